From an optimization exercise on the open Yosys and OpenROAD flow, aimed at a short achievable clock period and few clock cycles; shortcuts taken in it are not production practice.
Only simulation tests tie the RTL to the original design; equivalence was not proved.
The runs stand in the order in which they began. Some may have run side by side, so a run need not build on the results above it, and the first need not be the original design.
The series may have gaps, and a smaller design here may also do less where the tests do not look.

[design/flow/config.mk]
export PLATFORM = sky130hd
export DESIGN_NAME = cpu
export DESIGN_NICKNAME = cpu
export VERILOG_FILES = /design/flow/design.v
export SDC_FILE = /design/flow/constraint.sdc
export NUM_CORES = 4
export LEC_CHECK = 0
export CAP_MARGIN = 20
export CORE_MARGIN = 2
export CORE_UTILIZATION = 40
export SLEW_MARGIN = 20
[design/flow/run.sh]
#!/bin/bash
# synth_recipe.tcl (not shown) runs the flow's synth.tcl, then flattens the netlist and writes it again
# the make line also repeats each setting of config.mk as NAME=value (left out here)
make -C /OpenROAD-flow-scripts/flow DESIGN_CONFIG=/design/flow/config.mk WORK_HOME=/design/flow/orfs CLKGATE_MAP_FILE= SYNTH_SCRIPT=/design/flow/synth_recipe.tcl finish
[design/flow/design.v]
    function automatic logic [5-1:0] writeDest(input logic [31:0] instr);
        writeDest = '0;     
        case (instr[31:26])
            opSpecial: begin
                if (instr[5:0] == fnAddu || instr[5:0] == fnSubu)
                    writeDest = instr[15:11];
            end
            opOri, opLui, opLw: writeDest = instr[20:16];
            opJal: writeDest = 5'(31);
            default: ;
        endcase
    endfunction
    function automatic logic [32-1:0] fwdPick(
        input logic [1:0]           sel,
        input logic [32-1:0] fileVal,
        input logic [32-1:0] exeVal,
        input logic [32-1:0] memVal,
        input logic [32-1:0] wbVal
    );
        case (sel)
            fwdExe: fwdPick = exeVal;
            fwdMem: fwdPick = memVal;
            fwdWb: fwdPick = wbVal;
            default: fwdPick = fileVal;
        endcase
    endfunction
`default_nettype none
package cpuPkg;
    typedef enum logic [5:0] {
        opSpecial = 6'b000000,
        opJal     = 6'b000011,
        opBeq     = 6'b000100,
        opOri     = 6'b001101,
        opLui     = 6'b001111,
        opLw      = 6'b100011,
        opSw      = 6'b101011
    } opcodeE;
    typedef enum logic [5:0] {
        fnSll  = 6'b000000,
        fnJr   = 6'b001000,
        fnAddu = 6'b100001,
        fnSubu = 6'b100011
    } functE;
    typedef enum logic [1:0] {aluAdd, aluSub, aluOr, aluLui} aluOpE;
    typedef enum logic [1:0] {wbAlu, wbMem, wbLink} wbSelE;
    typedef enum logic [1:0] {fwdReg, fwdExe, fwdMem, fwdWb} fwdSelE;
    typedef logic [1:0] tnewT;
    typedef struct packed {
        opcodeE                     op;
        logic [5-1:0] rs;
        logic [5-1:0] rt;
        logic [5-1:0] rd;
        logic [4:0]                 shamt;
        functE                      funct;
    } rFieldsT;
    typedef struct packed {
        opcodeE                     op;
        logic [5-1:0] rs;
        logic [5-1:0] rt;
        logic [15:0]                imm;
    } iFieldsT;
    typedef union packed {
        rFieldsT rFields;
        iFieldsT iFields;
    } instrWord;
endpackage
`default_nettype wire
`timescale 1ns/1ps
`default_nettype none
module regFile (
    input  wire                        clk,
    input  wire                        reset,
    input  wire  [5-1:0] rs,
    input  wire  [5-1:0] rt,
    output logic [32-1:0]       rsVal,
    output logic [32-1:0]       rtVal,
    input  wire                        we,
    input  wire  [5-1:0] dest,
    input  wire  [32-1:0]       wdata
);
    localparam int regCount = 1 << 5;
    logic [32-1:0] regs [regCount];
    assign rsVal = regs[rs];
    assign rtVal = regs[rt];
    always_ff @(posedge clk) begin
        if (reset) begin
            for (int i = 0; i < regCount; i++) begin
                regs[i] <= '0;
            end
        end else if (we && dest != '0) begin
            regs[dest] <= wdata;     
        end
    end
endmodule
`default_nettype wire
`timescale 1ns/1ps
`default_nettype none
import cpuPkg::*;
module fetchUnit (
    input  wire                  clk,
    input  wire                  reset,
    input  wire                  stall,
    input  wire                  redirect,
    input  wire  [32-1:0] redirectPc,
    input  wire  [32-1:0] instRdata,
    output logic [32-1:0] instAddr,
    output logic [31:0]             dInstr,
    output logic [32-1:0] dPc
);
    logic [32-1:0] pc;
    logic [32-1:0] nextPc;
    assign instAddr = pc;
    assign nextPc   = redirect ? redirectPc : pc + 4;
    always_ff @(posedge clk) begin
        if (reset) begin
            pc     <= 32'h3000;
            dInstr <= '0;     
        end else if (!stall) begin
            pc     <= nextPc;
            dInstr <= instRdata;
        end
    end
    always_ff @(posedge clk) begin
        if (!stall) begin
            dPc <= pc;
        end
    end
endmodule
`default_nettype wire
`timescale 1ns/1ps
`default_nettype none
import cpuPkg::*;
module decodeUnit (
    input  wire                        clk,
    input  wire                        reset,
    input  wire                        stall,
    input  wire  [31:0]        dInstr,
    input  wire  [32-1:0]       dPc,
    input  wire  [1:0]                dRsFwd,
    input  wire  [1:0]                dRtFwd,
    input  wire  [32-1:0]       eLinkData,
    input  wire  [32-1:0]       mFwdData,
    input  wire  [32-1:0]       wData,
    input  wire                        wWe,
    input  wire  [5-1:0] wDest,
    output logic                       redirect,
    output logic [32-1:0]       redirectPc,
    output logic [5-1:0] dRs,
    output logic [5-1:0] dRt,
    output logic [1:0]                       dRsTuse,
    output logic [1:0]                       dRtTuse,
    output logic [31:0]                   eInstr,
    output logic [32-1:0]       ePc,
    output logic [32-1:0]       eRsVal,
    output logic [32-1:0]       eRtVal,
    output logic [32-1:0]       eImm
);
    function automatic logic [5-1:0] writeDest(input logic [31:0] instr);
        writeDest = '0;     
        case (instr[31:26])
            opSpecial: begin
                if (instr[5:0] == fnAddu || instr[5:0] == fnSubu)
                    writeDest = instr[15:11];
            end
            opOri, opLui, opLw: writeDest = instr[20:16];
            opJal: writeDest = 5'(31);
            default: ;
        endcase
    endfunction
    function automatic logic [32-1:0] fwdPick(
        input logic [1:0]           sel,
        input logic [32-1:0] fileVal,
        input logic [32-1:0] exeVal,
        input logic [32-1:0] memVal,
        input logic [32-1:0] wbVal
    );
        case (sel)
            fwdExe: fwdPick = exeVal;
            fwdMem: fwdPick = memVal;
            fwdWb: fwdPick = wbVal;
            default: fwdPick = fileVal;
        endcase
    endfunction
    logic [5:0]               op;
    logic [5:0]                funct;
    logic                 isJr;
    logic [32-1:0] rsFile, rtFile;
    logic [32-1:0] rsVal, rtVal;
    logic [32-1:0] imm;
    logic [32-1:0] pcPlus4;
    assign op    = dInstr[31:26];
    assign funct = dInstr[5:0];
    assign dRs   = dInstr[25:21];
    assign dRt   = dInstr[20:16];
    assign isJr  = op == opSpecial && funct == fnJr;
    regFile regFile0 (
        .clk   (clk),
        .reset (reset),
        .rs    (dRs),
        .rt    (dRt),
        .rsVal (rsFile),
        .rtVal (rtFile),
        .we    (wWe),
        .dest  (wDest),
        .wdata (wData)
    );
    assign rsVal = fwdPick(dRsFwd, rsFile, eLinkData, mFwdData, wData);
    assign rtVal = fwdPick(dRtFwd, rtFile, eLinkData, mFwdData, wData);
    assign imm = (op == opOri || op == opLui) ? {16'b0, dInstr[15:0]}
                                              : {{16{dInstr[15:0][15]}}, dInstr[15:0]};
    always_comb begin
        dRsTuse = 2'd3;
        dRtTuse = 2'd3;
        case (op)
            opSpecial: begin
                if (isJr) dRsTuse = 2'd0;
                if (funct == fnAddu || funct == fnSubu) begin
                    dRsTuse = 2'd1;
                    dRtTuse = 2'd1;
                end
            end
            opBeq: begin
                dRsTuse = 2'd0;
                dRtTuse = 2'd0;
            end
            opOri, opLw: dRsTuse = 2'd1;
            opSw: begin
                dRsTuse = 2'd1;
                dRtTuse = 2'd1;     
            end
            default: ;
        endcase
    end
    assign pcPlus4  = dPc + 4;
    assign redirect = (op == opBeq && rsVal == rtVal) || op == opJal || isJr;
    always_comb begin
        if (isJr)
            redirectPc = rsVal;
        else if (op == opJal)
            redirectPc = {pcPlus4[31:28], dInstr[25:21], dInstr[20:16],
                          dInstr[15:0], 2'b00};
        else
            redirectPc = pcPlus4 + {imm[29:0], 2'b00};
    end
    always_ff @(posedge clk) begin
        if (reset || stall) begin
            eInstr <= '0;     
        end else begin
            eInstr <= dInstr;
        end
    end
    always_ff @(posedge clk) begin
        ePc    <= dPc;
        eRsVal <= rsVal;
        eRtVal <= rtVal;
        eImm   <= imm;
    end
endmodule
`default_nettype wire
`timescale 1ns/1ps
`default_nettype none
import cpuPkg::*;
module hazardUnit (
    input  wire  [5-1:0] dRs,
    input  wire  [5-1:0] dRt,
    input  wire  [1:0]                  dRsTuse,
    input  wire  [1:0]                  dRtTuse,
    input  wire  [5-1:0] eRs,
    input  wire  [5-1:0] eRt,
    input  wire  [5-1:0] eDest,
    input  wire  [1:0]                  eTnew,
    input  wire                        eWe,
    input  wire  [5-1:0] mDest,
    input  wire  [1:0]                  mTnew,
    input  wire                        mWe,
    input  wire  [5-1:0] wDest,
    input  wire                        wWe,
    output logic                       stall,
    output logic [1:0]                     dRsFwd,
    output logic [1:0]                     dRtFwd,
    output logic [1:0]                     eRsFwd,
    output logic [1:0]                     eRtFwd
);
    function automatic logic srcStalls(input logic [5-1:0] src, input logic [1:0] tuse);
        srcStalls = src != '0 && ((src == eDest && eWe && eTnew > tuse) ||
                                  (src == mDest && mWe && mTnew > tuse));
    endfunction
    function automatic logic [1:0] pickSource(input logic [5-1:0] src,
                                              input logic fromExe);
        if (src == '0) pickSource = fwdReg;
        else if (fromExe && src == eDest && eWe && eTnew == 2'd0) pickSource = fwdExe;
        else if (src == mDest && mWe && mTnew == 2'd0) pickSource = fwdMem;
        else if (src == wDest && wWe) pickSource = fwdWb;
        else pickSource = fwdReg;
    endfunction
    always_comb begin
        stall  = srcStalls(dRs, dRsTuse) || srcStalls(dRt, dRtTuse);
        dRsFwd = pickSource(dRs, 1'b1);
        dRtFwd = pickSource(dRt, 1'b1);
        eRsFwd = pickSource(eRs, 1'b0);     
        eRtFwd = pickSource(eRt, 1'b0);
    end
endmodule
`default_nettype wire
`timescale 1ns/1ps
`default_nettype none
import cpuPkg::*;
module executeUnit (
    input  wire                        clk,
    input  wire                        reset,
    input  wire  [31:0]        eInstr,
    input  wire  [32-1:0]       ePc,
    input  wire  [32-1:0]       eRsVal,
    input  wire  [32-1:0]       eRtVal,
    input  wire  [32-1:0]       eImm,
    input  wire  [1:0]                eRsFwd,
    input  wire  [1:0]                eRtFwd,
    input  wire  [32-1:0]       mFwdData,
    input  wire  [32-1:0]       wData,
    output logic [5-1:0] eRs,
    output logic [5-1:0] eRt,
    output logic [5-1:0] eDest,
    output logic [1:0]                       eTnew,
    output logic                       eWe,
    output logic [32-1:0]       eLinkData,
    output logic [31:0]                   mInstr,
    output logic [32-1:0]       mPc,
    output logic [32-1:0]       mAluRes,
    output logic [32-1:0]       mRtVal
);
    function automatic logic [5-1:0] writeDest(input logic [31:0] instr);
        writeDest = '0;     
        case (instr[31:26])
            opSpecial: begin
                if (instr[5:0] == fnAddu || instr[5:0] == fnSubu)
                    writeDest = instr[15:11];
            end
            opOri, opLui, opLw: writeDest = instr[20:16];
            opJal: writeDest = 5'(31);
            default: ;
        endcase
    endfunction
    function automatic logic [32-1:0] fwdPick(
        input logic [1:0]           sel,
        input logic [32-1:0] fileVal,
        input logic [32-1:0] exeVal,
        input logic [32-1:0] memVal,
        input logic [32-1:0] wbVal
    );
        case (sel)
            fwdExe: fwdPick = exeVal;
            fwdMem: fwdPick = memVal;
            fwdWb: fwdPick = wbVal;
            default: fwdPick = fileVal;
        endcase
    endfunction
    logic [1:0]                aluOp;
    logic                 useImm;
    logic [32-1:0] rsOp, rtOp, srcB, aluRes;
    assign eRs       = eInstr[25:21];
    assign eRt       = eInstr[20:16];
    assign eDest     = writeDest(eInstr);     
    assign eWe       = eDest != '0;
    assign eLinkData = ePc + 8;
    assign rsOp = fwdPick(eRsFwd, eRsVal, '0, mFwdData, wData);
    assign rtOp = fwdPick(eRtFwd, eRtVal, '0, mFwdData, wData);
    always_comb begin
        aluOp  = aluAdd;     
        useImm = 1'b1;
        eTnew  = 2'd1;
        case (eInstr[31:26])
            opSpecial: begin
                useImm = 1'b0;
                if (eInstr[5:0] == fnSubu) aluOp = aluSub;
            end
            opOri: aluOp = aluOr;
            opLui: aluOp = aluLui;
            opLw: eTnew = 2'd2;
            opJal: eTnew = 2'd0;     
            default: ;
        endcase
    end
    assign srcB = useImm ? eImm : rtOp;
    always_comb begin
        case (aluOp)
            aluAdd: aluRes = rsOp + srcB;
            aluSub: aluRes = rsOp - srcB;
            aluOr: aluRes = rsOp | srcB;
            default: aluRes = {srcB[15:0], 16'b0};
        endcase
    end
    always_ff @(posedge clk) begin
        if (reset) begin
            mInstr <= '0;
        end else begin
            mInstr <= eInstr;
        end
    end
    always_ff @(posedge clk) begin
        mPc     <= ePc;
        mAluRes <= aluRes;
        mRtVal  <= rtOp;
    end
endmodule
`default_nettype wire
`timescale 1ns/1ps
`default_nettype none
import cpuPkg::*;
module memoryUnit (
    input  wire                        clk,
    input  wire                        reset,
    input  wire  [31:0]        mInstr,
    input  wire  [32-1:0]       mPc,
    input  wire  [32-1:0]       mAluRes,
    input  wire  [32-1:0]       mRtVal,
    input  wire  [32-1:0]       dataRdata,
    output logic [32-1:0]       dataAddr,
    output logic [32-1:0]       dataWdata,
    output logic                       dataWe,
    output logic [5-1:0] mDest,
    output logic [1:0]                       mTnew,
    output logic                       mWe,
    output logic [32-1:0]       mFwdData,
    output logic [5-1:0] wDest,
    output logic                       wWe,
    output logic [32-1:0]       wData,
    output logic [32-1:0]       wPc
);
    function automatic logic [5-1:0] writeDest(input logic [31:0] instr);
        writeDest = '0;     
        case (instr[31:26])
            opSpecial: begin
                if (instr[5:0] == fnAddu || instr[5:0] == fnSubu)
                    writeDest = instr[15:11];
            end
            opOri, opLui, opLw: writeDest = instr[20:16];
            opJal: writeDest = 5'(31);
            default: ;
        endcase
    endfunction
    function automatic logic [32-1:0] fwdPick(
        input logic [1:0]           sel,
        input logic [32-1:0] fileVal,
        input logic [32-1:0] exeVal,
        input logic [32-1:0] memVal,
        input logic [32-1:0] wbVal
    );
        case (sel)
            fwdExe: fwdPick = exeVal;
            fwdMem: fwdPick = memVal;
            fwdWb: fwdPick = wbVal;
            default: fwdPick = fileVal;
        endcase
    endfunction
    logic [1:0]                wbSel;
    logic [32-1:0] linkData;
    logic [32-1:0] wbValue;
    assign dataAddr  = mAluRes;
    assign dataWdata = mRtVal;
    assign dataWe    = mInstr[31:26] == opSw;
    assign mDest    = writeDest(mInstr);
    assign mWe      = mDest != '0;
    assign mTnew    = (mInstr[31:26] == opLw) ? 2'd1 : 2'd0;
    assign linkData = mPc + 8;
    always_comb begin
        case (mInstr[31:26])
            opLw: wbSel = wbMem;
            opJal: wbSel = wbLink;
            default: wbSel = wbAlu;
        endcase
    end
    assign mFwdData = (wbSel == wbLink) ? linkData : mAluRes;
    assign wbValue  = (wbSel == wbMem) ? dataRdata : mFwdData;
    always_ff @(posedge clk) begin
        if (reset) begin
            wWe   <= 1'b0;
            wDest <= '0;
        end else begin
            wWe   <= mWe;
            wDest <= mDest;
        end
    end
    always_ff @(posedge clk) begin
        wData <= wbValue;
        wPc   <= mPc;
    end
endmodule
`default_nettype wire
`timescale 1ns/1ps
`default_nettype none
import cpuPkg::*;
module cpu (
    input  wire                        clk,
    input  wire                        reset,
    input  wire  [32-1:0]       instRdata,
    input  wire  [32-1:0]       dataRdata,
    output logic [32-1:0]       instAddr,
    output logic [32-1:0]       dataAddr,
    output logic [32-1:0]       dataWdata,
    output logic                       dataWe,
    output logic                       grfWe,
    output logic [5-1:0] grfAddr,
    output logic [32-1:0]       grfWdata,
    output logic [32-1:0]       wbPc
);
    logic                       stall;
    logic                       redirect;
    logic [32-1:0]       redirectPc;
    logic [31:0]                   dInstr, eInstr, mInstr;
    logic [32-1:0]       dPc, ePc, mPc, wPc;
    logic [1:0]                     dRsFwd, dRtFwd, eRsFwd, eRtFwd;
    logic [5-1:0] dRs, dRt, eRs, eRt;
    logic [1:0]                       dRsTuse, dRtTuse;
    logic [32-1:0]       eRsVal, eRtVal, eImm, eLinkData;
    logic [5-1:0] eDest, mDest, wDest;
    logic [1:0]                       eTnew, mTnew;
    logic                       eWe, mWe, wWe;
    logic [32-1:0]       mAluRes, mRtVal, mFwdData, wData;
    fetchUnit fetchUnit0 (.*);
    decodeUnit decodeUnit0 (.*);
    executeUnit executeUnit0 (.*);
    memoryUnit memoryUnit0 (.*);
    hazardUnit hazardUnit0 (.*);
    assign grfWe    = wWe;
    assign grfAddr  = wDest;
    assign grfWdata = wData;
    assign wbPc     = wPc;
endmodule
`default_nettype wire
[design/flow/constraint.sdc]
create_clock -name core_clock -period 8.0 [get_ports {clk}]
set_input_delay 1.6000 -clock core_clock [delete_from_list [all_inputs] [get_ports {clk}]]
set_output_delay 1.6000 -clock core_clock [all_outputs]
set_load 0.01 [all_outputs]
==> flow_summary.ini, run 1 <==
[outcome]
status = complete, no violations

[final_layout]
fill_cells = 17200
layout-drive-gt1-share_pct = 20.3
nets = 6330
final_core_utilization_pct = 46.1
area_growth_pct = 14.8

[run]
drv_cap = 0

[grt]
grt_max_degree = 110
grt_pass1_wl_um = 420000
grt_usage_pct = 29.9
grt_remaining_overflow = 0
grt_pass1_vias = 54000
antenna_found_initial = 21

[critical_path]
worst_path_max_delay_cell = nor4_1
start_kind = flop
path_class = flop to flop
slowest_delay_ns = 0.44
critPathMaxFanout = 40
cp.arrival_ns = 8.05
required_ns = 8.65
worst_path_most_repeated_cell = o21ai_0
worstSetupEndpointType = flop

[floorplanning]
start_util_pct = 40.1
dieArea_sq_um = 198000
fp-row-count = 162
fp.dieH_um = 445
dieWidth_um = 445
core_sq_um = 194000
io_pins = 233

[logic_synthesis]
yosys_most_used_dff = edfxtp_1
synth_edf_count = 1056
ys_async_sr_fraction_pct = 0
synth_seq_cells = 1458
yosysUniqueCellTypes = 89
avgSynthCellArea_sq_um = 12.9
synth_area_sq_um = 77900
synth-seq-area-share_pct = 51.0
yosysWarnings = 6
synthCells = 6048

[timing]
hold_viol = 0
fin_worst_skew_ns = 0.0685
slew_headroom_pct = 18.1
fin_tns_setup_ns = 0
rsz0062_at_grt = no
fin_crit_ns = 7.40
clock.fmax_mhz = 135
period_share_pct = 92.5
setup_viol = 0
worst_pin_slew_ns = 1.22
slew_viol_final = 0

[detailed_routing]
met3_length_um = 27200
wirelength_um = 298000
avgRoutedWirePerCell_um = 33.7
highest_layer = met5
wl_met1_um = 117000
drcViolationCount = 0
vias = 55100
dr.first_iter.drc_count = 7236
vias_per_cell = 6.21
final_antenna_net_count = 0
met2_length_um = 139000
drt_pass1_iterations = 8

[placed_design]
place_congestion = 1.02
place_hpwl_um = 201000
portBuffers = 232

[clock_tree]
h-tree-depth = 4
clock_path_buffers = 3
cts_made_buffers = 163
post_cts.repair.setup_buffers = 0
cts_sinks = 1458
clk_latency_ns = 0.86
cts_tree = done
clk_pin_slew_worst_paths_ns = 0.06
postCtsHoldBufs = 0
clockRootBuffer = clkbuf_16

[hold_path]
hp-class = flop to flop
==> layout by cell type (no fill, tap or decap), drive strengths merged, types with 32 or more instances in the layout <==
cell | synthesis | layout
edfxtp | 1056 | 1056
and2 | 868 | 868
mux4 | 640 | 640
dfxtp | 402 | 402
nand2 | 343 | 343
nor2 | 238 | 238
buf | 134 | 235
clkdlybuf4s50 | 0 | 231
nor3 | 217 | 217
clkbuf | 392 | 211
a21oi | 198 | 198
o21ai | 195 | 195
mux2i | 162 | 162
xor2 | 109 | 109
xnor2 | 105 | 105
inv | 92 | 102
nand3 | 89 | 89
ha | 78 | 78
and3 | 73 | 73
clkinv | 0 | 50
nor4 | 49 | 49
nor2b | 41 | 41
nand4 | 39 | 39
mux2 | 39 | 39
o211ai | 36 | 36
conb | 1 | 32
a31oi | 32 | 32
==> stage by stage <==
| step | hold slack [ns] | setup WS (ns) | instances | cell area, sq um |
|---|---|---|---|---|
| global placement | 0.368 | 0.655 | 8561 | 84000 |
| detailed placement | 0.357 | 0.600 | 8561 | 84000 |
| CTS | 0.372 | 0.523 | 8853 | 89400 |
| floorplan | 0.331 | 0.732 | 6079 | 78100 |
| global route | 0.398 | 0.0788 | 8853 | 89400 |
| finish | 0.375 | 0.601 | 8860 | 89500 |
==> area by class of cell <==
class / count / area, sq um / share of cell area [%]
clock buffers: 211 / 4420 / 4.95
clock inverters: 81 / 983 / 1.10
multi-input cells: 4003 / 36400 / 40.7
flip-flops and latches: 1458 / 39800 / 44.5
repair buffers: 466 / 4310 / 4.82
inverters: 92 / 349 / 0.390
well taps: 2542 / 3180 / 3.56
diodes: 7 / 17.5 / 0.0196
==> synth_stat cells, drive strengths merged (11+ instances only) <==
master | count | area share, %
o31ai | 20 | 0.20
nor2 | 238 | 1.1
o21ai | 195 | 1.3
mux2i | 162 | 2.1
o22ai | 16 | 0.13
edfxtp | 1056 | 41
xnor2 | 105 | 1.2
mux4 | 640 | 18
ha | 78 | 1.3
nand2 | 343 | 1.7
a21o | 21 | 0.20
o211ai | 36 | 0.35
nand3 | 89 | 0.57
and4 | 24 | 0.27
o311ai | 13 | 0.15
o21a | 19 | 0.18
a31oi | 32 | 0.26
nand2b | 16 | 0.13
nand4 | 39 | 0.31
nor4 | 49 | 0.52
or3 | 22 | 0.18
a211oi | 31 | 0.30
nor3 | 217 | 1.4
and2 | 868 | 7.0
a221oi | 11 | 0.12
a21oi | 198 | 1.3
a22oi | 24 | 0.24
buf | 134 | 0.77
clkbuf | 392 | 1.9
a32oi | 13 | 0.15
nor2b | 41 | 0.33
mux2 | 39 | 0.56
or4 | 16 | 0.16
xor2 | 109 | 1.2
inv | 92 | 0.44
and3 | 73 | 0.59
dfxtp | 402 | 10
==> flip-flops by register name, summed over array words and instances, names as in the netlist, 32 cells and up, named ones only <==
register	flops
decodeUnit0.eRtVal	32
memoryUnit0.wData	32
executeUnit0.mAluRes	32
decodeUnit0.eRsVal	32
fetchUnit0.dPc	32
memoryUnit0.wPc	32
fetchUnit0.pc	32
fetchUnit0.dInstr	32
decodeUnit0.regFile0.regs	1024
decodeUnit0.ePc	32
executeUnit0.mRtVal	32
executeUnit0.mPc	32
==> cells by family (layout without fill, tap and decap cells) <==
family                     Yosys count  after routing  share of synthesized area [%]
muxes                              841            841                           21.1
AOI/OAI and AO/OA                  753            753                           6.30
xor gates and xnor gates           214            214                           2.40
DFF                               1458           1458                           51.0
other                                1             39                        0.00481
adders and majority gates           80             80                           1.30
and+or+nand+nor                   2083           2083                           14.7
buffers and inverters              618            850                           3.10
==> critical path, delay by kind of cell (launching register included) <==
family	cells	cell delay [ns]
compound gates	16	3.90
xor+xnor	2	0.30
fa+ha+maj	2	0.55
buf+inv	2	0.60
flops	1	0.41
simple gates	7	1.46
==> what timing repair did <==
| item | in CTS | in global routing |
|---|---|---|
| hold endpoints to repair | 0 | 0 |
| resized for setup | 0 | 1 |
| endpoints found under the setup margin | 0 | 2 |
==> worst paths after layout <==
kind                           start                       end  slack (ns)  cells past startpoint
max          executeUnit0.mInstr[29]  executeUnit0.mAluRes[30]        0.60                     29
min                fetchUnit0.dPc[1]        decodeUnit0.ePc[1]        0.37                      0
max reg2reg  executeUnit0.mInstr[29]  executeUnit0.mAluRes[30]        0.60                     29
min reg2reg        fetchUnit0.dPc[1]        decodeUnit0.ePc[1]        0.37                      0
==> routing by layer <==
metal / up-vias / global-route usage (%)
met1: 28300 / 39.6
met3: 567 / 6.29
met5: - / 0
li1: 23200 / -
met4: 8 / 13.2
met2: 2942 / 47.3
Testbench counts, summed over its fixed seeds: cycles 110,507.
Power of run 1 is not shown: the default activity estimate is doubtful for this run.
==> inputs of run 2 (changes only) <==
==> design/flow/design.v (replaced) <==
`default_nettype none
package cpuPkg;
    typedef enum logic [5:0] {
        opSpecial = 6'b000000,
        opJal     = 6'b000011,
        opBeq     = 6'b000100,
        opOri     = 6'b001101,
        opLui     = 6'b001111,
        opLw      = 6'b100011,
        opSw      = 6'b101011
    } opcodeE;
    typedef enum logic [5:0] {
        fnSll  = 6'b000000,
        fnJr   = 6'b001000,
        fnAddu = 6'b100001,
        fnSubu = 6'b100011
    } functE;
    typedef enum logic [1:0] {aluAdd, aluSub, aluOr, aluLui} aluOpE;
    typedef enum logic [1:0] {wbAlu, wbMem, wbLink} wbSelE;
    typedef enum logic [1:0] {fwdReg, fwdExe, fwdMem, fwdWb} fwdSelE;
    typedef logic [1:0] tnewT;
    typedef struct packed {
        opcodeE                     op;
        logic [5-1:0] rs;
        logic [5-1:0] rt;
        logic [5-1:0] rd;
        logic [4:0]                 shamt;
        functE                      funct;
    } rFieldsT;
    typedef struct packed {
        opcodeE                     op;
        logic [5-1:0] rs;
        logic [5-1:0] rt;
        logic [15:0]                imm;
    } iFieldsT;
    typedef union packed {
        rFieldsT rFields;
        iFieldsT iFields;
    } instrWord;
endpackage
`default_nettype wire
`timescale 1ns/1ps
`default_nettype none
module regFile (
    input  wire                  clk,
    input  wire                  clr,
    input  wire  [31:1]          rsSel,
    input  wire  [31:1]          rtSel,
    output logic [32-1:0] rsVal,
    output logic [32-1:0] rtVal,
    input  wire  [31:1]          weSel,
    input  wire  [32-1:0] wdata
);
    logic [32-1:0] regs [1:31];
    always_comb begin
        rsVal = '0;
        rtVal = '0;
        for (int i = 1; i < 32; i++) begin
            rsVal = rsVal | ({32{rsSel[i]}} & regs[i]);
            rtVal = rtVal | ({32{rtSel[i]}} & regs[i]);
        end
    end
    always_ff @(posedge clk) begin
        for (int i = 1; i < 32; i++) begin
            if (clr)
                regs[i] <= '0;
            else if (weSel[i])
                regs[i] <= wdata;
        end
    end
endmodule
`default_nettype wire
`timescale 1ns/1ps
`default_nettype none
module fastAdd (
    input  wire  [31:0] a,
    input  wire  [31:0] b,
    input  wire         cin,
    output logic [31:0] sum
);
    logic [31:0] p, g;
    logic [31:0] gl [6];
    logic [31:0] pl [6];
    assign p = a ^ b;
    assign g = a & b;
    always_comb begin
        gl[0] = g;
        pl[0] = p;
        gl[0][0] = g[0] | (p[0] & cin);
        for (int l = 0; l < 5; l++) begin
            for (int i = 0; i < 32; i++) begin
                if (i >= (1 << l)) begin
                    gl[l + 1][i] = gl[l][i] | (pl[l][i] & gl[l][i - (1 << l)]);
                    pl[l + 1][i] = pl[l][i] & pl[l][i - (1 << l)];
                end else begin
                    gl[l + 1][i] = gl[l][i];
                    pl[l + 1][i] = pl[l][i];
                end
            end
        end
    end
    assign sum = p ^ {gl[5][30:0], cin};
endmodule
`default_nettype wire
`timescale 1ns/1ps
`default_nettype none
module cpu (
    input  wire                        clk,
    input  wire                        reset,
    input  wire  [32-1:0]       instRdata,
    input  wire  [32-1:0]       dataRdata,
    output logic [32-1:0]       instAddr,
    output logic [32-1:0]       dataAddr,
    output logic [32-1:0]       dataWdata,
    output logic                       dataWe,
    output logic                       grfWe,
    output logic [5-1:0] grfAddr,
    output logic [32-1:0]       grfWdata,
    output logic [32-1:0]       wbPc
);
    localparam logic [5:0] opSpecial = 6'h00;
    localparam logic [5:0] opJal     = 6'h03;
    localparam logic [5:0] opBeq     = 6'h04;
    localparam logic [5:0] opOri     = 6'h0d;
    localparam logic [5:0] opLui     = 6'h0f;
    localparam logic [5:0] opLw      = 6'h23;
    localparam logic [5:0] opSw      = 6'h2b;
    localparam logic [5:0] fnJr      = 6'h08;
    localparam logic [5:0] fnAddu    = 6'h21;
    localparam logic [5:0] fnSubu    = 6'h23;
    function automatic logic readsRs(input logic [31:0] ins);
        case (ins[31:26])
            opSpecial: readsRs = ins[5:0] == fnAddu || ins[5:0] == fnSubu || ins[5:0] == fnJr;
            opOri, opLw, opSw: readsRs = 1'b1;
            opBeq: readsRs = ins[25:21] != ins[20:16];
            default: readsRs = 1'b0;
        endcase
    endfunction
    function automatic logic readsRt(input logic [31:0] ins);
        case (ins[31:26])
            opSpecial: readsRt = ins[5:0] == fnAddu || ins[5:0] == fnSubu;
            opSw: readsRt = 1'b1;
            opBeq: readsRt = ins[25:21] != ins[20:16];
            default: readsRt = 1'b0;
        endcase
    endfunction
    function automatic logic [31:1] oneHot(input logic [4:0] r);
        for (int i = 1; i < 32; i++) oneHot[i] = r == 5'(i);
    endfunction
    logic resetQ;
    always_ff @(posedge clk) resetQ <= reset;
    logic [31:0] pc;
    logic        dValid, stallQ;
    logic [31:0] dInstr, dPc, dPc4;
    logic [31:1] dRsSel, dRtSel;
    logic [31:0] eA, eAx, eBx, eS, ePc, eTarget;
    logic        eAfwdM, eBfwdM, eSfwdM, eSfwdL;
    logic        eSub, eOr, eLw, eSw, eBr, eJr, eWe;
    logic [4:0]  eDest;
    logic [31:0] mRes, mS, mPc;
    logic        mLw, mSw, mWe;
    logic [4:0]  mDest;
    logic [31:0] wData, wPc;
    logic        wWe;
    logic [4:0]  wDest;
    logic [31:1] wSel;
    logic [31:0] link;     
    logic [5:0]  op, fn;
    logic [4:0]  rs, rt, rd;
    logic        isAddu, isSubu, isJr, isOri, isLui, isLw, isSw, isBeq, isJal;
    logic        useRs, useRt, beqSame;
    logic [4:0]  dDest;
    logic [31:0] rfA, rfB, rsVal, rtVal, mVal;
    logic [31:0] sImm, brTarget, dPc8;
    logic        eq;       
    logic        eqRR;     
    assign op = dInstr[31:26];
    assign fn = dInstr[5:0];
    assign rs = dInstr[25:21];
    assign rt = dInstr[20:16];
    assign rd = dInstr[15:11];
    assign isAddu = dValid && op == opSpecial && fn == fnAddu;
    assign isSubu = dValid && op == opSpecial && fn == fnSubu;
    assign isJr   = dValid && op == opSpecial && fn == fnJr;
    assign isOri  = dValid && op == opOri;
    assign isLui  = dValid && op == opLui;
    assign isLw   = dValid && op == opLw;
    assign isSw   = dValid && op == opSw;
    assign isBeq  = dValid && op == opBeq;
    assign isJal  = dValid && op == opJal;
    assign beqSame = isBeq && rs == rt;     
    assign useRs   = dValid && readsRs(dInstr);
    assign useRt   = dValid && readsRt(dInstr);
    logic beqZero, fused;
    assign beqZero = isBeq && !beqSame && (rs == '0 || rt == '0);
    assign fused   = beqZero && eWe && eSub && !eAfwdM && !eBfwdM &&
                     eDest == (rt == '0 ? rs : rt);
    always_comb begin
        dDest = '0;
        if (isAddu || isSubu) dDest = rd;
        else if (isOri || isLui || isLw) dDest = rt;
        else if (isJal) dDest = 5'd31;
    end
    regFile regFile0 (
        .clk   (clk),
        .clr   (resetQ),
        .rsSel (dRsSel),
        .rtSel (dRtSel),
        .rsVal (rfA),
        .rtVal (rfB),
        .weSel (wSel),
        .wdata (wData)
    );
    assign mVal  = mLw ? dataRdata : mRes;
    assign rsVal = (mWe && mDest == rs) ? mVal : (wWe && wDest == rs) ? wData : rfA;
    assign rtVal = (mWe && mDest == rt) ? mVal : (wWe && wDest == rt) ? wData : rfB;
    assign sImm = {{16{dInstr[15]}}, dInstr[15:0]};
    fastAdd brAdd (.a(dPc4), .b({sImm[29:0], 2'b00}), .cin(1'b0), .sum(brTarget));
    fastAdd pc8Add (.a(dPc4), .b(32'd4), .cin(1'b0), .sum(dPc8));
    logic stall;
    assign stall = stallQ && dValid;
    logic        dRedirect;
    logic [31:0] dTarget;
    assign dRedirect = isJal || isJr || beqSame || (fused && eqRR);
    always_comb begin
        if (isJal)     dTarget = {dPc4[31:28], dInstr[25:0], 2'b00};
        else if (isJr) dTarget = link;
        else           dTarget = brTarget;
    end
    logic [31:0] sumRR, sumMR, sumRM0, sumRM, sumMM, aluRes, aOp, sOp;
    logic        mispredict;
    logic [31:0] eRedirectPc;
    fastAdd addRR (.a(eA), .b(eBx), .cin(eSub), .sum(sumRR));
    fastAdd addMR (.a(mRes), .b(eBx), .cin(eSub), .sum(sumMR));
    fastAdd addRM (.a(eAx), .b(mRes), .cin(1'b0), .sum(sumRM0));
    assign sumRM = sumRM0 ^ {32{eSub}};
    assign sumMM = eSub ? '0 : {mRes[30:0], 1'b0};
    always_comb begin
        case ({eAfwdM, eBfwdM})
            2'b00:   aluRes = eOr ? (eA | eBx) : sumRR;
            2'b10:   aluRes = eOr ? (mRes | eBx) : sumMR;
            2'b01:   aluRes = sumRM;
            default: aluRes = sumMM;
        endcase
    end
    assign eqRR = eAx == eBx;
    always_comb begin
        case ({eAfwdM, eBfwdM})
            2'b00:   eq = eqRR;
            2'b10:   eq = mRes == eBx;
            2'b01:   eq = eA == mRes;
            default: eq = 1'b1;
        endcase
    end
    assign aOp = eAfwdM ? mRes : eA;
    assign sOp = eSfwdL ? dataRdata : eSfwdM ? mRes : eS;
    assign mispredict  = (eBr && eq) || (eJr && !eq);
    assign eRedirectPc = eJr ? aOp : eTarget;
    logic [31:0] pc4;
    fastAdd pc4Add (.a(pc), .b(32'd4), .cin(1'b0), .sum(pc4));
    assign instAddr = pc;
    always_ff @(posedge clk) begin
        if (reset) begin
            pc     <= 32'h3000;
            dValid <= 1'b0;
            stallQ <= 1'b0;
        end else begin
            if (mispredict) begin
                pc     <= eRedirectPc;
                dValid <= 1'b0;
            end else if (!stall) begin
                pc     <= dRedirect ? dTarget : pc4;
                dValid <= 1'b1;
            end
            stallQ <= !stall && isLw && dDest != '0 &&
                      ((readsRs(instRdata) && instRdata[25:21] == dDest) ||
                       (readsRt(instRdata) && instRdata[31:26] != opSw &&
                        instRdata[20:16] == dDest));
        end
    end
    always_ff @(posedge clk) begin
        if (!stall) begin
            dInstr <= instRdata;
            dPc    <= pc;
            dPc4   <= pc4;
            dRsSel <= oneHot(instRdata[25:21]);
            dRtSel <= oneHot(instRdata[20:16]);
        end
    end
    always_ff @(posedge clk) begin
        if (resetQ)
            link <= '0;
        else if (isJal)
            link <= dPc8;
    end
    logic go;
    assign go = !stall;
    always_ff @(posedge clk) begin
        if (reset) begin
            eLw  <= 1'b0;
            eSw  <= 1'b0;
            eBr  <= 1'b0;
            eJr  <= 1'b0;
            eWe  <= 1'b0;
        end else begin
            eLw  <= go && isLw;
            eSw  <= go && isSw;
            eBr  <= go && isBeq && !beqSame && !fused;
            eJr  <= go && isJr;
            eWe  <= go && dDest != '0;
        end
    end
    always_ff @(posedge clk) begin
        eDest   <= dDest;
        eSub    <= isSubu;
        eOr     <= isOri || isLui;
        ePc     <= dPc;
        eTarget <= brTarget;
        eA      <= isJal ? dPc8 : isLui ? '0 : rsVal;
        eAx     <= isSubu ? ~rsVal : rsVal;
        eBx     <= isSubu ? ~rtVal :
                   (isAddu || isBeq) ? rtVal :
                   isJr ? link :
                   isLui ? {dInstr[15:0], 16'b0} :
                   isOri ? {16'b0, dInstr[15:0]} :
                   isJal ? '0 : sImm;
        eS      <= rtVal;
        eAfwdM  <= useRs && eWe && !eLw && eDest == rs;
        eBfwdM  <= useRt && !isSw && eWe && !eLw && eDest == rt;
        eSfwdM  <= isSw && eWe && !eLw && eDest == rt;
        eSfwdL  <= isSw && eWe && eLw && eDest == rt;
    end
    always_ff @(posedge clk) begin
        if (reset) begin
            mLw <= 1'b0;
            mSw <= 1'b0;
            mWe <= 1'b0;
        end else begin
            mLw <= eLw;
            mSw <= eSw;
            mWe <= eWe;
        end
    end
    always_ff @(posedge clk) begin
        mDest <= eDest;
        mRes  <= aluRes;
        mS    <= sOp;
        mPc   <= ePc;
    end
    assign dataAddr  = mRes;
    assign dataWdata = mS;
    assign dataWe    = mSw;
    always_ff @(posedge clk) begin
        if (reset) begin
            wWe  <= 1'b0;
            wSel <= '0;
        end else begin
            wWe  <= mWe;
            wSel <= mWe ? oneHot(mDest) : '0;
        end
    end
    always_ff @(posedge clk) begin
        wDest <= mDest;
        wData <= mLw ? dataRdata : mRes;
        wPc   <= mPc;
    end
    assign grfWe    = wWe;
    assign grfAddr  = wDest;
    assign grfWdata = wData;
    assign wbPc     = wPc;
endmodule
`default_nettype wire
--- a/design/flow/config.mk
+++ b/design/flow/config.mk
@@ -5,7 +5,9 @@
 export SDC_FILE = /design/flow/constraint.sdc
 export NUM_CORES = 4
 export LEC_CHECK = 0
+export ABC_CLOCK_PERIOD_IN_PS = 2500
 export CAP_MARGIN = 20
 export CORE_MARGIN = 2
 export CORE_UTILIZATION = 40
+export SETUP_SLACK_MARGIN = 5
 export SLEW_MARGIN = 20
==> run 2 against run 1 <==
  * Clock-buffer cell count rose by 46
  * Non-clock buffer count rose by 369
  * Design area rose by 8.2%
  * Via count grew 40%
  * Sequential share of layout area fell by 8.7 points
  * Global-route usage is 10 points higher
  * Core utilization up 3.6 points
  * Die area increased by 0.69%
  * First-iteration DRC count up 86%
  * Synthesized cell count increased by 38%
  * Register-to-register slack improved by 3.8 ns
  * Fmax increased by 110%
==> flow_summary.ini, run 2 <==
[final_layout]
fill_cells = 17900
top_register = regFile0.regs
layout-drive-gt1-share_pct = 18.3
nets = 8873
fin_cells = 11400
area_growth_pct = 23.3
final_common_cell = dfxtp_1
largest_reg_flops = 992
layout_common_cells = 1303 x dfxtp_1, 1297 x nor2_1, 1092 x mux2i_1

[timing]
setup_viol = 0
worst_pin_slew_ns = 1.33
slew_headroom_pct = 11.5
fin_tns_setup_ns = 0
fin_crit_ns = 3.57
rsz0062_at_grt = yes
slew_viol_final = 0
fin_worst_skew_ns = 0.0556
period_share_pct = 44.6
clock.fmax_mhz = 280
hold_viol = 0

[hold_path]
holdPathStages = 0
hp-class = flop to flop
worstHoldStart = ePc[22]
holdPathEnd = mPc[22]

[detailed_routing]
vias = 77200
wirelength_um = 417000
dr.first_iter.drc_count = 13500
final_antenna_net_count = 0
avgRoutedWirePerCell_um = 36.5
vias_per_cell = 6.77
drt_pass1_iterations = 13
drcViolationCount = 0

[critical_path]
critPathMaxFanout = 7
timing.rr.end = pc[28]
cp.arrival_ns = 4.30
slowest_delay_ns = 0.48
required_ns = 8.73
crit_chain = buf_12 > clkinv_8 > ha_4 > buf_12 > buf_4 > mux2i_1 > xnor2_1 > nor4_4 > nand3_2 > o31ai_4 > mux2i_4 > buf_12 > buf_12 > buf_16 > a211oi_2 > a31oi_1 > o32ai_2
start_kind = flop
worstSetupEndpointType = flop
worst_path_max_delay_cell = nor4_4
r2r_start = eAfwdM
ff2ff_path_depth = 17
path_class = flop to flop
regToRegSetupSlack_ns = 4.43
worst_path_most_repeated_cell = buf_12

[clock_tree]
clk_pin_slew_worst_paths_ns = 0.06
cts_sinks = 1626
cts_made_buffers = 179
clk_latency_ns = 0.88
clockRootBuffer = clkbuf_16
clock_path_buffers = 3
h-tree-depth = 4
cts_tree = done

[logic_synthesis]
synthTopCellsByCount = 1470 x dfxtp_1, 1317 x nor2_1, 1101 x mux2i_1
synth_area_sq_um = 78500
ys_async_sr_fraction_pct = 0
synth_edf_count = 156
synth-seq-area-share_pct = 43.5
synth_top_cell_by_area = dfxtp_1
synth.area.top_cells = dfxtp_1 37%, mux2i_1 14%, nor2_1 6.3%
yosysUniqueCellTypes = 96
yosys_most_used_dff = dfxtp_1
avgSynthCellArea_sq_um = 9.40
yosysTopAreaCellShare_pct = 37.5
yosysMostFrequentCell = dfxtp_1
yosysWarnings = 6
synthCells = 8345
synth_seq_cells = 1626

[placed_design]
place_hpwl_um = 241000
place_congestion = 1.00
dp_cells = 10700
portBuffers = 232

[outcome]
status = complete, no violations

[floorplanning]
dieWidth_um = 447
start_util_pct = 40.2
io_pins = 233
core_sq_um = 195000
dieArea_sq_um = 200000
fp-row-count = 162
fp.dieH_um = 447

[run]
drv_cap = 0

[grt]
grt_pass1_wl_um = 564000
grt_pass1_vias = 71000
grt_usage_pct = 39.9
grt_max_degree = 238
grt_remaining_overflow = 0
antenna_found_initial = 30
run 2: final cells by class:
cell class,count,area [sq um],share of cell area (%)
repair inverters,1,5.00,0.00517
flip-flops and latches,1626,34700,35.8
diodes,21,52.6,0.0543
repair buffers,835,8810,9.10
clock inverters,72,1020,1.05
clock buffers,257,5190,5.36
well taps,2624,3280,3.39
multi-input cells,5792,43100,44.5
inverters,176,682,0.704
run 2: timing repair:
action	in CTS	in global routing
gates cloned	47	6
pin swaps	101	137
endpoints found under the setup margin	350	229
setup buffers	247	82
gates resized for setup	1431	311
hold buffers	0	0
run 2: routing by layer:
layer | vias up | wire [um] | GRT usage [%]
li1 | 31100 | - | -
met1 | 36900 | 145000 | 47.3
met2 | 6820 | 165000 | 55.6
met3 | 2314 | 60500 | 16.2
met4 | 32 | 45400 | 33.8
met5 | - | 722 | 1.22
run 2: logic make-up (layout without fill, tap and decap cells):
kind of cell / after synthesis / after routing / synth area share (%)
simple gates: 2208 / 2211 / 12.3
compound gates: 1944 / 1944 / 18.6
flops: 1626 / 1626 / 43.5
mux: 1105 / 1105 / 14.1
buf+inv: 930 / 1341 / 4.64
xor+xnor: 336 / 336 / 3.75
fa+ha+maj: 196 / 196 / 3.18
other cells: 0 / 21 / 0
run 2: critical path, delay by kind of cell, from the launching register on:
family	cells	cell delay, ns
AOI/OAI and AO/OA	4	0.70
xor gates and xnor gates	1	0.13
adders and majority gates	1	0.20
buffers and inverters	7	0.88
DFF	1	0.35
muxes	2	0.51
and+or+nand+nor	2	0.63
run 2: stage by stage:
step / area [sq um] / util (%) / hold slack (ns) / setup WS (ns)
after global placement: 83100 / 42.6 / 0.310 / 2.91
after CTS: 94700 / 48.6 / 0.323 / 4.53
after floorplan: 78500 / - / 0.310 / 5.01
after global routing: 96800 / 49.6 / 0.326 / 4.44
final: 96800 / 49.6 / 0.321 / 4.43
after detailed placement: 83100 / 42.6 / 0.312 / 2.87
run 2: worst max path at each step:
stage	from	endpoint	cells after the start
2_1_floorplan	dInstr[15]	pc[29]	11
3_3_place_gp	eAfwdM	pc[23]	15
3_5_place_dp	eAfwdM	pc[23]	15
4_1_cts	eAfwdM	pc[3]	16
5_1_grt	eAfwdM	pc[28]	18
6_report	eAfwdM	pc[28]	17
Testbench counts for the RTL of run 2, summed over its fixed seeds: cycles 103,921.
Power of run 2 is not shown: the default activity estimate is doubtful for this run.
==> inputs of run 3 (changes only) <==
--- a/design/flow/design.v
+++ b/design/flow/design.v
@@ -75,31 +75,34 @@
 module fastAdd (
     input  wire  [31:0] a,
     input  wire  [31:0] b,
-    input  wire         cin,
+    input  wire         inv,
     output logic [31:0] sum
 );
-    logic [31:0] p, g;
+    logic [31:0] t, g, c;
     logic [31:0] gl [6];
-    logic [31:0] pl [6];
-    assign p = a ^ b;
+    logic [31:0] tl [6];
+    assign t = a | b;
     assign g = a & b;
     always_comb begin
         gl[0] = g;
-        pl[0] = p;
-        gl[0][0] = g[0] | (p[0] & cin);
+        tl[0] = t;
         for (int l = 0; l < 5; l++) begin
             for (int i = 0; i < 32; i++) begin
                 if (i >= (1 << l)) begin
-                    gl[l + 1][i] = gl[l][i] | (pl[l][i] & gl[l][i - (1 << l)]);
-                    pl[l + 1][i] = pl[l][i] & pl[l][i - (1 << l)];
+                    gl[l + 1][i] = gl[l][i] | (tl[l][i] & gl[l][i - (1 << l)]);
+                    tl[l + 1][i] = tl[l][i] & tl[l][i - (1 << l)];
                 end else begin
                     gl[l + 1][i] = gl[l][i];
-                    pl[l + 1][i] = pl[l][i];
+                    tl[l + 1][i] = tl[l][i];
                 end
             end
         end
+        gl[1][1] = g[1] | ((t[1] & a[0]) & b[0]);
+    end
+    assign c = {gl[5][30:0], 1'b0};
+    always_comb begin
+        for (int i = 0; i < 32; i++) sum[i] = a[i] ^ (b[i] ^ (c[i] ^ inv));
     end
-    assign sum = p ^ {gl[5][30:0], cin};
 endmodule
 `default_nettype wire
 `timescale 1ns/1ps
@@ -144,6 +147,16 @@
             default: readsRt = 1'b0;
         endcase
     endfunction
+    function automatic logic addsRs(input logic [31:0] ins);
+        case (ins[31:26])
+            opSpecial: addsRs = ins[5:0] == fnAddu || ins[5:0] == fnSubu;
+            opOri, opLw, opSw: addsRs = 1'b1;
+            default: addsRs = 1'b0;
+        endcase
+    endfunction
+    function automatic logic addsRt(input logic [31:0] ins);
+        addsRt = ins[31:26] == opSpecial && (ins[5:0] == fnAddu || ins[5:0] == fnSubu);
+    endfunction
     function automatic logic [31:1] oneHot(input logic [4:0] r);
         for (int i = 1; i < 32; i++) oneHot[i] = r == 5'(i);
     endfunction
@@ -151,14 +164,19 @@
     always_ff @(posedge clk) resetQ <= reset;
     logic [31:0] pc;
     logic        dValid, stallQ;
+    logic        dRsHitM, dRsHitW, dRtHitM, dRtHitW;     
     logic [31:0] dInstr, dPc, dPc4;
     logic [31:1] dRsSel, dRtSel;
-    logic [31:0] eA, eAx, eBx, eS, ePc, eTarget;
+    logic [31:0] eA, eAx, eB, eS, ePc, eTarget;
     logic        eAfwdM, eBfwdM, eSfwdM, eSfwdL;
+    logic        eAfwdL, eBfwdL;     
     logic        eSub, eOr, eLw, eSw, eBr, eJr, eWe;
     logic [4:0]  eDest;
     logic [31:0] mRes, mS, mPc;
     logic        mLw, mSw, mWe;
+    logic        mBr, mJr, mL, mEqE, mBothL;
+    logic [31:0] mOther, mTarget, mJrPc;
+    logic [31:0] wLoad;     
     logic [4:0]  mDest;
     logic [31:0] wData, wPc;
     logic        wWe;
@@ -212,11 +230,11 @@
         .wdata (wData)
     );
     assign mVal  = mLw ? dataRdata : mRes;
-    assign rsVal = (mWe && mDest == rs) ? mVal : (wWe && wDest == rs) ? wData : rfA;
-    assign rtVal = (mWe && mDest == rt) ? mVal : (wWe && wDest == rt) ? wData : rfB;
+    assign rsVal = dRsHitM ? mVal : dRsHitW ? wData : rfA;
+    assign rtVal = dRtHitM ? mVal : dRtHitW ? wData : rfB;
     assign sImm = {{16{dInstr[15]}}, dInstr[15:0]};
-    fastAdd brAdd (.a(dPc4), .b({sImm[29:0], 2'b00}), .cin(1'b0), .sum(brTarget));
-    fastAdd pc8Add (.a(dPc4), .b(32'd4), .cin(1'b0), .sum(dPc8));
+    fastAdd brAdd (.a(dPc4), .b({sImm[29:0], 2'b00}), .inv(1'b0), .sum(brTarget));
+    fastAdd pc8Add (.a(dPc4), .b(32'd4), .inv(1'b0), .sum(dPc8));
     logic stall;
     assign stall = stallQ && dValid;
     logic        dRedirect;
@@ -227,37 +245,47 @@
         else if (isJr) dTarget = link;
         else           dTarget = brTarget;
     end
-    logic [31:0] sumRR, sumMR, sumRM0, sumRM, sumMM, aluRes, aOp, sOp;
+    logic [31:0] sumRR, sumMRa, sumMRs, sumRM, sumMM, aluRes, aOp, sOp;
     logic        mispredict;
     logic [31:0] eRedirectPc;
-    fastAdd addRR (.a(eA), .b(eBx), .cin(eSub), .sum(sumRR));
-    fastAdd addMR (.a(mRes), .b(eBx), .cin(eSub), .sum(sumMR));
-    fastAdd addRM (.a(eAx), .b(mRes), .cin(1'b0), .sum(sumRM0));
-    assign sumRM = sumRM0 ^ {32{eSub}};
+    fastAdd addRR  (.a(eAx), .b(eB), .inv(eSub), .sum(sumRR));
+    fastAdd addRM  (.a(eAx), .b(mRes), .inv(eSub), .sum(sumRM));
+    fastAdd addMRa (.a(mRes), .b(eB), .inv(1'b0), .sum(sumMRa));
+    fastAdd addMRs (.a(~mRes), .b(eB), .inv(1'b1), .sum(sumMRs));
     assign sumMM = eSub ? '0 : {mRes[30:0], 1'b0};
     always_comb begin
         case ({eAfwdM, eBfwdM})
-            2'b00:   aluRes = eOr ? (eA | eBx) : sumRR;
-            2'b10:   aluRes = eOr ? (mRes | eBx) : sumMR;
+            2'b00:   aluRes = eOr ? (eA | eB) : sumRR;
+            2'b10:   aluRes = eOr ? (mRes | eB) : eSub ? sumMRs : sumMRa;
             2'b01:   aluRes = sumRM;
             default: aluRes = sumMM;
         endcase
     end
-    assign eqRR = eAx == eBx;
+    logic [31:0] xRR;
+    assign xRR  = eAx ^ eB;
+    assign eqRR = eSub ? &xRR : ~|xRR;
     always_comb begin
         case ({eAfwdM, eBfwdM})
             2'b00:   eq = eqRR;
-            2'b10:   eq = mRes == eBx;
+            2'b10:   eq = mRes == eB;
             2'b01:   eq = eA == mRes;
             default: eq = 1'b1;
         endcase
     end
     assign aOp = eAfwdM ? mRes : eA;
     assign sOp = eSfwdL ? dataRdata : eSfwdM ? mRes : eS;
-    assign mispredict  = (eBr && eq) || (eJr && !eq);
-    assign eRedirectPc = eJr ? aOp : eTarget;
+    logic [31:0] bOp;
+    logic        eL, mispredictM, eqM;
+    assign bOp = eBfwdM ? mRes : eB;
+    assign eL  = eAfwdL || eBfwdL;
+    assign eqM         = mL ? (mBothL || wLoad == mOther) : mEqE;
+    assign mispredictM = (mBr && eqM) || (mJr && !eqM);
+    assign mispredict  = mispredictM;
+    assign eRedirectPc = !mJr ? mTarget : mL ? wLoad : mJrPc;
+    logic go;
+    assign go = !stall && !mispredictM;
     logic [31:0] pc4;
-    fastAdd pc4Add (.a(pc), .b(32'd4), .cin(1'b0), .sum(pc4));
+    fastAdd pc4Add (.a(pc), .b(32'd4), .inv(1'b0), .sum(pc4));
     assign instAddr = pc;
     always_ff @(posedge clk) begin
         if (reset) begin
@@ -272,12 +300,20 @@
                 pc     <= dRedirect ? dTarget : pc4;
                 dValid <= 1'b1;
             end
-            stallQ <= !stall && isLw && dDest != '0 &&
-                      ((readsRs(instRdata) && instRdata[25:21] == dDest) ||
-                       (readsRt(instRdata) && instRdata[31:26] != opSw &&
-                        instRdata[20:16] == dDest));
+            stallQ <= go && isLw && dDest != '0 &&
+                      ((addsRs(instRdata) && instRdata[25:21] == dDest) ||
+                       (addsRt(instRdata) && instRdata[20:16] == dDest));
         end
     end
+    logic [4:0] nextRs, nextRt;
+    assign nextRs = stall ? rs : instRdata[25:21];
+    assign nextRt = stall ? rt : instRdata[20:16];
+    always_ff @(posedge clk) begin
+        dRsHitM <= eWe && eDest == nextRs;
+        dRsHitW <= mWe && mDest == nextRs;
+        dRtHitM <= eWe && eDest == nextRt;
+        dRtHitW <= mWe && mDest == nextRt;
+    end
     always_ff @(posedge clk) begin
         if (!stall) begin
             dInstr <= instRdata;
@@ -291,10 +327,8 @@
         if (resetQ)
             link <= '0;
         else if (isJal)
-            link <= dPc8;
+            link <= dPc8;     
     end
-    logic go;
-    assign go = !stall;
     always_ff @(posedge clk) begin
         if (reset) begin
             eLw  <= 1'b0;
@@ -317,28 +351,33 @@
         ePc     <= dPc;
         eTarget <= brTarget;
         eA      <= isJal ? dPc8 : isLui ? '0 : rsVal;
-        eAx     <= isSubu ? ~rsVal : rsVal;
-        eBx     <= isSubu ? ~rtVal :
-                   (isAddu || isBeq) ? rtVal :
+        eAx     <= isSubu ? ~rsVal : isJal ? dPc8 : isLui ? '0 : rsVal;
+        eB      <= (isAddu || isSubu || isBeq) ? rtVal :
                    isJr ? link :
                    isLui ? {dInstr[15:0], 16'b0} :
                    isOri ? {16'b0, dInstr[15:0]} :
                    isJal ? '0 : sImm;
         eS      <= rtVal;
         eAfwdM  <= useRs && eWe && !eLw && eDest == rs;
+        eAfwdL  <= useRs && eWe && eLw && eDest == rs;
+        eBfwdL  <= useRt && !isSw && eWe && eLw && eDest == rt;
         eBfwdM  <= useRt && !isSw && eWe && !eLw && eDest == rt;
         eSfwdM  <= isSw && eWe && !eLw && eDest == rt;
         eSfwdL  <= isSw && eWe && eLw && eDest == rt;
     end
     always_ff @(posedge clk) begin
         if (reset) begin
-            mLw <= 1'b0;
-            mSw <= 1'b0;
-            mWe <= 1'b0;
+            mLw  <= 1'b0;
+            mSw  <= 1'b0;
+            mWe  <= 1'b0;
+            mBr  <= 1'b0;
+            mJr  <= 1'b0;
         end else begin
-            mLw <= eLw;
-            mSw <= eSw;
-            mWe <= eWe;
+            mLw  <= eLw;
+            mSw  <= eSw;
+            mWe  <= eWe;
+            mBr  <= eBr;
+            mJr  <= eJr;
         end
     end
     always_ff @(posedge clk) begin
@@ -346,6 +385,12 @@
         mRes  <= aluRes;
         mS    <= sOp;
         mPc   <= ePc;
+        mOther  <= eAfwdL ? bOp : aOp;
+        mBothL  <= eAfwdL && eBfwdL;
+        mL      <= eL;
+        mEqE    <= eq;
+        mTarget <= eTarget;
+        mJrPc   <= aOp;
     end
     assign dataAddr  = mRes;
     assign dataWdata = mS;
@@ -362,6 +407,7 @@
     always_ff @(posedge clk) begin
         wDest <= mDest;
         wData <= mLw ? dataRdata : mRes;
+        wLoad <= dataRdata;
         wPc   <= mPc;
     end
     assign grfWe    = wWe;
--- a/design/flow/config.mk
+++ b/design/flow/config.mk
@@ -5,9 +5,9 @@
 export SDC_FILE = /design/flow/constraint.sdc
 export NUM_CORES = 4
 export LEC_CHECK = 0
-export ABC_CLOCK_PERIOD_IN_PS = 2500
 export CAP_MARGIN = 20
 export CORE_MARGIN = 2
 export CORE_UTILIZATION = 40
 export SETUP_SLACK_MARGIN = 5
 export SLEW_MARGIN = 20
+export SYNTH_HIERARCHICAL = 1
==> run 3 against run 2 <==
  * The layout now fails its checks (max-capacitance violations, max-slew violations)
  * Cell count up 21%
  * Fmax up 6.4%
  * Critical path depth down 7
  * Clock skew down 0.0053 ns
  * Sequential cell count up 143
  * Via count up 11%
  * Critical path type unchanged
  * Critical endpoint is now pc[1]
  * Largest cell class unchanged
  * Highest routed layer unchanged
==> flow_summary.ini, run 3 <==
[final_layout]
layout-drive-gt1-share_pct = 18.4
final_common_cell = nor2_1
top_register = regFile0.regs
multiInputGateArea_sq_um = 54000
fill_cells = 20800
layout_common_cells = 1447 x nor2_1, 1427 x dfxtp_1, 1175 x mux2i_1
nets = 10700
largest_reg_flops = 992
seq_area_sq_um = 37500
area_growth_pct = 22.9

[timing]
fin_worst_skew_ns = 0.0503
clock.fmax_mhz = 298
slew_headroom_pct = -0.530
fin_crit_ns = 3.35
hold_viol = 0
fin_tns_setup_ns = 0
worst_pin_slew_ns = 1.50
period_share_pct = 41.9
rsz0062_at_grt = yes
slew_viol_final = 12
setup_viol = 0

[logic_synthesis]
synth.area.top_cells = dfxtp_1 36%, mux2i_1 13%, a22oi_1 6.7%
synth_edf_count = 158
synth_top_cell_by_area = dfxtp_1
synthCells = 9946
yosys_most_used_dff = dfxtp_1
synth_seq_cells = 1769
synth-seq-area-share_pct = 40.7
ys_async_sr_fraction_pct = 0
synth_area_sq_um = 90800
yosysUniqueCellTypes = 75
yosysTopAreaCellShare_pct = 35.5
yosysMostFrequentCell = dfxtp_1
yosysWarnings = 12
avgSynthCellArea_sq_um = 9.13
synthTopCellsByCount = 1611 x dfxtp_1, 1471 x nor2_1, 1205 x mux2i_1

[placed_design]
place_hpwl_um = 247000
portBuffers = 232
place_congestion = 0.989

[detailed_routing]
dr.first_iter.drc_count = 12400
vias_per_cell = 6.22
avgRoutedWirePerCell_um = 30.2
vias = 85600
wirelength_um = 416000
drcViolationCount = 0
final_antenna_net_count = 0
drt_pass1_iterations = 8

[floorplanning]
fp-row-count = 174
start_util_pct = 40.3
fp.dieH_um = 481
dieWidth_um = 481
io_pins = 233
dieArea_sq_um = 231000
core_sq_um = 225000

[grt]
grt_pass1_wl_um = 579000
grt_usage_pct = 34.3
grt_max_degree = 225
antenna_found_initial = 33
grt_pass1_vias = 79200
grt_remaining_overflow = 0

[critical_path]
required_ns = 8.76
worstSetupEndpointType = flop
cp_num_buf_inv = 3
critPathMaxFanout = 3
start_kind = flop
worst_path_max_delay_cell = or4_4
cp.arrival_ns = 4.12
worst_path_most_repeated_cell = buf_4
path_class = flop to flop
crit_family = simple AND/OR/NAND/NOR gates
crit_chain = or4_4 > or3b_4 > a41oi_4 > nand4_1 > buf_4 > a211o_4 > buf_12 > buf_4 > a222oi_1 > o31ai_1
slowest_delay_ns = 0.62

[clock_tree]
clockRootBuffer = clkbuf_16
clock_path_buffers = 3
cts_sinks = 1769
h-tree-depth = 4
cts_tree = done
cts_made_buffers = 194
clk_pin_slew_worst_paths_ns = 0.06
postCtsHoldBufs = 0
clk_latency_ns = 0.91

[outcome]
so.violations = max-capacitance violations, max-slew violations
status = failed layout checks

[run]
drv_cap = 1

[hold_path]
hp-class = flop to flop
## run 3: changes by cell type after synthesis, sizes merged, moves of 165 or more
cell / previous run / this run
a221oi: 317 / 152
ha: 190 / 4
a22o: 277 / 96
xnor2: 247 / 634
nand2: 269 / 670
a22oi: 371 / 819
## run 3: kinds of logic after synthesis
logic type	after synthesis	synth area share, %
multiplexers	1267	14.0
flip-flops	1769	40.7
buffers and inverters	846	3.70
AO/OA/AOI/OAI	2233	18.6
adder cells (fa/ha/maj)	74	0.827
AND/OR/NAND/NOR	2957	14.4
other	2	0.00827
XOR/XNOR	798	7.69
## run 3: cell type report
type / count / area share, %
antenna: 12 / 0.0269
multi-input combinational: 7631 / 48.4
clock buffer: 277 / 5.02
timing repair inverter: 1 / 0.00785
timing repair buffer: 909 / 8.25
clock inverter: 79 / 0.967
tap: 2992 / 3.35
inverter: 88 / 0.371
sequential: 1769 / 33.6
## run 3: metal layers
metal	global-route usage (%)	vias up	part of all wire, %
li1	-	37100	-
met3	9.77	1575	12
met1	42.2	41200	37
met2	51.3	5641	42
met4	24.6	24	8.6
met5	0.787	-	0.094
## run 3: per-module statistics from Yosys (local to each module, per instance)
module / copies in the design / cells
regFile: 1 / 4772
fastAdd: 7 / 314
cpu: 1 / 2976
## run 3: path summary, 6_finish.rpt
check	startpoint	end	slack [ns]	cells past startpoint
worst min-delay path	ePc[27]	mPc[27]	0.32	0
worst min register to register	ePc[27]	mPc[27]	0.32	0
worst max-delay path	dInstr[30]	pc[1]	4.65	10
worst max register to register	dInstr[30]	pc[1]	4.65	10
## run 3: per-stage QoR
step | cell area, sq um | hold WS [ns] | util, % | cells | setup slack, ns
final | 112000 | 0.316 | 49.5 | 13800 | 4.65
after global routing | 112000 | 0.327 | 49.5 | 13800 | 4.59
after CTS | 109000 | 0.317 | 48.5 | 13600 | 4.77
after detailed placement | 96800 | 0.312 | 43.0 | 12900 | 4.08
after global placement | 96800 | 0.310 | 43.0 | 12900 | 4.08
after floorplan | 92100 | 0.310 | - | 10200 | 4.29
## run 3: repair_timing
action,CTS,global route
resized for setup,1395,305
endpoints found under the hold margin,0,0
setup buffers,329,106
endpoints found under the setup margin,421,177
gates cloned,37,3
pin swaps,110,138
Testbench counts for the RTL of run 3, summed over its fixed seeds: cycles 103,163.
Power of run 3 is not shown: the default activity estimate is doubtful for this run.
==> inputs of run 4 (changes only) <==
--- a/design/flow/design.v
+++ b/design/flow/design.v
@@ -72,37 +72,47 @@
 `default_nettype wire
 `timescale 1ns/1ps
 `default_nettype none
-module fastAdd (
+module aluUnit (
+    input  wire  [31:0] eA,
+    input  wire  [31:0] eAx,
+    input  wire  [31:0] eB,
+    input  wire  [31:0] mRes,
+    input  wire         sub,
+    input  wire         orOp,
+    input  wire         fwdA,     
+    input  wire         fwdB,     
+    output logic [31:0] res
+);
+    logic [31:0] sumRR, sumRM, sumMRa, sumMRs;
+    assign sumRR  = (eAx + eB) ^ {32{sub}};
+    assign sumRM  = (eAx + mRes) ^ {32{sub}};
+    assign sumMRa = mRes + eB;
+    assign sumMRs = ~(~mRes + eB);
+    always_comb begin
+        case ({fwdA, fwdB})
+            2'b00:   res = orOp ? (eA | eB) : sumRR;
+            2'b10:   res = orOp ? (mRes | eB) : sub ? sumMRs : sumMRa;
+            2'b01:   res = sumRM;
+            default: res = sub ? '0 : {mRes[30:0], 1'b0};
+        endcase
+    end
+endmodule
+module sameUnit (
+    input  wire  [31:0] x,
+    input  wire  [31:0] y,
+    input  wire         inverted,
+    output logic        same
+);
+    logic [31:0] d;
+    assign d    = x ^ y;
+    assign same = inverted ? &d : ~|d;
+endmodule
+module targetAdd (
     input  wire  [31:0] a,
-    input  wire  [31:0] b,
-    input  wire         inv,
+    input  wire  [29:0] b,
     output logic [31:0] sum
 );
-    logic [31:0] t, g, c;
-    logic [31:0] gl [6];
-    logic [31:0] tl [6];
-    assign t = a | b;
-    assign g = a & b;
-    always_comb begin
-        gl[0] = g;
-        tl[0] = t;
-        for (int l = 0; l < 5; l++) begin
-            for (int i = 0; i < 32; i++) begin
-                if (i >= (1 << l)) begin
-                    gl[l + 1][i] = gl[l][i] | (tl[l][i] & gl[l][i - (1 << l)]);
-                    tl[l + 1][i] = tl[l][i] & tl[l][i - (1 << l)];
-                end else begin
-                    gl[l + 1][i] = gl[l][i];
-                    tl[l + 1][i] = tl[l][i];
-                end
-            end
-        end
-        gl[1][1] = g[1] | ((t[1] & a[0]) & b[0]);
-    end
-    assign c = {gl[5][30:0], 1'b0};
-    always_comb begin
-        for (int i = 0; i < 32; i++) sum[i] = a[i] ^ (b[i] ^ (c[i] ^ inv));
-    end
+    assign sum = a + {b, 2'b00};
 endmodule
 `default_nettype wire
 `timescale 1ns/1ps
@@ -233,8 +243,8 @@
     assign rsVal = dRsHitM ? mVal : dRsHitW ? wData : rfA;
     assign rtVal = dRtHitM ? mVal : dRtHitW ? wData : rfB;
     assign sImm = {{16{dInstr[15]}}, dInstr[15:0]};
-    fastAdd brAdd (.a(dPc4), .b({sImm[29:0], 2'b00}), .inv(1'b0), .sum(brTarget));
-    fastAdd pc8Add (.a(dPc4), .b(32'd4), .inv(1'b0), .sum(dPc8));
+    targetAdd brAdd (.a(dPc4), .b(sImm[29:0]), .sum(brTarget));
+    assign dPc8 = dPc4 + 32'd4;
     logic stall;
     assign stall = stallQ && dValid;
     logic        dRedirect;
@@ -245,25 +255,21 @@
         else if (isJr) dTarget = link;
         else           dTarget = brTarget;
     end
-    logic [31:0] sumRR, sumMRa, sumMRs, sumRM, sumMM, aluRes, aOp, sOp;
+    logic [31:0] aluRes, aOp, sOp;
     logic        mispredict;
     logic [31:0] eRedirectPc;
-    fastAdd addRR  (.a(eAx), .b(eB), .inv(eSub), .sum(sumRR));
-    fastAdd addRM  (.a(eAx), .b(mRes), .inv(eSub), .sum(sumRM));
-    fastAdd addMRa (.a(mRes), .b(eB), .inv(1'b0), .sum(sumMRa));
-    fastAdd addMRs (.a(~mRes), .b(eB), .inv(1'b1), .sum(sumMRs));
-    assign sumMM = eSub ? '0 : {mRes[30:0], 1'b0};
-    always_comb begin
-        case ({eAfwdM, eBfwdM})
-            2'b00:   aluRes = eOr ? (eA | eB) : sumRR;
-            2'b10:   aluRes = eOr ? (mRes | eB) : eSub ? sumMRs : sumMRa;
-            2'b01:   aluRes = sumRM;
-            default: aluRes = sumMM;
-        endcase
-    end
-    logic [31:0] xRR;
-    assign xRR  = eAx ^ eB;
-    assign eqRR = eSub ? &xRR : ~|xRR;
+    aluUnit alu0 (
+        .eA   (eA),
+        .eAx  (eAx),
+        .eB   (eB),
+        .mRes (mRes),
+        .sub  (eSub),
+        .orOp (eOr),
+        .fwdA (eAfwdM),
+        .fwdB (eBfwdM),
+        .res  (aluRes)
+    );
+    sameUnit sameRR (.x(eAx), .y(eB), .inverted(eSub), .same(eqRR));
     always_comb begin
         case ({eAfwdM, eBfwdM})
             2'b00:   eq = eqRR;
@@ -285,7 +291,7 @@
     logic go;
     assign go = !stall && !mispredictM;
     logic [31:0] pc4;
-    fastAdd pc4Add (.a(pc), .b(32'd4), .inv(1'b0), .sum(pc4));
+    assign pc4 = pc + 32'd4;
     assign instAddr = pc;
     always_ff @(posedge clk) begin
         if (reset) begin
==> run 4 against run 3 <==
  * The run now finishes clean
  * Area after synthesis decreased by 6.4%
  * First-iteration DRC count decreased by 7.4%
  * Design area decreased by 9.2%
  * Cell count decreased by 12%
  * Sequential share of layout area increased by 3.3 points
  * Non-clock buffer count decreased by 189
  * Fmax increased by 1.4%
  * Synthesized cell count decreased by 9.4%
  * Worst hold slack improved by 0.0015 ns
  * Sequential cell count decreased by 2
  * Die area decreased by 6.3%
  * Global-route usage decreased by 0.71 points
  * Highest routed layer unchanged
==> flow_summary.ini, run 4 <==
[logic_synthesis]
ys_async_sr_fraction_pct = 0
synth_top_cell_by_area = dfxtp_1
yosysWarnings = 10
yosys_most_used_dff = dfxtp_1
synth-seq-area-share_pct = 43.4
synthTopCellsByCount = 1611 x dfxtp_1, 1356 x nor2_1, 1211 x mux2i_1
synth.area.top_cells = dfxtp_1 38%, mux2i_1 14%, a22oi_1 7.1%
yosysTopAreaCellShare_pct = 37.9
synth_area_sq_um = 85000
synth_edf_count = 156
yosysUniqueCellTypes = 100
yosysMostFrequentCell = dfxtp_1
synth_seq_cells = 1767
synthCells = 9008
avgSynthCellArea_sq_um = 9.44

[detailed_routing]
final_antenna_net_count = 0
vias_per_cell = 6.42
vias = 77900
drt_pass1_iterations = 11
dr.first_iter.drc_count = 11500
drcViolationCount = 0
wirelength_um = 384000
avgRoutedWirePerCell_um = 31.6

[final_layout]
final_common_cell = dfxtp_1
fill_cells = 19500
postLayoutCellArea_sq_um = 101000
multiInputGateArea_sq_um = 46400
largest_reg_flops = 992
seq_area_sq_um = 37400
area_growth_pct = 19.2
fin_cells = 12100
top_register = regFile0.regs
layout_common_cells = 1437 x dfxtp_1, 1344 x nor2_1, 1187 x mux2i_1
nets = 9426
layout-drive-gt1-share_pct = 17.2

[timing]
hold_viol = 0
fin_crit_ns = 3.31
rsz0062_at_grt = yes
fin_worst_skew_ns = 0.0346
fin_tns_setup_ns = 0
period_share_pct = 41.4
setup_viol = 0
slew_viol_final = 0
slew_headroom_pct = 16.2
clock.fmax_mhz = 302
worst_pin_slew_ns = 1.26

[critical_path]
worstSetupEndpointType = flop
cp.arrival_ns = 4.02
start_kind = flop
critPathMaxFanout = 5
required_ns = 8.71
path_class = flop to flop

[clock_tree]
cts_sinks = 1767
cts_made_buffers = 183
clk_pin_slew_worst_paths_ns = 0.06
clock_path_buffers = 3
postCtsHoldBufs = 0
cts_tree = done
clk_latency_ns = 0.85
clockRootBuffer = clkbuf_16
h-tree-depth = 4

[placed_design]
portBuffers = 232
place_congestion = 0.986
place_hpwl_um = 223000
dp_cells = 11500
dpl_cell_area_sq_um = 89400

[floorplanning]
core_sq_um = 212000
dieWidth_um = 465
start_util_pct = 40.2
fp.dieH_um = 465
dieArea_sq_um = 216000
io_pins = 233
fp-row-count = 169

[grt]
grt_remaining_overflow = 0
antenna_found_initial = 28
grt_pass1_vias = 72800
grt_pass1_wl_um = 531000
grt_max_degree = 224
grt_usage_pct = 33.6

[run]
drv_cap = 0

[hold_path]
hp-class = flop to flop

[outcome]
status = complete, no violations
[run 4: cell types whose count changed in the layout (fill, tap and decap cells not counted), sizes merged, moves of 70 or more]
cell   previous run  this run
buf             810       596
conb            301         0
ha                4       190
maj3             70         0
nand2           670       386
nor2           1471      1356
xnor2           634       230
[run 4: metrics by stage]
stage / hold slack (ns) / utilization (%) / setup WS [ns]
global route: 0.319 / 47.9 / 4.63
finish: 0.318 / 47.9 / 4.69
detailed placement: 0.312 / 42.2 / 4.14
global placement: 0.310 / 42.2 / 4.18
CTS: 0.311 / 47.4 / 4.80
floorplan: 0.310 / - / 5.00
[run 4: path summary, 6_finish.rpt]
kind	startpoint	end	slack (ns)	cells past startpoint
hold / removal	eTarget[0]	mTarget[0]	0.32	0
hold reg to reg	eTarget[0]	mTarget[0]	0.32	0
setup / recovery	mRes[0]	mRes[28]	4.69	16
setup reg to reg	mRes[0]	mRes[28]	4.69	16
[run 4: layout make-up]
class	instances	area share, %
antenna	9	0.0222
clock buffer	261	5.20
clock inverter	77	0.826
inverter	137	0.548
multi-input combinational	6355	45.8
sequential	1767	36.9
tap	2821	3.48
timing repair buffer	720	7.20
timing repair inverter	1	0.0111
[run 4: Yosys stat by module, one instance, submodules excluded]
module / flip-flops and latches / times used / cells inside
regFile: 992 / 1 / 4772
cpu: 775 / 1 / 2637
aluUnit: 0 / 1 / 1325
targetAdd: 0 / 1 / 218
sameUnit: 0 / 1 / 56
[run 4: cells by family (layout without fill, tap and decap cells)]
kind of cell,after synthesis,in the layout,share of synthesized area [%]
other cells,0,9,0
xor+xnor,350,350,3.60
flops,1767,1767,43.4
simple gates,2530,2531,13.3
mux,1284,1284,15.3
fa+ha+maj,195,195,2.91
compound gates,1993,1995,17.3
buf+inv,889,1196,4.21
[run 4: repair_timing]
item,in CTS,in global routing
resized for setup,1340,217
pin swaps,74,80
gates cloned,34,2
setup endpoints to repair,400,386
setup buffers,238,39
[run 4: worst max-delay path: stages (launching register included)]
cell      delay [ns]
dfxtp_4         0.37
inv_2           0.07
ha_2            0.18
inv_2           0.04
fa_2            0.39
o21bai_4        0.17
a221oi_2        0.09
o21bai_1        0.26
a21oi_2         0.14
o21ai_4         0.31
a221oi_4        0.12
o21bai_2        0.31
a22o_1          0.24
buf_4           0.14
a21oi_4         0.04
xnor2_1         0.19
o211ai_1        0.11
[run 4: layer usage]
layer | share of wire [%] | GRT usage, % | wire [um]
met5 | 0.060 | 0 | 230
met2 | 42 | 49.9 | 162000
met1 | 37 | 41.4 | 143000
met4 | 7.5 | 21.2 | 28600
met3 | 13 | 11.8 | 50600
Testbench counts for the RTL of run 4, summed over its fixed seeds: cycles 103,163.
Power of run 4 is not shown: the default activity estimate is doubtful for this run.
==> inputs of run 5 (changes only) <==
--- a/design/flow/design.v
+++ b/design/flow/design.v
@@ -84,10 +84,10 @@
     output logic [31:0] res
 );
     logic [31:0] sumRR, sumRM, sumMRa, sumMRs;
-    assign sumRR  = (eAx + eB) ^ {32{sub}};
-    assign sumRM  = (eAx + mRes) ^ {32{sub}};
-    assign sumMRa = mRes + eB;
-    assign sumMRs = ~(~mRes + eB);
+    fastAdd addRR  (.a(eAx), .b(eB), .inv(sub), .sum(sumRR));
+    fastAdd addRM  (.a(eAx), .b(mRes), .inv(sub), .sum(sumRM));
+    fastAdd addMRa (.a(mRes), .b(eB), .inv(1'b0), .sum(sumMRa));
+    fastAdd addMRs (.a(~mRes), .b(eB), .inv(1'b1), .sum(sumMRs));
     always_comb begin
         case ({fwdA, fwdB})
             2'b00:   res = orOp ? (eA | eB) : sumRR;
@@ -109,10 +109,48 @@
 endmodule
 module targetAdd (
     input  wire  [31:0] a,
-    input  wire  [29:0] b,
+    input  wire  [15:0] b,
     output logic [31:0] sum
 );
-    assign sum = a + {b, 2'b00};
+    assign sum = a + {{14{b[15]}}, b, 2'b00};
+endmodule
+module incr4 (
+    input  wire  [31:0] a,
+    output logic [31:0] sum
+);
+    assign sum = a + 32'd4;
+endmodule
+module fastAdd (
+    input  wire  [31:0] a,
+    input  wire  [31:0] b,
+    input  wire         inv,
+    output logic [31:0] sum
+);
+    logic [31:0] t, g, c;
+    logic [31:0] gl [6];
+    logic [31:0] tl [6];
+    assign t = a | b;
+    assign g = a & b;
+    always_comb begin
+        gl[0] = g;
+        tl[0] = t;
+        for (int l = 0; l < 5; l++) begin
+            for (int i = 0; i < 32; i++) begin
+                if (i >= (1 << l)) begin
+                    gl[l + 1][i] = gl[l][i] | (tl[l][i] & gl[l][i - (1 << l)]);
+                    tl[l + 1][i] = tl[l][i] & tl[l][i - (1 << l)];
+                end else begin
+                    gl[l + 1][i] = gl[l][i];
+                    tl[l + 1][i] = tl[l][i];
+                end
+            end
+        end
+        gl[1][1] = g[1] | ((t[1] & a[0]) & b[0]);
+    end
+    assign c = {gl[5][30:0], 1'b0};
+    always_comb begin
+        for (int i = 0; i < 32; i++) sum[i] = a[i] ^ (b[i] ^ (c[i] ^ inv));
+    end
 endmodule
 `default_nettype wire
 `timescale 1ns/1ps
@@ -176,6 +214,10 @@
     logic        dValid, stallQ;
     logic        dRsHitM, dRsHitW, dRtHitM, dRtHitW;     
     logic [31:0] dInstr, dPc, dPc4;
+    localparam int kAddu = 0, kSubu = 1, kJr = 2, kOri = 3, kLui = 4, kLw = 5, kSw = 6,
+                   kBeq = 7, kJal = 8, kSame = 9, kRs = 10, kRt = 11;
+    logic [11:0] dKind, fKind;
+    logic [31:0] dJump;     
     logic [31:1] dRsSel, dRtSel;
     logic [31:0] eA, eAx, eB, eS, ePc, eTarget;
     logic        eAfwdM, eBfwdM, eSfwdM, eSfwdL;
@@ -188,7 +230,7 @@
     logic [31:0] mOther, mTarget, mJrPc;
     logic [31:0] wLoad;     
     logic [4:0]  mDest;
-    logic [31:0] wData, wPc;
+    logic [31:0] wData, wOut, wPc;
     logic        wWe;
     logic [4:0]  wDest;
     logic [31:1] wSel;
@@ -207,18 +249,18 @@
     assign rs = dInstr[25:21];
     assign rt = dInstr[20:16];
     assign rd = dInstr[15:11];
-    assign isAddu = dValid && op == opSpecial && fn == fnAddu;
-    assign isSubu = dValid && op == opSpecial && fn == fnSubu;
-    assign isJr   = dValid && op == opSpecial && fn == fnJr;
-    assign isOri  = dValid && op == opOri;
-    assign isLui  = dValid && op == opLui;
-    assign isLw   = dValid && op == opLw;
-    assign isSw   = dValid && op == opSw;
-    assign isBeq  = dValid && op == opBeq;
-    assign isJal  = dValid && op == opJal;
-    assign beqSame = isBeq && rs == rt;     
-    assign useRs   = dValid && readsRs(dInstr);
-    assign useRt   = dValid && readsRt(dInstr);
+    assign isAddu = dValid && dKind[kAddu];
+    assign isSubu = dValid && dKind[kSubu];
+    assign isJr   = dValid && dKind[kJr];
+    assign isOri  = dValid && dKind[kOri];
+    assign isLui  = dValid && dKind[kLui];
+    assign isLw   = dValid && dKind[kLw];
+    assign isSw   = dValid && dKind[kSw];
+    assign isBeq  = dValid && dKind[kBeq];
+    assign isJal  = dValid && dKind[kJal];
+    assign beqSame = isBeq && dKind[kSame];     
+    assign useRs   = dValid && dKind[kRs];
+    assign useRt   = dValid && dKind[kRt];
     logic beqZero, fused;
     assign beqZero = isBeq && !beqSame && (rs == '0 || rt == '0);
     assign fused   = beqZero && eWe && eSub && !eAfwdM && !eBfwdM &&
@@ -243,13 +285,13 @@
     assign rsVal = dRsHitM ? mVal : dRsHitW ? wData : rfA;
     assign rtVal = dRtHitM ? mVal : dRtHitW ? wData : rfB;
     assign sImm = {{16{dInstr[15]}}, dInstr[15:0]};
-    targetAdd brAdd (.a(dPc4), .b(sImm[29:0]), .sum(brTarget));
+    assign brTarget = dJump;
     assign dPc8 = dPc4 + 32'd4;
     logic stall;
     assign stall = stallQ && dValid;
-    logic        dRedirect;
     logic [31:0] dTarget;
-    assign dRedirect = isJal || isJr || beqSame || (fused && eqRR);
+    logic dRedirectEarly, takeFused;
+    assign dRedirectEarly = isJal || isJr || beqSame;
     always_comb begin
         if (isJal)     dTarget = {dPc4[31:28], dInstr[25:0], 2'b00};
         else if (isJr) dTarget = link;
@@ -291,21 +333,23 @@
     logic go;
     assign go = !stall && !mispredictM;
     logic [31:0] pc4;
-    assign pc4 = pc + 32'd4;
+    incr4 pcInc (.a(pc), .sum(pc4));
     assign instAddr = pc;
+    logic [31:0] pcOther;
+    assign takeFused = fused && eqRR && !mispredict && !stall;
+    assign pcOther   = mispredict ? eRedirectPc : stall ? pc :
+                       dRedirectEarly ? dTarget : pc4;
     always_ff @(posedge clk) begin
         if (reset) begin
             pc     <= 32'h3000;
             dValid <= 1'b0;
             stallQ <= 1'b0;
         end else begin
-            if (mispredict) begin
-                pc     <= eRedirectPc;
+            pc <= takeFused ? dJump : pcOther;
+            if (mispredict)
                 dValid <= 1'b0;
-            end else if (!stall) begin
-                pc     <= dRedirect ? dTarget : pc4;
+            else if (!stall)
                 dValid <= 1'b1;
-            end
             stallQ <= go && isLw && dDest != '0 &&
                       ((addsRs(instRdata) && instRdata[25:21] == dDest) ||
                        (addsRt(instRdata) && instRdata[20:16] == dDest));
@@ -320,8 +364,24 @@
         dRtHitM <= eWe && eDest == nextRt;
         dRtHitW <= mWe && mDest == nextRt;
     end
+    assign fKind[kAddu] = instRdata[31:26] == opSpecial && instRdata[5:0] == fnAddu;
+    assign fKind[kSubu] = instRdata[31:26] == opSpecial && instRdata[5:0] == fnSubu;
+    assign fKind[kJr]   = instRdata[31:26] == opSpecial && instRdata[5:0] == fnJr;
+    assign fKind[kOri]  = instRdata[31:26] == opOri;
+    assign fKind[kLui]  = instRdata[31:26] == opLui;
+    assign fKind[kLw]   = instRdata[31:26] == opLw;
+    assign fKind[kSw]   = instRdata[31:26] == opSw;
+    assign fKind[kBeq]  = instRdata[31:26] == opBeq;
+    assign fKind[kJal]  = instRdata[31:26] == opJal;
+    assign fKind[kSame] = instRdata[25:21] == instRdata[20:16];
+    assign fKind[kRs]   = readsRs(instRdata);
+    assign fKind[kRt]   = readsRt(instRdata);
+    logic [31:0] fJump;
+    targetAdd brAdd (.a(pc4), .b(instRdata[15:0]), .sum(fJump));
+    always_ff @(posedge clk) dJump <= fJump;
     always_ff @(posedge clk) begin
         if (!stall) begin
+            dKind  <= fKind;
             dInstr <= instRdata;
             dPc    <= pc;
             dPc4   <= pc4;
@@ -412,13 +472,14 @@
     end
     always_ff @(posedge clk) begin
         wDest <= mDest;
-        wData <= mLw ? dataRdata : mRes;
+        wData <= mVal;
+        wOut  <= mWe ? mVal : '0;     
         wLoad <= dataRdata;
         wPc   <= mPc;
     end
     assign grfWe    = wWe;
     assign grfAddr  = wDest;
-    assign grfWdata = wData;
+    assign grfWdata = wOut;
     assign wbPc     = wPc;
 endmodule
 `default_nettype wire
==> design/flow/config.mk (replaced) <==
export PLATFORM = sky130hd
export DESIGN_NAME = cpu
export DESIGN_NICKNAME = cpu
export VERILOG_FILES = /design/flow/design.v
export SDC_FILE = /design/flow/constraint.sdc
export NUM_CORES = 4
export LEC_CHECK = 0
export CAP_MARGIN = 40
export CORE_MARGIN = 2
export CORE_UTILIZATION = 40
export SETUP_SLACK_MARGIN = 5
export SLEW_MARGIN = 40
export SYNTH_HIERARCHICAL = 1
==> run 5 against run 4 <==
  * Still clean
  * Non-clock buffer count is 83 higher
  * Die area is 4.1% higher
  * Clock skew is 0.023 ns higher
  * Sequential cell count up 72
  * Register-to-register slack improved by 0.13 ns
  * Core utilization is 0.55 points higher
  * Sequential share of layout area decreased by 0.45 points
  * Largest cell class unchanged
==> flow_summary.ini, run 5 <==
[outcome]
status = complete, no violations

[placed_design]
post-place-ws_ns = 3.41
place_hpwl_um = 247000
dpl_cell_area_sq_um = 93900
dp_cells = 12000
portBuffers = 232
place_congestion = 1.02

[final_layout]
layout-drive-gt1-share_pct = 19.4
final_common_cell = dfxtp_1
postLayoutCellArea_sq_um = 107000
nets = 9692
area_growth_pct = 20.3
layout_common_cells = 1507 x dfxtp_1, 1427 x nor2_1, 1180 x mux2i_1
fin_cells = 12700
top_register = regFile0.regs
fill_cells = 20400
largest_reg_flops = 992

[grt]
grt_usage_pct = 32.6
grt_max_degree = 204
antenna_found_initial = 23
grt_remaining_overflow = 0
grt_pass1_wl_um = 536000
grt_pass1_vias = 73400

[timing]
hold_viol = 0
fin_crit_ns = 3.18
slew_viol_final = 0
setup_viol = 0
period_share_pct = 39.7
fin_worst_skew_ns = 0.0581
slew_headroom_pct = 33.8
clock.fmax_mhz = 315
fin_tns_setup_ns = 0
setup_slack_ns = 4.82
worst_pin_slew_ns = 0.990
rsz0062_at_grt = yes

[detailed_routing]
vias = 79400
final_antenna_net_count = 0
avgRoutedWirePerCell_um = 30.3
drcViolationCount = 0
drt_pass1_iterations = 14
vias_per_cell = 6.24
dr.first_iter.drc_count = 11500
wirelength_um = 386000

[critical_path]
regToRegSetupSlack_ns = 4.82
cp.arrival_ns = 3.91
critPathMaxFanout = 5
start_kind = flop
ff2ff_path_depth = 14
worst_path_most_repeated_cell = and4_4
r2r_start = pc[2]
worstSetupEndpointType = flop
timing.rr.end = dJump[27]
path_class = flop to flop
crit_chain = ha_4 > nand3_4 > buf_12 > nor3_4 > buf_4 > xor2_4 > ha_4 > and4_4 > o2111ai_4 > o211ai_4 > and4_4 > a311o_4 > and4_4 > nor3_2
required_ns = 8.73
cp-startpoint = pc[2]
worst_path_max_delay_cell = dfxtp_4
slowest_delay_ns = 0.42

[logic_synthesis]
synth_seq_cells = 1839
yosysWarnings = 13
synth_top_cell_by_area = dfxtp_1
synth-seq-area-share_pct = 43.4
ys_async_sr_fraction_pct = 0
synth_area_sq_um = 88600
synth_edf_count = 164
avgSynthCellArea_sq_um = 9.49
synthCells = 9332
yosysMostFrequentCell = dfxtp_1
yosysTopAreaCellShare_pct = 37.9
yosys_most_used_dff = dfxtp_1
yosysUniqueCellTypes = 94
synth.area.top_cells = dfxtp_1 38%, mux2i_1 14%, a22oi_1 7.4%
synthTopCellsByCount = 1675 x dfxtp_1, 1437 x nor2_1, 1196 x mux2i_1

[clock_tree]
clock_path_buffers = 3
clockRootBuffer = clkbuf_16
clk_pin_slew_worst_paths_ns = 0.06
cts_tree = done
clk_latency_ns = 0.87
h-tree-depth = 4
cts_sinks = 1839
cts_made_buffers = 202
postCtsHoldBufs = 0

[floorplanning]
dieWidth_um = 475
core_sq_um = 220000
dieArea_sq_um = 225000
fp.dieH_um = 475
fp-row-count = 172
start_util_pct = 40.3
io_pins = 233

[hold_path]
holdPathStages = 0
hp-class = flop to flop
holdPathEnd = mTarget[1]
worstHoldStart = eTarget[1]

[run]
drv_cap = 0
==> run 5: changes by cell type after synthesis, sizes merged, moves of 49 or more <==
cell,previous run,this run
o21ai,258,183
dfxtp,1611,1675
o221ai,13,62
o22ai,13,62
mux2,70,123
a21oi,303,253
nor2,1356,1437
nand2b,31,104
ha,190,34
xnor2,230,427
inv,134,78
xor2,120,172
a22oi,806,875
==> run 5: worst max path at each step <==
stage                      endpoint  slack [ns]
after floorplan           dJump[30]        4.64
after global placement    dJump[30]        3.40
after detailed placement      pc[1]        3.41
after CTS                 dJump[27]        4.86
after global routing      dJump[26]        4.79
final                     dJump[27]        4.82
==> run 5: worst max-delay path: cells and delay by family (launching register included) <==
kind / cells / cell delay (ns)
XOR/XNOR: 1 / 0.24
flip-flops: 1 / 0.42
buffers and inverters: 2 / 0.32
AO/OA/AOI/OAI: 3 / 0.62
AND/OR/NAND/NOR: 6 / 1.07
adder cells (fa/ha/maj): 2 / 0.37
==> run 5: cell type report <==
cell class | count | area (sq um) | share of cell area (%)
repair buffers | 803 | 7350 | 6.89
multi-input cells | 6667 | 49400 | 46.4
flip-flops and latches | 1839 | 38900 | 36.5
inverters | 78 | 324 | 0.304
clock buffers | 304 | 6090 | 5.71
clock inverters | 66 | 771 | 0.723
well taps | 2958 | 3700 | 3.47
diodes | 15 | 37.5 | 0.0352
==> run 5: repair_timing <==
item                                     CTS  global route
endpoints found under the setup margin   310           161
gates resized for setup                 1328           219
setup buffers                            229            85
gates cloned                               8             4
pin swaps                                168           163
==> run 5: logic make-up after synthesis <==
logic type / after synthesis / synth area share (%)
compound gates: 1978 / 17.0
xor+xnor: 599 / 5.92
fa+ha+maj: 75 / 0.955
buf+inv: 826 / 3.83
flops: 1839 / 43.4
mux: 1319 / 15.1
other cells: 2 / 0.00848
simple gates: 2694 / 13.8
==> run 5: per-stage QoR <==
step	utilization (%)	hold slack [ns]
final	48.5	0.305
after global routing	48.4	0.318
after CTS	47.6	0.307
after detailed placement	42.7	0.312
after global placement	42.6	0.310
after floorplan	-	0.310
==> run 5: metal layers <==
layer,track usage (%),up-vias,wire [um]
met5,0.0649,-,77
met4,22.9,10,32700
met3,7.58,1414,38700
met2,50.5,4898,170000
met1,39.9,38500,145000
li1,-,34500,-
==> run 5: per-module statistics from Yosys (local to each module, per instance) <==
module	copies in the design	cells inside	cell area (sq um)
targetAdd	1	218	1610
sameUnit	1	56	424
cpu	1	2654	29900
aluUnit	1	292	2050
fastAdd	4	314	2150
incr4	1	84	591
regFile	1	4772	45400
Testbench counts for the RTL of run 5, summed over its fixed seeds: cycles 103,163.
Power of run 5 is not shown: the default activity estimate is doubtful for this run.
==> inputs of run 6 (changes only) <==
--- a/design/flow/design.v
+++ b/design/flow/design.v
@@ -81,13 +81,15 @@
     input  wire         orOp,
     input  wire         fwdA,     
     input  wire         fwdB,     
-    output logic [31:0] res
+    output logic [31:0] res,
+    output logic [31:0] addr      
 );
     logic [31:0] sumRR, sumRM, sumMRa, sumMRs;
     fastAdd addRR  (.a(eAx), .b(eB), .inv(sub), .sum(sumRR));
     fastAdd addRM  (.a(eAx), .b(mRes), .inv(sub), .sum(sumRM));
     fastAdd addMRa (.a(mRes), .b(eB), .inv(1'b0), .sum(sumMRa));
     fastAdd addMRs (.a(~mRes), .b(eB), .inv(1'b1), .sum(sumMRs));
+    assign addr = fwdA ? sumMRa : sumRR;
     always_comb begin
         case ({fwdA, fwdB})
             2'b00:   res = orOp ? (eA | eB) : sumRR;
@@ -97,22 +99,17 @@
         endcase
     end
 endmodule
-module sameUnit (
-    input  wire  [31:0] x,
-    input  wire  [31:0] y,
-    input  wire         inverted,
-    output logic        same
-);
-    logic [31:0] d;
-    assign d    = x ^ y;
-    assign same = inverted ? &d : ~|d;
-endmodule
 module targetAdd (
     input  wire  [31:0] a,
     input  wire  [15:0] b,
     output logic [31:0] sum
 );
-    assign sum = a + {{14{b[15]}}, b, 2'b00};
+    logic [31:0] y, k, s, c;
+    assign y   = {{14{b[15]}}, b, 2'b00};
+    assign k   = 32'd4;
+    assign s   = a ^ y ^ k;
+    assign c   = (a & y) | (a & k) | (y & k);
+    assign sum = s + {c[30:0], 1'b0};
 endmodule
 module incr4 (
     input  wire  [31:0] a,
@@ -225,6 +222,7 @@
     logic        eSub, eOr, eLw, eSw, eBr, eJr, eWe;
     logic [4:0]  eDest;
     logic [31:0] mRes, mS, mPc;
+    logic [31:0] mAddr;     
     logic        mLw, mSw, mWe;
     logic        mBr, mJr, mL, mEqE, mBothL;
     logic [31:0] mOther, mTarget, mJrPc;
@@ -297,7 +295,7 @@
         else if (isJr) dTarget = link;
         else           dTarget = brTarget;
     end
-    logic [31:0] aluRes, aOp, sOp;
+    logic [31:0] aluRes, aluAddr, aOp, sOp;
     logic        mispredict;
     logic [31:0] eRedirectPc;
     aluUnit alu0 (
@@ -309,9 +307,12 @@
         .orOp (eOr),
         .fwdA (eAfwdM),
         .fwdB (eBfwdM),
-        .res  (aluRes)
+        .res  (aluRes),
+        .addr (aluAddr)
     );
-    sameUnit sameRR (.x(eAx), .y(eB), .inverted(eSub), .same(eqRR));
+    logic [31:0] xRR;
+    assign xRR  = eAx ^ eB;
+    assign eqRR = eSub ? &xRR : ~|xRR;
     always_comb begin
         case ({eAfwdM, eBfwdM})
             2'b00:   eq = eqRR;
@@ -359,6 +360,8 @@
     assign nextRs = stall ? rs : instRdata[25:21];
     assign nextRt = stall ? rt : instRdata[20:16];
     always_ff @(posedge clk) begin
+        dRsSel  <= oneHot(nextRs);
+        dRtSel  <= oneHot(nextRt);
         dRsHitM <= eWe && eDest == nextRs;
         dRsHitW <= mWe && mDest == nextRs;
         dRtHitM <= eWe && eDest == nextRt;
@@ -377,7 +380,7 @@
     assign fKind[kRs]   = readsRs(instRdata);
     assign fKind[kRt]   = readsRt(instRdata);
     logic [31:0] fJump;
-    targetAdd brAdd (.a(pc4), .b(instRdata[15:0]), .sum(fJump));
+    targetAdd brAdd (.a(pc), .b(instRdata[15:0]), .sum(fJump));
     always_ff @(posedge clk) dJump <= fJump;
     always_ff @(posedge clk) begin
         if (!stall) begin
@@ -385,8 +388,6 @@
             dInstr <= instRdata;
             dPc    <= pc;
             dPc4   <= pc4;
-            dRsSel <= oneHot(instRdata[25:21]);
-            dRtSel <= oneHot(instRdata[20:16]);
         end
     end
     always_ff @(posedge clk) begin
@@ -449,6 +450,7 @@
     always_ff @(posedge clk) begin
         mDest <= eDest;
         mRes  <= aluRes;
+        mAddr <= aluAddr;
         mS    <= sOp;
         mPc   <= ePc;
         mOther  <= eAfwdL ? bOp : aOp;
@@ -458,7 +460,7 @@
         mTarget <= eTarget;
         mJrPc   <= aOp;
     end
-    assign dataAddr  = mRes;
+    assign dataAddr  = mAddr;
     assign dataWdata = mS;
     assign dataWe    = mSw;
     always_ff @(posedge clk) begin
==> design/flow/config.mk (replaced) <==
export PLATFORM = sky130hd
export DESIGN_NAME = cpu
export DESIGN_NICKNAME = cpu
export VERILOG_FILES = /design/flow/design.v
export SDC_FILE = /design/flow/constraint.sdc
export NUM_CORES = 4
export LEC_CHECK = 0
export CAP_MARGIN = 30
export CORE_MARGIN = 2
export CORE_UTILIZATION = 40
export SETUP_SLACK_MARGIN = 5
export SLEW_MARGIN = 30
export SYNTH_HIERARCHICAL = 1
==> run 6 against run 5 <==
  * Still clean
  * Core utilization is 1.4 points lower
  * Critical path depth is 2 lower
  * Sequential share of layout area is 0.76 points higher
  * Sequential cell count is 32 higher
  * Setup slack better by 0.12 ns
  * Clock-buffer cell count is 11 lower
  * Wire length is 5.0% lower
==> flow_summary.ini, run 6 <==
[timing]
clock.fmax_mhz = 327
hold_viol = 0
hold_slack_ns = 0.282
slew_headroom_pct = 24.3
fin_tns_setup_ns = 0
period_share_pct = 38.3
fin_worst_skew_ns = 0.0590
rsz0062_at_grt = yes
worst_pin_slew_ns = 1.10
slew_viol_final = 0
setup_viol = 0
fin_crit_ns = 3.06

[clock_tree]
clockRootBuffer = clkbuf_16
cts_made_buffers = 200
cts_sinks = 1871
postCtsHoldBufs = 0
h-tree-depth = 4
clock_path_buffers = 3
clk_latency_ns = 0.89
clk_pin_slew_worst_paths_ns = 0.06
cts_tree = done

[detailed_routing]
vias_per_cell = 6.14
wirelength_um = 367000
avgRoutedWirePerCell_um = 28.8
final_antenna_net_count = 0
vias = 78000
drcViolationCount = 0
drt_pass1_iterations = 9
dr.first_iter.drc_count = 10700

[final_layout]
area_growth_pct = 17.0
top_register = regFile0.regs
layout-drive-gt1-share_pct = 18.0
nets = 9676
largest_reg_flops = 992
fin_cells = 12700
layout_common_cells = 1560 x dfxtp_1, 1423 x nor2_1, 1187 x mux2i_1
final_common_cell = dfxtp_1

[critical_path]
cp-startpoint = instRdata[1]
worstSetupEndpointType = flop
required_ns = 8.76
ff2ff_path_depth = 9
path_class = input port to flop
timing.rr.end = eAx[13]
start_kind = input port
cp-endpoint = dJump[29]
regToRegSetupSlack_ns = 4.96
critPathMaxFanout = 3
r2r_start = dRsSel[14]
cp.arrival_ns = 3.82

[placed_design]
portBuffers = 232
place_hpwl_um = 230000
dp_cells = 12100
place_congestion = 0.952

[floorplanning]
fp-row-count = 173
dieWidth_um = 477
start_util_pct = 40.2
dieArea_sq_um = 227000
io_pins = 233
core_sq_um = 222000
fp.dieH_um = 477

[logic_synthesis]
ys_async_sr_fraction_pct = 0
synthCells = 9451
yosysMostFrequentCell = dfxtp_1
synth.area.top_cells = dfxtp_1 40%, mux2i_1 13%, a22oi_1 7.3%
yosysUniqueCellTypes = 92
synthTopCellsByCount = 1769 x dfxtp_1, 1437 x nor2_1, 1202 x mux2i_1
synth_area_sq_um = 89400
avgSynthCellArea_sq_um = 9.46
yosys_most_used_dff = dfxtp_1
yosysTopAreaCellShare_pct = 39.6
yosysWarnings = 13
synth_edf_count = 102
synth_seq_cells = 1871
synth-seq-area-share_pct = 43.0
synth_top_cell_by_area = dfxtp_1

[run]
drv_cap = 0

[grt]
grt_pass1_wl_um = 516000
grt_usage_pct = 30.6
grt_max_degree = 231
grt_remaining_overflow = 0
grt_pass1_vias = 73400
antenna_found_initial = 32

[outcome]
status = complete, no violations

[hold_path]
hp-class = flop to flop
## run 6: cell types whose count changed after synthesis, moves of 21 or more
cell / change
clkbuf_1: -21
dfxtp_1: +94
ha_1: +28
nand2b_1: -30
o31ai_1: -24
edfxtp_1: -62
mux2_2: +68
o211ai_1: -30
a21oi_1: +29
nand2_1: +76
## run 6: modules after synthesis, one instance, submodules excluded
module,cells inside,flip-flops and latches
regFile,4772,992
fastAdd,314,0
cpu,2779,879
incr4,83,0
targetAdd,233,0
aluUnit,328,0
## run 6: logic make-up (layout without fill, tap and decap cells)
family          Yosys count  count (layout)  synth area share, %
compound gates         1959            1959                 16.6
xor+xnor                600             600                 5.88
fa+ha+maj               103             103                 1.34
buf+inv                 820            1093                 3.80
flops                  1871            1871                 43.0
mux                    1393            1393                 15.9
other cells               2              13              0.00840
simple gates           2703            2704                 13.5
## run 6: stage by stage
| stage | instance area [sq um] | worst slack (ns) | utilization (%) |
|---|---|---|---|
| 2_1_floorplan | 89900 | 4.44 | - |
| 3_3_place_gp | 94500 | 3.04 | 42.5 |
| 3_5_place_dp | 94600 | 3.04 | 42.6 |
| 4_1_cts | 103000 | 4.91 | 46.3 |
| 5_1_grt | 105000 | 4.86 | 47.0 |
| 6_report | 105000 | 4.94 | 47.0 |
## run 6: repair_timing
item,CTS,global route
gates cloned,1,2
setup buffers,126,63
endpoints found under the setup margin,380,158
pin swaps,57,90
resized for setup,1027,206
## run 6: routing by layer
layer,share of wire [%],track usage [%]
met1,38,36.9
met2,44,47.4
met3,9.8,7.57
met4,7.9,22.2
met5,0.038,0
## run 6: how the worst min path moves through the flow
| stage | start | endpoint | slack, ns | depth (start not counted) |
|---|---|---|---|---|
| 2_1_floorplan | ePc[0] | mPc[0] | 0.31 | 0 |
| 3_3_place_gp | ePc[14] | mPc[14] | 0.31 | 0 |
| 3_5_place_dp | ePc[13] | mPc[13] | 0.31 | 0 |
| 4_1_cts | ePc[5] | mPc[5] | 0.28 | 0 |
| 5_1_grt | ePc[5] | mPc[5] | 0.30 | 0 |
| 6_report | ePc[5] | mPc[5] | 0.28 | 0 |
## run 6: worst max-delay path, stage by stage
cell and delay [ns]:
buf_8 0.10, ha_4 0.23, ha_4 0.16, fa_2 0.39
a21oi_4 0.22, o221ai_4 0.16, a2bb2oi_4 0.22, o31ai_4 0.09
a221oi_2 0.25, buf_4 0.17, o21ai_2 0.05, xor2_1 0.15
## run 6: cell type report
class | instances | area (sq um)
multi-input cells | 6761 | 49400
clock buffers | 293 | 5920
diodes | 11 | 27.5
repair buffers | 627 | 5160
fillers | 20800 | 118000
well taps | 2975 | 3720
inverters | 86 | 377
clock inverters | 87 | 1030
flip-flops and latches | 1871 | 38900
Testbench counts for the RTL of run 6, summed over its fixed seeds: cycles 103,163.
Power of run 6 is not shown: the default activity estimate is doubtful for this run.
==> inputs of run 7 (changes only) <==
--- a/design/flow/design.v
+++ b/design/flow/design.v
@@ -81,15 +81,13 @@
     input  wire         orOp,
     input  wire         fwdA,     
     input  wire         fwdB,     
-    output logic [31:0] res,
-    output logic [31:0] addr      
+    output logic [31:0] res
 );
     logic [31:0] sumRR, sumRM, sumMRa, sumMRs;
     fastAdd addRR  (.a(eAx), .b(eB), .inv(sub), .sum(sumRR));
     fastAdd addRM  (.a(eAx), .b(mRes), .inv(sub), .sum(sumRM));
     fastAdd addMRa (.a(mRes), .b(eB), .inv(1'b0), .sum(sumMRa));
     fastAdd addMRs (.a(~mRes), .b(eB), .inv(1'b1), .sum(sumMRs));
-    assign addr = fwdA ? sumMRa : sumRR;
     always_comb begin
         case ({fwdA, fwdB})
             2'b00:   res = orOp ? (eA | eB) : sumRR;
@@ -222,7 +220,6 @@
     logic        eSub, eOr, eLw, eSw, eBr, eJr, eWe;
     logic [4:0]  eDest;
     logic [31:0] mRes, mS, mPc;
-    logic [31:0] mAddr;     
     logic        mLw, mSw, mWe;
     logic        mBr, mJr, mL, mEqE, mBothL;
     logic [31:0] mOther, mTarget, mJrPc;
@@ -295,7 +292,7 @@
         else if (isJr) dTarget = link;
         else           dTarget = brTarget;
     end
-    logic [31:0] aluRes, aluAddr, aOp, sOp;
+    logic [31:0] aluRes, aOp, sOp;
     logic        mispredict;
     logic [31:0] eRedirectPc;
     aluUnit alu0 (
@@ -307,8 +304,7 @@
         .orOp (eOr),
         .fwdA (eAfwdM),
         .fwdB (eBfwdM),
-        .res  (aluRes),
-        .addr (aluAddr)
+        .res  (aluRes)
     );
     logic [31:0] xRR;
     assign xRR  = eAx ^ eB;
@@ -450,7 +446,6 @@
     always_ff @(posedge clk) begin
         mDest <= eDest;
         mRes  <= aluRes;
-        mAddr <= aluAddr;
         mS    <= sOp;
         mPc   <= ePc;
         mOther  <= eAfwdL ? bOp : aOp;
@@ -460,7 +455,7 @@
         mTarget <= eTarget;
         mJrPc   <= aOp;
     end
-    assign dataAddr  = mAddr;
+    assign dataAddr  = mRes;
     assign dataWdata = mS;
     assign dataWe    = mSw;
     always_ff @(posedge clk) begin
==> run 7 against run 6 <==
  * Register-to-register slack worse by 0.02 ns
  * Wire length is 2.8% higher
  * Cell count decreased by 0.53%
==> flow_summary.ini, run 7 <==
[outcome]
status = complete, no violations

[final_layout]
fill_cells = 20200
final_core_utilization_pct = 47.6
layout-drive-gt1-share_pct = 18.6
largest_reg_flops = 992
final_common_cell = dfxtp_1
nets = 9641
top_register = regFile0.regs
area_growth_pct = 18.4
layout_common_cells = 1506 x dfxtp_1, 1432 x nor2_1, 1188 x mux2i_1

[floorplanning]
fp-row-count = 172
io_pins = 233
start_util_pct = 40.2
dieArea_sq_um = 225000
dieWidth_um = 474
core_sq_um = 220000
fp.dieH_um = 474

[clock_tree]
clk_pin_slew_worst_paths_ns = 0.07
cts_sinks = 1839
clockRootBuffer = clkbuf_16
postCtsHoldBufs = 0
cts_made_buffers = 198
clock_path_buffers = 3
cts_tree = done
h-tree-depth = 4
clk_latency_ns = 0.89

[critical_path]
required_ns = 6.40
critPathMaxFanout = 2
path_class = flop to primary output
start_kind = flop
ff2ff_path_depth = 9
crit_family = flip-flops
cp.arrival_ns = 1.50
timing.rr.end = eAx[29]
regToRegSetupSlack_ns = 4.94
worstSetupEndpointType = primary output
worst_path_max_delay_cell = dfxtp_4
slowest_delay_ns = 0.35
r2r_start = dRsSel[6]
crit_chain = buf_4 > buf_2
cp_num_buf_inv = 2

[logic_synthesis]
yosysMostFrequentCell = dfxtp_1
synth-seq-area-share_pct = 42.8
synth_edf_count = 102
ys_async_sr_fraction_pct = 0
synthCells = 9374
synth_seq_cells = 1839
yosysTopAreaCellShare_pct = 39.4
synth_area_sq_um = 88400
yosys_most_used_dff = dfxtp_1
yosysWarnings = 13
yosysUniqueCellTypes = 97
avgSynthCellArea_sq_um = 9.43
synth.area.top_cells = dfxtp_1 39%, mux2i_1 14%, a22oi_1 7.4%
synth_top_cell_by_area = dfxtp_1
synthTopCellsByCount = 1737 x dfxtp_1, 1442 x nor2_1, 1201 x mux2i_1

[detailed_routing]
drt_pass1_iterations = 9
drcViolationCount = 0
vias = 78500
wirelength_um = 377000
vias_per_cell = 6.21
avgRoutedWirePerCell_um = 29.8
dr.first_iter.drc_count = 10200
final_antenna_net_count = 0

[timing]
fin_crit_ns = 3.10
setup_viol = 0
fin_worst_skew_ns = 0.0756
hold_viol = 0
fin_tns_setup_ns = 0
rsz0062_at_grt = yes
slew_headroom_pct = 23.2
slew_viol_final = 0
period_share_pct = 38.7
clock.fmax_mhz = 323
worst_pin_slew_ns = 1.14

[placed_design]
place_congestion = 0.991
place_hpwl_um = 234000
portBuffers = 232

[hold_path]
worstHoldStart = mPc[3]
holdPathEnd = wPc[3]
hp-class = flop to flop
holdPathStages = 0

[grt]
antenna_found_initial = 30
grt_usage_pct = 32.0
grt_remaining_overflow = 0
grt_pass1_wl_um = 527000
grt_pass1_vias = 73800
grt_max_degree = 219

[run]
drv_cap = 0
==> run 7: final cells by class <==
class	count	area (sq um)	area share, %
clock inverter	78	948	0.906
sequential	1839	38400	36.6
multi-input combinational	6721	49400	47.2
inverter	85	343	0.328
tap	2958	3700	3.54
antenna	12	30.0	0.0287
clock buffer	283	5830	5.57
timing repair buffer	667	6090	5.82
==> run 7: logic make-up after synthesis <==
group                      after synthesis  share of synthesized area (%)
xor gates and xnor gates               600                           5.95
and+or+nand+nor                       2705                           13.6
adders and majority gates              103                           1.35
other                                    2                        0.00850
buffers and inverters                  817                           3.81
AOI/OAI and AO/OA                     1948                           16.8
muxes                                 1360                           15.6
DFF                                   1839                           42.8
==> run 7: repair_timing <==
item,4_1_cts,5_1_grt
resized for setup,1113,273
endpoints found under the setup margin,407,134
setup buffers,139,58
pin swaps,58,80
gates cloned,6,6
==> run 7: stage by stage <==
| stage | setup WS (ns) | std cells | hold WS, ns | instance area (sq um) |
|---|---|---|---|---|
| after global routing | 4.85 | 12600 | 0.328 | 105000 |
| after floorplan | 4.44 | 9374 | 0.310 | 88800 |
| after CTS | 4.88 | 12600 | 0.324 | 103000 |
| after global placement | 3.02 | 12100 | 0.310 | 93700 |
| final | 4.90 | 12600 | 0.323 | 105000 |
| after detailed placement | 3.05 | 12100 | 0.312 | 93800 |
==> run 7: worst max-delay path by stage <==
stage	start	end	slack [ns]	depth (start not counted)
2_1_floorplan	instRdata[1]	dJump[29]	4.44	10
3_3_place_gp	instRdata[15]	dJump[29]	3.02	10
3_5_place_dp	instRdata[15]	dJump[29]	3.05	10
4_1_cts	mRes[26]	dataAddr[26]	4.88	1
5_1_grt	mRes[14]	mRes[30]	4.85	13
6_report	mRes[14]	dataAddr[14]	4.90	2
==> run 7: modules after synthesis (local to each module, per instance) <==
module / cell area [sq um] / times used
targetAdd: 1880 / 1
incr4: 581 / 1
fastAdd: 2150 / 4
cpu: 29800 / 1
regFile: 45400 / 1
aluUnit: 2050 / 1
==> run 7: metal layers <==
layer / up-vias / global-route usage, % / wire (um)
met4: 20 / 24.4 / 32600
met3: 1437 / 8.54 / 39200
met1: 37900 / 37.6 / 138000
met5: - / 0 / 141
li1: 34300 / - / -
met2: 4927 / 49.9 / 167000
Testbench counts for the RTL of run 7, summed over its fixed seeds: cycles 103,163.
Power of run 7 is not shown: the default activity estimate is doubtful for this run.
==> inputs of run 8 (changes only) <==
--- a/design/flow/design.v
+++ b/design/flow/design.v
@@ -46,20 +46,39 @@
     input  wire                  clr,
     input  wire  [31:1]          rsSel,
     input  wire  [31:1]          rtSel,
-    output logic [32-1:0] rsVal,
-    output logic [32-1:0] rtVal,
     input  wire  [31:1]          weSel,
-    input  wire  [32-1:0] wdata
+    input  wire  [32-1:0] wdata,
+    input  wire  [32-1:0] mVal,
+    input  wire                  rsHitM,
+    input  wire                  rsHitW,
+    input  wire                  rtHitM,
+    input  wire                  rtHitW,
+    input  wire                  aUseReg,
+    input  wire  [32-1:0] aAlt,
+    input  wire                  aInv,
+    input  wire                  bUseReg,
+    input  wire  [32-1:0] bAlt,
+    output logic [32-1:0] nextA,
+    output logic [32-1:0] nextAx,
+    output logic [32-1:0] nextB,
+    output logic [32-1:0] nextS
 );
     logic [32-1:0] regs [1:31];
+    logic [32-1:0] rfA, rfB, rsVal, rtVal;
     always_comb begin
-        rsVal = '0;
-        rtVal = '0;
+        rfA = '0;
+        rfB = '0;
         for (int i = 1; i < 32; i++) begin
-            rsVal = rsVal | ({32{rsSel[i]}} & regs[i]);
-            rtVal = rtVal | ({32{rtSel[i]}} & regs[i]);
+            rfA = rfA | ({32{rsSel[i]}} & regs[i]);
+            rfB = rfB | ({32{rtSel[i]}} & regs[i]);
         end
     end
+    assign rsVal  = rsHitM ? mVal : rsHitW ? wdata : rfA;
+    assign rtVal  = rtHitM ? mVal : rtHitW ? wdata : rfB;
+    assign nextA  = aUseReg ? rsVal : aAlt;
+    assign nextAx = aInv ? ~rsVal : nextA;
+    assign nextB  = bUseReg ? rtVal : bAlt;
+    assign nextS  = rtVal;
     always_ff @(posedge clk) begin
         for (int i = 1; i < 32; i++) begin
             if (clr)
@@ -81,13 +100,15 @@
     input  wire         orOp,
     input  wire         fwdA,     
     input  wire         fwdB,     
-    output logic [31:0] res
+    output logic [31:0] res,
+    output logic [31:0] addr      
 );
     logic [31:0] sumRR, sumRM, sumMRa, sumMRs;
     fastAdd addRR  (.a(eAx), .b(eB), .inv(sub), .sum(sumRR));
     fastAdd addRM  (.a(eAx), .b(mRes), .inv(sub), .sum(sumRM));
     fastAdd addMRa (.a(mRes), .b(eB), .inv(1'b0), .sum(sumMRa));
     fastAdd addMRs (.a(~mRes), .b(eB), .inv(1'b1), .sum(sumMRs));
+    assign addr = fwdA ? sumMRa : sumRR;
     always_comb begin
         case ({fwdA, fwdB})
             2'b00:   res = orOp ? (eA | eB) : sumRR;
@@ -220,9 +241,10 @@
     logic        eSub, eOr, eLw, eSw, eBr, eJr, eWe;
     logic [4:0]  eDest;
     logic [31:0] mRes, mS, mPc;
+    logic [31:0] mAddr;     
     logic        mLw, mSw, mWe;
-    logic        mBr, mJr, mL, mEqE, mBothL;
-    logic [31:0] mOther, mTarget, mJrPc;
+    logic        mBr, mJr, mL, mEqE;
+    logic [31:0] mTarget, mJrPc;
     logic [31:0] wLoad;     
     logic [4:0]  mDest;
     logic [31:0] wData, wOut, wPc;
@@ -235,7 +257,7 @@
     logic        isAddu, isSubu, isJr, isOri, isLui, isLw, isSw, isBeq, isJal;
     logic        useRs, useRt, beqSame;
     logic [4:0]  dDest;
-    logic [31:0] rfA, rfB, rsVal, rtVal, mVal;
+    logic [31:0] mVal;
     logic [31:0] sImm, brTarget, dPc8;
     logic        eq;       
     logic        eqRR;     
@@ -266,19 +288,35 @@
         else if (isOri || isLui || isLw) dDest = rt;
         else if (isJal) dDest = 5'd31;
     end
+    logic [31:0] nextA, nextAx, nextB, nextS, aAlt, bAlt;
+    assign mVal = mLw ? dataRdata : mRes;
+    assign aAlt = isJal ? dPc8 : '0;
+    assign bAlt = isJr ? link :
+                  isLui ? {dInstr[15:0], 16'b0} :
+                  isOri ? {16'b0, dInstr[15:0]} :
+                  isJal ? '0 : sImm;
     regFile regFile0 (
-        .clk   (clk),
-        .clr   (resetQ),
-        .rsSel (dRsSel),
-        .rtSel (dRtSel),
-        .rsVal (rfA),
-        .rtVal (rfB),
-        .weSel (wSel),
-        .wdata (wData)
+        .clk     (clk),
+        .clr     (resetQ),
+        .rsSel   (dRsSel),
+        .rtSel   (dRtSel),
+        .weSel   (wSel),
+        .wdata   (wData),
+        .mVal    (mVal),
+        .rsHitM  (dRsHitM),
+        .rsHitW  (dRsHitW),
+        .rtHitM  (dRtHitM),
+        .rtHitW  (dRtHitW),
+        .aUseReg (!(isJal || isLui)),
+        .aAlt    (aAlt),
+        .aInv    (isSubu),
+        .bUseReg (isAddu || isSubu || isBeq),
+        .bAlt    (bAlt),
+        .nextA   (nextA),
+        .nextAx  (nextAx),
+        .nextB   (nextB),
+        .nextS   (nextS)
     );
-    assign mVal  = mLw ? dataRdata : mRes;
-    assign rsVal = dRsHitM ? mVal : dRsHitW ? wData : rfA;
-    assign rtVal = dRtHitM ? mVal : dRtHitW ? wData : rfB;
     assign sImm = {{16{dInstr[15]}}, dInstr[15:0]};
     assign brTarget = dJump;
     assign dPc8 = dPc4 + 32'd4;
@@ -292,7 +330,7 @@
         else if (isJr) dTarget = link;
         else           dTarget = brTarget;
     end
-    logic [31:0] aluRes, aOp, sOp;
+    logic [31:0] aluRes, aluAddr, aOp, sOp;
     logic        mispredict;
     logic [31:0] eRedirectPc;
     aluUnit alu0 (
@@ -304,7 +342,8 @@
         .orOp (eOr),
         .fwdA (eAfwdM),
         .fwdB (eBfwdM),
-        .res  (aluRes)
+        .res  (aluRes),
+        .addr (aluAddr)
     );
     logic [31:0] xRR;
     assign xRR  = eAx ^ eB;
@@ -319,12 +358,14 @@
     end
     assign aOp = eAfwdM ? mRes : eA;
     assign sOp = eSfwdL ? dataRdata : eSfwdM ? mRes : eS;
-    logic [31:0] bOp;
-    logic        eL, mispredictM, eqM;
-    assign bOp = eBfwdM ? mRes : eB;
-    assign eL  = eAfwdL || eBfwdL;
-    assign eqM         = mL ? (mBothL || wLoad == mOther) : mEqE;
-    assign mispredictM = (mBr && eqM) || (mJr && !eqM);
+    logic [31:0] bOp, cmpA, cmpB;
+    logic        eL, eqAll, mispredictM;
+    assign bOp   = eBfwdM ? mRes : eB;
+    assign eL    = eAfwdL || eBfwdL;
+    assign cmpA  = eAfwdL ? dataRdata : aOp;
+    assign cmpB  = eBfwdL ? dataRdata : bOp;
+    assign eqAll = eL ? (eAfwdL && eBfwdL) || cmpA == cmpB : eq;
+    assign mispredictM = (mBr && mEqE) || (mJr && !mEqE);
     assign mispredict  = mispredictM;
     assign eRedirectPc = !mJr ? mTarget : mL ? wLoad : mJrPc;
     logic go;
@@ -413,14 +454,10 @@
         eOr     <= isOri || isLui;
         ePc     <= dPc;
         eTarget <= brTarget;
-        eA      <= isJal ? dPc8 : isLui ? '0 : rsVal;
-        eAx     <= isSubu ? ~rsVal : isJal ? dPc8 : isLui ? '0 : rsVal;
-        eB      <= (isAddu || isSubu || isBeq) ? rtVal :
-                   isJr ? link :
-                   isLui ? {dInstr[15:0], 16'b0} :
-                   isOri ? {16'b0, dInstr[15:0]} :
-                   isJal ? '0 : sImm;
-        eS      <= rtVal;
+        eA      <= nextA;
+        eAx     <= nextAx;
+        eB      <= nextB;
+        eS      <= nextS;
         eAfwdM  <= useRs && eWe && !eLw && eDest == rs;
         eAfwdL  <= useRs && eWe && eLw && eDest == rs;
         eBfwdL  <= useRt && !isSw && eWe && eLw && eDest == rt;
@@ -446,16 +483,15 @@
     always_ff @(posedge clk) begin
         mDest <= eDest;
         mRes  <= aluRes;
+        mAddr <= aluAddr;
         mS    <= sOp;
         mPc   <= ePc;
-        mOther  <= eAfwdL ? bOp : aOp;
-        mBothL  <= eAfwdL && eBfwdL;
         mL      <= eL;
-        mEqE    <= eq;
+        mEqE    <= eqAll;
         mTarget <= eTarget;
         mJrPc   <= aOp;
     end
-    assign dataAddr  = mRes;
+    assign dataAddr  = mAddr;
     assign dataWdata = mS;
     assign dataWe    = mSw;
     always_ff @(posedge clk) begin
==> run 8 against run 7 <==
  * Still clean on timing, DRC and antenna
  * Die area grew 0.94%
  * Area after synthesis rose by 0.94%
  * Critical path depth increased by 4
  * Cell count up 0.81%
  * Core utilization fell by 0.56 points
  * Register-to-register slack worse by 0.13 ns
  * Setup slack lost 0.095 ns
  * Sequential share of layout area grew 0.12 points
  * Sequential cell count decreased by 1
  * Largest cell class unchanged
==> flow_summary.ini, run 8 <==
[outcome]
status = complete, no violations

[grt]
grt_pass1_wl_um = 592000
grt_pass1_vias = 76700
grt_usage_pct = 36.0
grt_max_degree = 244
antenna_found_initial = 42
grt_remaining_overflow = 0

[timing]
fin_crit_ns = 3.19
setup_viol = 0
slew_viol_final = 0
slew_headroom_pct = 19.9
hold_viol = 0
rsz0062_at_grt = yes
fin_worst_skew_ns = 0.0671
hold_slack_ns = 0.314
period_share_pct = 39.9
worst_pin_slew_ns = 1.20
fin_tns_setup_ns = 0
clock.fmax_mhz = 313

[floorplanning]
dieWidth_um = 476
io_pins = 233
fp.dieH_um = 476
fp-row-count = 173
core_sq_um = 222000
start_util_pct = 40.2
dieArea_sq_um = 227000

[placed_design]
place_hpwl_um = 256000
dpl_cell_area_sq_um = 94600
portBuffers = 232
place_congestion = 0.988

[detailed_routing]
met3_length_um = 61200
final_antenna_net_count = 0
avgRoutedWirePerCell_um = 33.9
vias = 84100
drcViolationCount = 0
met2_length_um = 175000
drt_pass1_iterations = 11
dr.first_iter.drc_count = 14400
vias_per_cell = 6.60
wirelength_um = 432000
highest_layer = met5
wl_met1_um = 158000

[final_layout]
seq_area_sq_um = 38400
layout-drive-gt1-share_pct = 16.4
final_core_utilization_pct = 47.1
multiInputGateArea_sq_um = 49800
largest_reg_flops = 992
top_register = regFile0.regs
nets = 9704
fill_cells = 20900
postLayoutCellArea_sq_um = 104000
area_growth_pct = 17.1
final_common_cell = dfxtp_1
layout_common_cells = 1510 x dfxtp_1, 1455 x nor2_1, 1172 x mux2i_1

[critical_path]
regToRegSetupSlack_ns = 4.81
crit_chain = buf_4 > a22o_1 > a221oi_1 > nand4_1 > o31ai_2 > a31oi_1
path_class = flop to flop
critPathMaxFanout = 17
cp_num_buf_inv = 1
cp.arrival_ns = 3.87
start_kind = flop
r2r_start = dRtSel[25]
crit_family = compound AO/OA/AOI/OAI gates
worst_path_max_delay_cell = o31ai_2
timing.rr.end = eB[1]
ff2ff_path_depth = 6
required_ns = 8.67
slowest_delay_ns = 0.93
worstSetupEndpointType = flop

[clock_tree]
cts_sinks = 1838
clock_path_buffers = 3
clockRootBuffer = clkbuf_16
cts_made_buffers = 197
cts_tree = done
h-tree-depth = 4
clk_latency_ns = 0.91
clk_pin_slew_worst_paths_ns = 0.06
postCtsHoldBufs = 0

[logic_synthesis]
ys_async_sr_fraction_pct = 0
synth_seq_cells = 1838
synth_area_sq_um = 89200
yosysUniqueCellTypes = 102
synth.area.top_cells = dfxtp_1 39%, mux2i_1 13%, nor2_1 6.2%
synthCells = 9540
synth_top_cell_by_area = dfxtp_1
avgSynthCellArea_sq_um = 9.35
yosysTopAreaCellShare_pct = 39.0
yosysWarnings = 13
synth-seq-area-share_pct = 42.4
synth_edf_count = 102
yosys_most_used_dff = dfxtp_1
synthTopCellsByCount = 1736 x dfxtp_1, 1470 x nor2_1, 1175 x mux2i_1
yosysMostFrequentCell = dfxtp_1

[hold_path]
worstHoldStart = mPc[30]
hp-class = flop to flop
holdPathStages = 0
holdPathEnd = wPc[30]

[run]
drv_cap = 0
## run 8: changes by cell type after synthesis, moves of 63 or more
| cell | change |
|---|---|
| a22oi_1 | -499 |
| a21oi_1 | +81 |
| buf_2 | -84 |
| a222oi_1 | -63 |
| a22o_1 | +304 |
| a221oi_1 | +300 |
| a31oi_1 | +64 |
| buf_1 | +91 |
| or4_1 | -64 |
## run 8: metrics by stage
| step | setup WS (ns) | cells |
|---|---|---|
| finish | 4.81 | 12700 |
| global route | 4.90 | 12700 |
| CTS | 4.82 | 12700 |
| detailed placement | 3.47 | 12200 |
| global placement | 3.42 | 12200 |
| floorplan | 4.44 | 9540 |
## run 8: modules after synthesis, one instance, submodules excluded
module,flip-flops and latches,copies in the design,cells
cpu,846,1,2431
aluUnit,0,1,328
incr4,0,1,83
fastAdd,0,4,314
targetAdd,0,1,233
regFile,992,1,5209
## run 8: cell type report
| class | instances | area share, % |
|---|---|---|
| Clock buffer | 263 | 5.41 |
| Clock inverter | 108 | 1.15 |
| Timing Repair Buffer | 585 | 4.84 |
| Antenna cell | 24 | 0.0575 |
| Multi-Input combinational cell | 6820 | 47.7 |
| Sequential cell | 1838 | 36.8 |
| Inverter | 133 | 0.503 |
| Tap cell | 2975 | 3.56 |
## run 8: layer usage
metal  vias to the layer above  track usage [%]
met4                        38             24.4
li1                      34800                -
met2                      6870             51.1
met3                      1964             14.6
met5                         -                0
met1                     40400             44.3
## run 8: worst reg2reg max path: stages (launching register included)
cell	delay [ns]
dfxtp_2	0.64
buf_4	0.49
a22o_1	0.36
a221oi_1	0.22
nand4_1	0.15
o31ai_2	0.93
a31oi_1	0.21
## run 8: worst max path at each step
stage                        startpoint  slack, ns  depth (start not counted)            to
final                        dRtSel[25]       4.81                          6         eB[1]
after global routing           wDest[1]       4.90                          1    grfAddr[1]
after detailed placement   instRdata[1]       3.47                         11     dJump[29]
after global placement    instRdata[15]       3.42                         11     dJump[29]
after floorplan            instRdata[1]       4.44                         10     dJump[29]
after CTS                        pc[17]       4.82                          1  instAddr[17]
## run 8: kinds of logic (layout without fill, tap and decap cells)
group,after synthesis,in the layout,share of synthesized area [%]
compound gates,2152,2152,18.5
fa+ha+maj,103,103,1.34
xor+xnor,623,623,6.12
mux,1301,1301,14.8
flops,1838,1838,42.4
buf+inv,882,1089,4.06
other cells,2,26,0.00842
simple gates,2639,2639,12.8
## run 8: repair_timing
action | CTS | global route
setup buffers | 111 | 59
gates resized for setup | 1008 | 193
endpoints found under the setup margin | 299 | 92
pin swaps | 59 | 57
gates cloned | 1 | 3
Testbench counts for the RTL of run 8, summed over its fixed seeds: cycles 103,163.
Power of run 8 is not shown: the default activity estimate is doubtful for this run.
==> inputs of run 9 (changes only) <==
--- a/design/flow/design.v
+++ b/design/flow/design.v
@@ -46,39 +46,20 @@
     input  wire                  clr,
     input  wire  [31:1]          rsSel,
     input  wire  [31:1]          rtSel,
+    output logic [32-1:0] rsVal,
+    output logic [32-1:0] rtVal,
     input  wire  [31:1]          weSel,
-    input  wire  [32-1:0] wdata,
-    input  wire  [32-1:0] mVal,
-    input  wire                  rsHitM,
-    input  wire                  rsHitW,
-    input  wire                  rtHitM,
-    input  wire                  rtHitW,
-    input  wire                  aUseReg,
-    input  wire  [32-1:0] aAlt,
-    input  wire                  aInv,
-    input  wire                  bUseReg,
-    input  wire  [32-1:0] bAlt,
-    output logic [32-1:0] nextA,
-    output logic [32-1:0] nextAx,
-    output logic [32-1:0] nextB,
-    output logic [32-1:0] nextS
+    input  wire  [32-1:0] wdata
 );
     logic [32-1:0] regs [1:31];
-    logic [32-1:0] rfA, rfB, rsVal, rtVal;
     always_comb begin
-        rfA = '0;
-        rfB = '0;
+        rsVal = '0;
+        rtVal = '0;
         for (int i = 1; i < 32; i++) begin
-            rfA = rfA | ({32{rsSel[i]}} & regs[i]);
-            rfB = rfB | ({32{rtSel[i]}} & regs[i]);
+            rsVal = rsVal | ({32{rsSel[i]}} & regs[i]);
+            rtVal = rtVal | ({32{rtSel[i]}} & regs[i]);
         end
     end
-    assign rsVal  = rsHitM ? mVal : rsHitW ? wdata : rfA;
-    assign rtVal  = rtHitM ? mVal : rtHitW ? wdata : rfB;
-    assign nextA  = aUseReg ? rsVal : aAlt;
-    assign nextAx = aInv ? ~rsVal : nextA;
-    assign nextB  = bUseReg ? rtVal : bAlt;
-    assign nextS  = rtVal;
     always_ff @(posedge clk) begin
         for (int i = 1; i < 32; i++) begin
             if (clr)
@@ -257,7 +238,7 @@
     logic        isAddu, isSubu, isJr, isOri, isLui, isLw, isSw, isBeq, isJal;
     logic        useRs, useRt, beqSame;
     logic [4:0]  dDest;
-    logic [31:0] mVal;
+    logic [31:0] rfA, rfB, rsVal, rtVal, mVal;
     logic [31:0] sImm, brTarget, dPc8;
     logic        eq;       
     logic        eqRR;     
@@ -288,35 +269,19 @@
         else if (isOri || isLui || isLw) dDest = rt;
         else if (isJal) dDest = 5'd31;
     end
-    logic [31:0] nextA, nextAx, nextB, nextS, aAlt, bAlt;
-    assign mVal = mLw ? dataRdata : mRes;
-    assign aAlt = isJal ? dPc8 : '0;
-    assign bAlt = isJr ? link :
-                  isLui ? {dInstr[15:0], 16'b0} :
-                  isOri ? {16'b0, dInstr[15:0]} :
-                  isJal ? '0 : sImm;
     regFile regFile0 (
-        .clk     (clk),
-        .clr     (resetQ),
-        .rsSel   (dRsSel),
-        .rtSel   (dRtSel),
-        .weSel   (wSel),
-        .wdata   (wData),
-        .mVal    (mVal),
-        .rsHitM  (dRsHitM),
-        .rsHitW  (dRsHitW),
-        .rtHitM  (dRtHitM),
-        .rtHitW  (dRtHitW),
-        .aUseReg (!(isJal || isLui)),
-        .aAlt    (aAlt),
-        .aInv    (isSubu),
-        .bUseReg (isAddu || isSubu || isBeq),
-        .bAlt    (bAlt),
-        .nextA   (nextA),
-        .nextAx  (nextAx),
-        .nextB   (nextB),
-        .nextS   (nextS)
+        .clk   (clk),
+        .clr   (resetQ),
+        .rsSel (dRsSel),
+        .rtSel (dRtSel),
+        .rsVal (rfA),
+        .rtVal (rfB),
+        .weSel (wSel),
+        .wdata (wData)
     );
+    assign mVal  = mLw ? dataRdata : mRes;
+    assign rsVal = dRsHitM ? mVal : dRsHitW ? wData : rfA;
+    assign rtVal = dRtHitM ? mVal : dRtHitW ? wData : rfB;
     assign sImm = {{16{dInstr[15]}}, dInstr[15:0]};
     assign brTarget = dJump;
     assign dPc8 = dPc4 + 32'd4;
@@ -454,10 +419,14 @@
         eOr     <= isOri || isLui;
         ePc     <= dPc;
         eTarget <= brTarget;
-        eA      <= nextA;
-        eAx     <= nextAx;
-        eB      <= nextB;
-        eS      <= nextS;
+        eA      <= isJal ? dPc8 : isLui ? '0 : rsVal;
+        eAx     <= isSubu ? ~rsVal : isJal ? dPc8 : isLui ? '0 : rsVal;
+        eB      <= (isAddu || isSubu || isBeq) ? rtVal :
+                   isJr ? link :
+                   isLui ? {dInstr[15:0], 16'b0} :
+                   isOri ? {16'b0, dInstr[15:0]} :
+                   isJal ? '0 : sImm;
+        eS      <= rtVal;
         eAfwdM  <= useRs && eWe && !eLw && eDest == rs;
         eAfwdL  <= useRs && eWe && eLw && eDest == rs;
         eBfwdL  <= useRt && !isSw && eWe && eLw && eDest == rt;
==> run 9 against run 8 <==
  * Critical endpoint is now mRes[31]
  * Non-clock buffer count is 74 higher
  * Core utilization increased by 0.35 points
  * Highest routed layer unchanged
  * Via count shrank 5.1%
==> flow_summary.ini, run 9 <==
[grt]
grt_remaining_overflow = 0
grt_pass1_vias = 74800
grt_usage_pct = 32.6
grt_pass1_wl_um = 546000
grt_max_degree = 238
antenna_found_initial = 22

[critical_path]
timing.rr.end = mRes[31]
r2r_start = mRes[0]
path_class = flop to flop
cp.arrival_ns = 3.90
worstSetupEndpointType = flop
regToRegSetupSlack_ns = 4.82
start_kind = flop
critPathMaxFanout = 4
required_ns = 8.72
ff2ff_path_depth = 14

[detailed_routing]
wirelength_um = 391000
avgRoutedWirePerCell_um = 30.7
vias_per_cell = 6.27
vias = 79800
drcViolationCount = 0
drt_pass1_iterations = 9
dr.first_iter.drc_count = 11000
final_antenna_net_count = 0

[clock_tree]
clk_latency_ns = 0.88
clock_path_buffers = 3
cts_made_buffers = 197
cts_tree = done
h-tree-depth = 4
clk_pin_slew_worst_paths_ns = 0.07
clockRootBuffer = clkbuf_16
cts_sinks = 1838

[hold_path]
hp-class = flop to flop
holdPathStages = 0
worstHoldStart = eTarget[28]
holdPathEnd = mTarget[28]

[outcome]
status = complete, no violations

[final_layout]
fill_cells = 20800
layout_common_cells = 1537 x dfxtp_1, 1408 x nor2_1, 1194 x mux2i_1
final_common_cell = dfxtp_1
area_growth_pct = 17.9
top_register = regFile0.regs
largest_reg_flops = 992
nets = 9695
layout-drive-gt1-share_pct = 18.6

[logic_synthesis]
yosysMostFrequentCell = dfxtp_1
synth.area.top_cells = dfxtp_1 39%, mux2i_1 14%, a22oi_1 7.0%
yosysTopAreaCellShare_pct = 38.9
synth_area_sq_um = 89300
avgSynthCellArea_sq_um = 9.46
ys_async_sr_fraction_pct = 0
yosysWarnings = 13
synthCells = 9440
synth_top_cell_by_area = dfxtp_1
synth_edf_count = 102
synth_seq_cells = 1838
synthTopCellsByCount = 1736 x dfxtp_1, 1422 x nor2_1, 1217 x mux2i_1
yosysUniqueCellTypes = 98
synth-seq-area-share_pct = 42.4
yosys_most_used_dff = dfxtp_1

[floorplanning]
core_sq_um = 222000
fp-row-count = 173
fp.dieH_um = 476
dieWidth_um = 476
start_util_pct = 40.2
io_pins = 233
dieArea_sq_um = 227000

[timing]
fin_crit_ns = 3.18
hold_viol = 0
worst_pin_slew_ns = 1.15
clock.fmax_mhz = 314
setup_viol = 0
fin_tns_setup_ns = 0
rsz0062_at_grt = yes
fin_worst_skew_ns = 0.0465
period_share_pct = 39.8
slew_headroom_pct = 23.5
slew_viol_final = 0

[run]
drv_cap = 0

[placed_design]
place_congestion = 0.959
place_hpwl_um = 238000
portBuffers = 232
==> run 9: kinds of logic (layout without fill, tap and decap cells) <==
logic type                 count (synthesis)  in the layout  synth area share (%)
other                                      2              8               0.00841
and+or+nand+nor                         2720           2721                  13.6
adders and majority gates                103            103                  1.34
xor gates and xnor gates                 633            633                  6.21
DFF                                     1838           1838                  42.4
buffers and inverters                    832           1128                  3.89
muxes                                   1382           1382                  15.7
AOI/OAI and AO/OA                       1930           1930                  16.9
==> run 9: per-module statistics from Yosys (local to each module, per instance) <==
module,times used,area [sq um],flops+latches
aluUnit,1,2440,0
cpu,1,30400,846
fastAdd,4,2150,0
incr4,1,581,0
regFile,1,45400,992
targetAdd,1,1880,0
==> run 9: cell type report <==
type | count | area (sq um) | area share [%]
Antenna cell | 6 | 15.0 | 0.0143
Multi-Input combinational cell | 6771 | 50200 | 47.7
Tap cell | 2975 | 3720 | 3.53
Timing Repair Buffer | 659 | 5660 | 5.37
Inverter | 99 | 384 | 0.365
Clock buffer | 265 | 5670 | 5.38
Sequential cell | 1838 | 38200 | 36.3
Clock inverter | 105 | 1440 | 1.36
==> run 9: what timing repair did <==
action                                   CTS  global route
setup buffers                            123            74
pin swaps                                 72            92
hold buffers                               0             0
endpoints found under the setup margin   381           139
hold endpoints to repair                   0             0
gates resized for setup                 1081           243
cloned                                     2             3
==> run 9: worst max-delay path by stage <==
stage	start	to	slack [ns]	cells past startpoint
global placement	instRdata[15]	dJump[29]	3.10	10
finish	mRes[0]	mRes[31]	4.82	14
CTS	pc[31]	instAddr[31]	4.91	2
detailed placement	instRdata[15]	dJump[29]	3.10	10
global route	mRes[18]	mRes[29]	4.80	13
floorplan	instRdata[1]	dJump[29]	4.44	10
==> run 9: routing by layer <==
metal | share of wire (%) | global-route usage, % | routed length (um)
met5 | 0.033 | 0 | 129
met3 | 11 | 8.52 | 42100
met4 | 7.5 | 20.9 | 29400
met1 | 39 | 40.7 | 151000
met2 | 43 | 49.8 | 169000
==> run 9: stage by stage <==
step,hold slack [ns],instance area (sq um),std cells,utilization [%],worst slack (ns)
after floorplan,0.310,89800,9440,-,4.44
after global placement,0.310,94600,12100,42.6,3.10
after detailed placement,0.312,94600,12100,42.6,3.10
after CTS,0.319,103000,12600,46.6,4.91
after global routing,0.326,105000,12700,47.4,4.80
final,0.316,105000,12700,47.4,4.82
==> run 9: worst max-delay path: stages, from the launching register on <==
cell	delay, ns
dfxtp_4	0.37
inv_4	0.07
a22oi_2	0.10
o311ai_4	0.49
a31oi_4	0.18
o31ai_4	0.23
buf_12	0.16
a211oi_4	0.07
o41ai_4	0.36
buf_4	0.21
a22oi_2	0.11
xnor2_1	0.16
mux2_2	0.28
o221ai_2	0.15
nand3_1	0.08
Testbench counts for the RTL of run 9, summed over its fixed seeds: cycles 103,163.
Power of run 9 is not shown: the default activity estimate is doubtful for this run.

what the ideal ports hide:
The flow's constraints put no driver on any port. The routed layouts listed below were extracted and timed again, unchanged, in two steps.
Step 1 sets driving cells, clkbuf_16 on the clock port and buf_2 on the other inputs (assumed; they add their load-dependent delay and slew).
Step 2 also shifts input and output timing later by t, the mid clock arrival at the registers, as if the neighbouring blocks saw the same clock.
a / b / c = no drivers / after step 1 / after step 2; a / b = the first two.
run | shift t [ns] | setup slack, ns | worst setup path after step 2 | slew at the worst register clock pin (ns) | worst slew at a driven data input, ns
run 1 | 0.911 | 0.601 / 0.601 / 0.601 | register to register | 0.07 / 0.07 | 0.06
run 2 | 0.954 | 4.432 / 4.432 / 4.199 | input to register | 0.07 / 0.07 | 0.11
run 3 | 0.977 | 4.646 / 4.646 / 4.009 | input to register | 0.07 / 0.07 | 0.24
run 4 | 0.924 | 4.692 / 4.692 / 4.239 | input to register | 0.07 / 0.07 | 0.28
run 5 | 0.936 | 4.822 / 4.793 / 4.014 | input to register | 0.07 / 0.07 | 0.16
run 6 | 0.963 | 4.939 / 4.863 / 4.020 | input to register | 0.07 / 0.07 | 0.25
run 7 | 0.945 | 4.900 / 4.810 / 4.037 | input to register | 0.07 / 0.07 | 0.24
run 8 | 0.966 | 4.805 / 4.805 / 4.103 | input to register | 0.08 / 0.08 | 0.22
run 9 | 0.943 | 4.818 / 4.818 / 3.983 | input to register | 0.07 / 0.07 | 0.13
The setup slack of run 6, which loses most, moves by -0.076 ns with the drivers and by -0.919 ns with both steps.
